This is an optimization exercise on Yosys and OpenROAD, whose aim is small area, a short achievable clock period and few clock cycles per item, not a production implementation.
In this exercise RTL edits were held to simulation tests only and were not proved equivalent to the original.
Runs are listed by start time; runs that overlapped did not see each other's results, and the first one shown may already differ from the original design.
Not every run is shown, and edits may drop behaviour that the tests do not exercise.

===== run.sh =====
#!/bin/bash
# synth_recipe.tcl (not shown) runs the flow's synth.tcl, then flattens the netlist and writes it again
# the make line also repeats each setting of config.mk as NAME=value (left out here)
make -C /OpenROAD-flow-scripts/flow DESIGN_CONFIG=/design/flow/config.mk WORK_HOME=/design/flow/orfs CLKGATE_MAP_FILE= SYNTH_SCRIPT=/design/flow/synth_recipe.tcl finish

===== config.mk =====
export PLATFORM = sky130hd
export DESIGN_NAME = sha256d_nonce_scanner
export DESIGN_NICKNAME = sha256d_nonce_scanner
export VERILOG_FILES = /design/flow/design.v
export SDC_FILE = /design/flow/constraint.sdc
export NUM_CORES = 4
export LEC_CHECK = 0
export CAP_MARGIN = 20
export CORE_MARGIN = 2
export CORE_UTILIZATION = 40
export SLEW_MARGIN = 20

===== constraint.sdc =====
create_clock -name core_clock -period 11.0 [get_ports {clk}]
set_input_delay 2.2000 -clock core_clock [delete_from_list [all_inputs] [get_ports {clk}]]
set_output_delay 2.2000 -clock core_clock [all_outputs]
set_load 0.01 [all_outputs]

===== design.v =====
module sha256d_nonce_scanner #(
  parameter int RPC        = 1,
  parameter int NONCE_STEP = 1
) (
  input  logic         clk,
  input  logic         rst_n,
  input  logic         start,
  input  logic         abort,
  input  logic [639:0] header,
  input  logic [31:0]  nonce_start,
  input  logic [31:0]  nonce_end,
  input  logic [255:0] target,
  output logic         busy,
  output logic         done,
  output logic         found,
  output logic [31:0]  found_nonce,
  output logic [255:0] found_hash,
  output logic [31:0]  cur_nonce
);
  if (!(RPC == 1 || RPC == 2 || RPC == 4)) begin : g_bad_rpc
    $error("sha256d_nonce_scanner: RPC must be 1, 2 or 4");
  end
  localparam int          ROUND_CYCLES = 64 / RPC;
  localparam logic [6:0]  LAST_STEP    = 7'(ROUND_CYCLES + 1);
  localparam logic [31:0] STEP_V       = 32'(NONCE_STEP);
  typedef enum logic [2:0] {S_IDLE, S_MID, S_B2, S_DBL, S_CHK} state_e;
  typedef logic [511:0] win_t;    
  typedef logic [255:0] work_t;   
  localparam work_t IV = {32'h5be0cd19, 32'h1f83d9ab, 32'h9b05688c, 32'h510e527f,
                          32'ha54ff53a, 32'h3c6ef372, 32'hbb67ae85, 32'h6a09e667};
  localparam logic [2047:0] K = {
    32'h428a2f98, 32'h71374491, 32'hb5c0fbcf, 32'he9b5dba5, 32'h3956c25b, 32'h59f111f1, 32'h923f82a4, 32'hab1c5ed5,
    32'hd807aa98, 32'h12835b01, 32'h243185be, 32'h550c7dc3, 32'h72be5d74, 32'h80deb1fe, 32'h9bdc06a7, 32'hc19bf174,
    32'he49b69c1, 32'hefbe4786, 32'h0fc19dc6, 32'h240ca1cc, 32'h2de92c6f, 32'h4a7484aa, 32'h5cb0a9dc, 32'h76f988da,
    32'h983e5152, 32'ha831c66d, 32'hb00327c8, 32'hbf597fc7, 32'hc6e00bf3, 32'hd5a79147, 32'h06ca6351, 32'h14292967,
    32'h27b70a85, 32'h2e1b2138, 32'h4d2c6dfc, 32'h53380d13, 32'h650a7354, 32'h766a0abb, 32'h81c2c92e, 32'h92722c85,
    32'ha2bfe8a1, 32'ha81a664b, 32'hc24b8b70, 32'hc76c51a3, 32'hd192e819, 32'hd6990624, 32'hf40e3585, 32'h106aa070,
    32'h19a4c116, 32'h1e376c08, 32'h2748774c, 32'h34b0bcb5, 32'h391c0cb3, 32'h4ed8aa4a, 32'h5b9cca4f, 32'h682e6ff3,
    32'h748f82ee, 32'h78a5636f, 32'h84c87814, 32'h8cc70208, 32'h90befffa, 32'ha4506ceb, 32'hbef9a3f7, 32'hc67178f2
  };
  function automatic logic [31:0] rotr(input logic [31:0] x, input int n);
    rotr = (x >> n) | (x << (32 - n));
  endfunction
  function automatic logic [31:0] bsig0(input logic [31:0] x);
    bsig0 = rotr(x, 2) ^ rotr(x, 13) ^ rotr(x, 22);
  endfunction
  function automatic logic [31:0] bsig1(input logic [31:0] x);
    bsig1 = rotr(x, 6) ^ rotr(x, 11) ^ rotr(x, 25);
  endfunction
  function automatic logic [31:0] ssig0(input logic [31:0] x);
    ssig0 = rotr(x, 7) ^ rotr(x, 18) ^ (x >> 3);
  endfunction
  function automatic logic [31:0] ssig1(input logic [31:0] x);
    ssig1 = rotr(x, 17) ^ rotr(x, 19) ^ (x >> 10);
  endfunction
  function automatic logic [31:0] bswap32(input logic [31:0] x);
    bswap32 = {x[7:0], x[15:8], x[23:16], x[31:24]};
  endfunction
  state_e         state_q, state_d;
  logic [6:0]     step_q, step_d;
  logic [31:0]    nonce_q, nonce_d;
  logic           done_q, done_d;
  logic           found_q, found_d;
  logic [31:0]    found_nonce_q, found_nonce_d;
  logic [255:0]   found_hash_q, found_hash_d;
  logic [607:0]   hdr_q, hdr_d;
  logic [31:0]    nonce_end_q, nonce_end_d;
  logic [255:0]   target_q, target_d;
  win_t           w_q, w_d;
  work_t          wk_q, wk_d;
  work_t          h_q, h_d;
  work_t          mid_q, mid_d;
  win_t           load_words;
  work_t          load_cv;
  work_t          round_out;
  win_t           win_next;
  work_t          digest;
  logic [5:0]     t_base;
  logic [255:0]   raw_hash;
  logic [255:0]   hash_le;
  logic           unused_nonce_field;
  assign unused_nonce_field = ^header[31:0];
  win_t  words_mid;
  win_t  words_b2;
  win_t  words_dbl;
  for (genvar i = 0; i < 16; i++) begin : g_words_mid
    assign words_mid[32*i +: 32] = hdr_q[607 - 32*i -: 32];
  end
  assign words_b2  = {32'h00000280, 320'h0, 32'h80000000, bswap32(nonce_q), hdr_q[31:0], hdr_q[63:32], hdr_q[95:64]};
  assign words_dbl = {32'h00000100, 192'h0, 32'h80000000, h_q};
  always_comb begin
    case (state_q)
      S_MID:   begin load_words = words_mid; load_cv = IV;   end
      S_B2:    begin load_words = words_b2;  load_cv = mid_q; end
      S_DBL:   begin load_words = words_dbl; load_cv = IV;   end
      default: begin load_words = '0;        load_cv = IV;   end
    endcase
  end
  assign t_base = 6'(int'(step_q - 7'd1) * RPC);
  for (genvar i = 0; i < 8; i++) begin : g_digest
    assign digest[32*i +: 32]                  = h_q[32*i +: 32] + wk_q[32*i +: 32];
    assign raw_hash[255 - 32*i -: 32] = h_q[32*i +: 32];
  end
  for (genvar b = 0; b < 32; b++) begin : g_hash_le
    assign hash_le[8*b +: 8] = raw_hash[255 - 8*b -: 8];
  end
  logic [256*(RPC+1)-1:0] rchain;
  logic [512*(RPC+1)-1:0] wchain;
  assign rchain[256*(0) +: 256] = wk_q;
  assign wchain[512*(0) +: 512] = w_q;
  for (genvar j = 0; j < RPC; j++) begin : g_round
    work_t       s;
    win_t        w;
    logic [5:0]  tj;
    logic [31:0] t1;
    logic [31:0] t2;
    logic [31:0] nw;
    work_t       r;
    assign s    = rchain[256*(j) +: 256];
    assign w    = wchain[512*(j) +: 512];
    assign tj   = t_base + 6'(j);
    assign t1   = s[32*7 +: 32] + bsig1(s[32*4 +: 32]) + ((s[32*4 +: 32] & s[32*5 +: 32]) ^ (~s[32*4 +: 32] & s[32*6 +: 32])) + K[2047 - 32*tj -: 32] + w_q[32*j +: 32];
    assign t2   = bsig0(s[32*0 +: 32]) + ((s[32*0 +: 32] & s[32*1 +: 32]) ^ (s[32*0 +: 32] & s[32*2 +: 32]) ^ (s[32*1 +: 32] & s[32*2 +: 32]));
    assign r    = {s[32*6 +: 32], s[32*5 +: 32], s[32*4 +: 32], s[32*3 +: 32] + t1, s[32*2 +: 32], s[32*1 +: 32], s[32*0 +: 32], t1 + t2};
    assign rchain[256*(j+1) +: 256] = r;
    assign nw   = ssig1(w[32*14 +: 32]) + w[32*9 +: 32] + ssig0(w[32*1 +: 32]) + w[32*0 +: 32];
    assign wchain[512*(j+1) +: 512] = {nw, w[511:32]};
  end
  assign round_out = rchain[256*(RPC) +: 256];
  assign win_next  = wchain[512*(RPC) +: 512];
  always_comb begin
    state_d       = state_q;
    step_d        = step_q;
    nonce_d       = nonce_q;
    done_d        = 1'b0;
    found_d       = found_q;
    found_nonce_d = found_nonce_q;
    found_hash_d  = found_hash_q;
    hdr_d         = hdr_q;
    nonce_end_d   = nonce_end_q;
    target_d      = target_q;
    w_d           = w_q;
    wk_d          = wk_q;
    h_d           = h_q;
    mid_d         = mid_q;
    if (abort) begin
      state_d = S_IDLE;
    end else begin
      case (state_q)
        S_IDLE: begin
          if (start) begin
            hdr_d         = header[639:32];
            nonce_d       = nonce_start;
            nonce_end_d   = nonce_end;
            target_d      = target;
            found_d       = 1'b0;
            found_nonce_d = '0;
            found_hash_d  = '0;
            step_d        = '0;
            state_d       = S_MID;
          end
        end
        S_MID, S_B2, S_DBL: begin
          if (step_q == 7'd0) begin
            step_d = 7'd1;
            w_d    = load_words;
            h_d    = load_cv;
            wk_d   = load_cv;
          end else if (step_q == LAST_STEP) begin
            step_d = '0;
            if (state_q == S_MID) begin
              mid_d   = digest;
              state_d = S_B2;
            end else begin
              h_d     = digest;
              state_d = (state_q == S_B2) ? S_DBL : S_CHK;
            end
          end else begin
            step_d = step_q + 7'd1;
            wk_d   = round_out;
            w_d    = win_next;
          end
        end
        S_CHK: begin
          if (hash_le <= target_q) begin
            found_d       = 1'b1;
            found_nonce_d = nonce_q;
            found_hash_d  = raw_hash;
            done_d        = 1'b1;
            state_d       = S_IDLE;
          end else if (nonce_q == nonce_end_q) begin
            done_d  = 1'b1;
            state_d = S_IDLE;
          end else begin
            nonce_d = nonce_q + STEP_V;
            state_d = S_B2;
          end
        end
        default: state_d = S_IDLE;
      endcase
    end
  end
  always_ff @(posedge clk or negedge rst_n) begin
    if (!rst_n) begin
      state_q       <= S_IDLE;
      step_q        <= '0;
      nonce_q       <= '0;
      done_q        <= 1'b0;
      found_q       <= 1'b0;
      found_nonce_q <= '0;
      found_hash_q  <= '0;
    end else begin
      state_q       <= state_d;
      step_q        <= step_d;
      nonce_q       <= nonce_d;
      done_q        <= done_d;
      found_q       <= found_d;
      found_nonce_q <= found_nonce_d;
      found_hash_q  <= found_hash_d;
    end
  end
  always_ff @(posedge clk) begin
    hdr_q       <= hdr_d;
    nonce_end_q <= nonce_end_d;
    target_q    <= target_d;
    w_q         <= w_d;
    wk_q        <= wk_d;
    h_q         <= h_d;
    mid_q       <= mid_d;
  end
  assign busy        = (state_q != S_IDLE);
  assign done        = done_q;
  assign found       = found_q;
  assign found_nonce = found_nonce_q;
  assign found_hash  = found_hash_q;
  assign cur_nonce   = nonce_q;
endmodule

==> out/metrics.yaml, run 1 <==
routing:
  first_pass_iters: 8
  vias: 98300
  wl_met3_mm: 45.4
  met1_length_mm: 218
  drt-vias-per-instance: 5.73
  wirelength_mm: 516
  top_layer: "met5"
  wl_per_cell_um: 30.1
  ant_nets: 0
  drc: 0
  drt_iter0_drc: 11100
  wl_met2_mm: 231
cells_and_area:
  stdcell_count: 17200
  nFillCells: 29000
  final_nets: 14400
  ff_latch_area_um2: 73700
  multi_input_area_um2: 52100
  drive_above_1_share_pct: 8.61
  areaGrowthSynthToFinish_pct: 22.0
sta:
  drv_slew: 0
  max_freq_mhz: 103
  post-route-period-util_pct: 88.4
  max_slew_margin_pct: 19.6
  finalHoldViolCount: 0
  tightest_slew_ns: 1.19
  setup_viol: 0
  grt_setup_unrepaired: "no"
  tns_ns: 0
  fin_crit_ns: 9.72
  skew_ns: 0.0635
yosys:
  seq_area_frac_synth_pct: 56.0
  syn_nets: 13000
  synth_edf_count: 2176
  ys_warn_count: 1
  syn_inst: 11200
  ys_ff_latch: 2508
  async_flop_share_pct: 13.2
  syn_avg_cell_area_um2: 11.8
  syn_area_um2: 132000
  ys.flop_type: "edfxtp_1"
  ys_types: 83
floorplan:
  initial_utilization_pct: 40.2
  die_y_um: 578
  rows: 210
  die-width_um: 578
  fp.dieArea_um2: 334000
  coreArea_um2: 327000
  boundaryPins: 1287
clock_tree:
  clockBufferDepth: 4
  clk_latency_ns: 0.92
  h-tree-depth: 5
  root_buffer: "clkbuf_16"
  tritoncts: "built"
  cts_sinks: 2508
  cts_buffers: 287
  cts.repair.resized: 0
  clk_pin_slew_ns: 0.06
  holdBufCountCts: 0
  post-cts-setup-buffer-count: 0
grt:
  grt_pass1_vias: 96200
  grt_max_degree: 162
  overflow: 0
  grt_pass1_wl_mm: 714
  grtUsageTotal_pct: 30.0
  antenna_found_initial: 67
worst_hold_path:
  min-delay-start: "w_q[358]"
  min_path_cells: 2
  min_to: "w_q[326]"
  holdCritPathClass: "flop to flop"
worst_setup_path:
  crit_path_start_kind: "flop"
  crit_fanout: 27
  r2r_end: "wk_q[29]"
  slowest_stage: "xnor2_4"
  slowest_delay_ns: 0.89
  critPathArrivalTime_ns: 10.38
  critPathCaptureType: "flop"
  r2r_setup_slack_ns: 1.28
  r2r_cells: 39
  cp.required_ns: 11.65
  r2r_start: "step_q[1]"
  worstSetupPathType: "flop to flop"
placement:
  dpl.hpwl_mm: 391
  portBuffers: 1254
  gp_congestion: 0.943
  post-place-cells: 16600
outcome:
  status: "no timing/DRC/antenna violations"
job:
  maxCapViolations: 0
[critical path, delay by kind of cell (launching register included)]
family / cells / cell delay (ns)
flops: 1 / 0.37
buf+inv: 6 / 1.25
xor+xnor: 2 / 1.14
compound gates: 14 / 3.60
mux: 1 / 0.17
simple gates: 11 / 1.09
fa+ha+maj: 5 / 1.82
[cell usage after synthesis (26+ instances only)]
cell type	instances	area share, %
buf_4	40	0.23
a31oi_1	48	0.23
and3_1	44	0.21
inv_1	923	2.6
a211oi_1	42	0.24
a22oi_1	131	0.75
or3_1	31	0.15
mux2i_1	425	3.2
dfrtp_1	332	6.3
clkbuf_1	519	1.5
o311ai_0	41	0.27
o21ai_0	513	2.0
fa_1	197	3.0
o31ai_1	160	0.91
xor2_1	144	0.96
maj3_1	30	0.23
nor2_1	437	1.2
a21oi_1	457	1.7
nor4_1	26	0.12
nand3_1	358	1.4
xnor2_1	488	3.2
ha_1	660	6.3
o21bai_1	40	0.23
o211ai_1	54	0.31
o21a_1	62	0.35
nand2_1	1341	3.8
a21o_1	219	1.2
o22a_1	197	1.3
nor3_1	135	0.51
nand4_1	86	0.41
mux2_2	157	1.3
nor2b_1	68	0.32
edfxtp_1	2176	50
a22o_1	167	1.1
nand2b_1	61	0.29
[flip-flops by register name (all words and copies together) (netlist names)]
signal         cells
found_nonce_q     32
mid_q            256
found_q            1
wk_q             256
nonce_end_q       32
w_q              512
found_hash_q     256
target_q         256
hdr_q            608
done_q             1
nonce_q           32
step_q             7
state_q            3
h_q              256
[cells by family after synthesis]
| group | after synthesis | share of synthesized area [%] |
|---|---|---|
| XOR/XNOR | 632 | 4.21 |
| adder cells (fa/ha/maj) | 887 | 9.50 |
| flip-flops | 2508 | 56.0 |
| buffers and inverters | 1528 | 4.61 |
| AO/OA/AOI/OAI | 2359 | 12.2 |
| AND/OR/NAND/NOR | 2673 | 8.93 |
| multiplexers | 585 | 4.63 |
[metrics by stage]
step | hold slack [ns] | util [%] | setup WS [ns] | cell area [um2]
after global placement | 0.490 | 46.1 | 1.22 | 151000
after CTS | 0.499 | 49.0 | 1.26 | 160000
after floorplan | 0.484 | - | -16.22 | 132000
after detailed placement | 0.493 | 46.1 | 1.31 | 151000
after global routing | 0.511 | 49.0 | 0.650 | 160000
final | 0.496 | 49.0 | 1.28 | 160000
[cell type report]
class	count	share of cell area, %
well taps	4346	3.39
flip-flops and latches	2508	45.9
repair buffers	1699	10.1
diodes	29	0.0452
clock inverters	144	0.990
inverters	925	2.17
multi-input cells	7136	32.5
clock buffers	379	4.93
[metal layers]
| metal | up-vias | track usage, % |
|---|---|---|
| met5 | - | 0 |
| met4 | 40 | 11.3 |
| met3 | 759 | 5.55 |
| met2 | 5010 | 46.6 |
| met1 | 49200 | 41.8 |
| li1 | 43300 | - |
[layout by cell type (no fill, tap or decap), drive strengths merged, types with 93 or more instances in the layout]
master / count
edfxtp: 2176
nand2: 1341
clkdlybuf4s50: 1253
inv: 941
ha: 660
o21ai: 518
xnor2: 488
a21oi: 457
buf: 446
nor2: 437
mux2i: 425
clkbuf: 379
nand3: 358
dfrtp: 332
a21o: 219
o22a: 197
fa: 197
a22o: 167
o31ai: 160
mux2: 157
xor2: 144
nor3: 135
a22oi: 131
clkinv: 93
[worst max-delay path by stage]
| stage | startpoint | to | slack [ns] | depth (start not counted) |
|---|---|---|---|---|
| 6_report | step_q[1] | wk_q[29] | 1.28 | 39 |
| 5_1_grt | step_q[1] | wk_q[29] | 0.65 | 39 |
| 4_1_cts | step_q[1] | wk_q[29] | 1.26 | 39 |
| 3_5_place_dp | step_q[1] | wk_q[29] | 1.31 | 39 |
| 3_3_place_gp | step_q[1] | wk_q[29] | 1.22 | 39 |
| 2_1_floorplan | abort | step_q[0] | -16.22 | 3 |
Testbench counts, summed over its fixed seeds: cycles 226,925, items 1,545.
Power of run 1 is left out: the tool's default activity adds up to more than one toggle a clock period on the data nets, which glitch-free logic cannot reach.
==> run 2, diff against run 1 <==
==> design.v (replaced) <==
module sha256d_nonce_scanner (
  input  logic         clk,
  input  logic         rst_n,
  input  logic         start,
  input  logic         abort,
  input  logic [639:0] header,
  input  logic [31:0]  nonce_start,
  input  logic [31:0]  nonce_end,
  input  logic [255:0] target,
  output logic         busy,
  output logic         done,
  output logic         found,
  output logic [31:0]  found_nonce,
  output logic [255:0] found_hash,
  output logic [31:0]  cur_nonce
);
  localparam logic [2047:0] K = {
    32'h428a2f98, 32'h71374491, 32'hb5c0fbcf, 32'he9b5dba5, 32'h3956c25b, 32'h59f111f1, 32'h923f82a4, 32'hab1c5ed5,
    32'hd807aa98, 32'h12835b01, 32'h243185be, 32'h550c7dc3, 32'h72be5d74, 32'h80deb1fe, 32'h9bdc06a7, 32'hc19bf174,
    32'he49b69c1, 32'hefbe4786, 32'h0fc19dc6, 32'h240ca1cc, 32'h2de92c6f, 32'h4a7484aa, 32'h5cb0a9dc, 32'h76f988da,
    32'h983e5152, 32'ha831c66d, 32'hb00327c8, 32'hbf597fc7, 32'hc6e00bf3, 32'hd5a79147, 32'h06ca6351, 32'h14292967,
    32'h27b70a85, 32'h2e1b2138, 32'h4d2c6dfc, 32'h53380d13, 32'h650a7354, 32'h766a0abb, 32'h81c2c92e, 32'h92722c85,
    32'ha2bfe8a1, 32'ha81a664b, 32'hc24b8b70, 32'hc76c51a3, 32'hd192e819, 32'hd6990624, 32'hf40e3585, 32'h106aa070,
    32'h19a4c116, 32'h1e376c08, 32'h2748774c, 32'h34b0bcb5, 32'h391c0cb3, 32'h4ed8aa4a, 32'h5b9cca4f, 32'h682e6ff3,
    32'h748f82ee, 32'h78a5636f, 32'h84c87814, 32'h8cc70208, 32'h90befffa, 32'ha4506ceb, 32'hbef9a3f7, 32'hc67178f2
  };
  localparam logic [255:0] IV = {32'h5be0cd19, 32'h1f83d9ab, 32'h9b05688c, 32'h510e527f,
                                 32'ha54ff53a, 32'h3c6ef372, 32'hbb67ae85, 32'h6a09e667};
  localparam logic [31:0] K0   = 32'h428a2f98;
  localparam logic [31:0] IV7  = 32'h5be0cd19;
  function automatic logic [31:0] rotr(input logic [31:0] x, input int n);
    rotr = (x >> n) | (x << (32 - n));
  endfunction
  function automatic logic [31:0] bsig0(input logic [31:0] x);
    bsig0 = rotr(x, 2) ^ rotr(x, 13) ^ rotr(x, 22);
  endfunction
  function automatic logic [31:0] bsig1(input logic [31:0] x);
    bsig1 = rotr(x, 6) ^ rotr(x, 11) ^ rotr(x, 25);
  endfunction
  function automatic logic [31:0] ssig0(input logic [31:0] x);
    ssig0 = rotr(x, 7) ^ rotr(x, 18) ^ (x >> 3);
  endfunction
  function automatic logic [31:0] ssig1(input logic [31:0] x);
    ssig1 = rotr(x, 17) ^ rotr(x, 19) ^ (x >> 10);
  endfunction
  function automatic logic [31:0] bswap32(input logic [31:0] x);
    bswap32 = {x[7:0], x[15:8], x[23:16], x[31:24]};
  endfunction
  function automatic logic [31:0] csa_s(input logic [31:0] x, input logic [31:0] y, input logic [31:0] z);
    csa_s = x ^ y ^ z;
  endfunction
  function automatic logic [31:0] csa_c(input logic [31:0] x, input logic [31:0] y, input logic [31:0] z);
    csa_c = {(x[30:0] & y[30:0]) | (x[30:0] & z[30:0]) | (y[30:0] & z[30:0]), 1'b0};
  endfunction
  localparam logic [1:0] P_IDLE = 2'd0, P_PRE = 2'd1, P_RUN = 2'd2;
  localparam logic [1:0] B_1 = 2'd0, B_2 = 2'd1, B_3 = 2'd2;
  logic [1:0]   phase_q;
  logic [1:0]   blk_q;
  logic [6:0]   c_q;
  logic         done_q, found_q, last_q;
  logic [31:0]  nonce_q;
  logic         hi_lt_q, hi_eq_q, lo_lt_q, lo_eq_q;
  logic [31:0]  a_q, b_q, c2_q, d_q, e_q, f_q, g_q, hkw_q;
  logic [511:0] w_q;      
  logic [255:0] mid_q;    
  function automatic logic [31:0] hw(input int j);
    hw = header[639 - 32*j -: 32];
  endfunction
  logic [31:0] s0, s1, ch, mj, x1, y1, x2, y2, x3, y3, xe, ye, a_n, e_n;
  assign s0 = bsig0(a_q);
  assign s1 = bsig1(e_q);
  assign ch = (e_q & f_q) ^ (~e_q & g_q);
  assign mj = (a_q & b_q) ^ (a_q & c2_q) ^ (b_q & c2_q);
  assign x1 = csa_s(hkw_q, s1, ch);
  assign y1 = csa_c(hkw_q, s1, ch);
  assign xe = csa_s(x1, y1, d_q);
  assign ye = csa_c(x1, y1, d_q);
  assign e_n = xe + ye;
  assign x2 = csa_s(x1, y1, s0);
  assign y2 = csa_c(x1, y1, s0);
  assign x3 = csa_s(x2, y2, mj);
  assign y3 = csa_c(x2, y2, mj);
  assign a_n = x3 + y3;
  logic [31:0] w0, w1, w9, w14, sx1, sy1, sx2, sy2, w_new;
  assign w0  = w_q[32*0 +: 32];
  assign w1  = w_q[32*1 +: 32];
  assign w9  = w_q[32*9 +: 32];
  assign w14 = w_q[32*14 +: 32];
  assign sx1 = csa_s(w0, w9, ssig0(w1));
  assign sy1 = csa_c(w0, w9, ssig0(w1));
  assign sx2 = csa_s(sx1, sy1, ssig1(w14));
  assign sy2 = csa_c(sx1, sy1, ssig1(w14));
  assign w_new = sx2 + sy2;
  logic f_round_q, f_hy0_q, f_67b1_q, f_67b2_q, f_68_q, f_inj_q;
  logic [3:0] f_sel_q;      
  logic [3:0] jj_q;         
  logic [31:0] k_q;         
  logic [255:0] cv;
  logic [31:0]  cva, cve, a_add, e_add;
  assign cv = (blk_q == B_2) ? mid_q : IV;
  always_comb begin
    cva = '0;
    cve = '0;
    for (int i = 0; i < 4; i++) begin
      cva = cva | ({32{f_sel_q[i]}} & cv[32*(3-i) +: 32]);
      cve = cve | ({32{f_sel_q[i]}} & cv[32*(7-i) +: 32]);
    end
  end
  assign a_add = d_q + cva;
  assign e_add = hkw_q + cve;
  logic [31:0] t_hi, t_lo, v_hi, v_lo;
  always_comb begin
    t_hi = '0;
    t_lo = '0;
    for (int i = 0; i < 4; i++) begin
      t_hi = t_hi | ({32{f_sel_q[i]}} & target[32*(7-i) +: 32]);
      t_lo = t_lo | ({32{f_sel_q[i]}} & target[32*(3-i) +: 32]);
    end
  end
  assign v_hi = bswap32(e_add);
  assign v_lo = bswap32(a_add);
  logic first_cmp, hit;
  assign first_cmp = f_sel_q[0];
  logic hi_lt_d, hi_eq_d, lo_lt_d, lo_eq_d;
  assign hi_lt_d = (first_cmp ? 1'b0 : hi_lt_q) | ((first_cmp | hi_eq_q) & (v_hi < t_hi));
  assign hi_eq_d = (first_cmp | hi_eq_q) & (v_hi == t_hi);
  assign lo_lt_d = (first_cmp ? 1'b0 : lo_lt_q) | ((first_cmp | lo_eq_q) & (v_lo < t_lo));
  assign lo_eq_d = (first_cmp | lo_eq_q) & (v_lo == t_lo);
  assign hit = hi_lt_q | (hi_eq_q & (lo_lt_q | lo_eq_q));
  logic [31:0] inj;
  logic [31:0] n_next;
  assign n_next = (blk_q == B_3) ? nonce_q + 32'd1 : nonce_q;
  always_comb begin
    inj = 32'h0;
    if (blk_q == B_2) begin
      if (jj_q == 4'd8)  inj = 32'h80000000;
      if (jj_q == 4'd15) inj = 32'h00000100;
    end else begin
      case (jj_q)
        4'd0:  inj = hw(16);
        4'd1:  inj = hw(17);
        4'd2:  inj = hw(18);
        4'd3:  inj = bswap32(n_next);
        4'd4:  inj = 32'h80000000;
        4'd15: inj = 32'h00000280;
        default: inj = 32'h0;
      endcase
    end
  end
  logic [31:0] hx, hy, hkw_sum;
  logic        stop;    
  assign stop = hit | last_q;
  always_comb begin
    hx = g_q;
    if (phase_q == P_PRE) hx = 32'h0;
    if (f_67b2_q)         hx = d_q;
    if (f_68_q)           hx = mid_q[32*7 +: 32];
    hy = f_hy0_q ? 32'h0 : (f_67b2_q ? cva : w1);
  end
  logic [31:0] hkx, hky;
  assign hkx = csa_s(hx, hy, k_q);
  assign hky = csa_c(hx, hy, k_q);
  assign hkw_sum = hkx + hky;
  logic [1:0]   phase_d, blk_d;
  logic [6:0]   c_d;
  logic         done_d, found_d;
  logic [31:0]  nonce_d;
  logic [255:0] st_d;       
  logic         st_en;
  logic [511:0] w_d;
  logic [255:0] mid_d;
  logic         mid_en;
  logic         accept;
  assign accept = (phase_q == P_IDLE) && start && !abort;
  always_comb begin
    phase_d = phase_q;
    blk_d   = blk_q;
    c_d     = c_q + 7'd1;
    done_d  = 1'b0;
    found_d = found_q;
    nonce_d = nonce_q;
    st_en   = 1'b1;
    st_d    = {hkw_sum, f_q, e_q, e_add, c2_q, b_q, a_q, a_add};           
    w_d     = {(f_inj_q ? inj : w_new), w_q[511:32]};
    mid_d   = {g_q, f_q, e_q, e_add, c2_q, b_q, a_q, a_add};
    mid_en  = 1'b0;
    case (phase_q)
      P_IDLE: begin
        st_en = 1'b0;
        for (int j = 1; j < 16; j++) w_d[32*j +: 32] = hw(j - 1);
        if (accept) begin
          phase_d = P_PRE;
          nonce_d = nonce_start;
          found_d = 1'b0;
        end
      end
      P_PRE: begin
        st_d    = {hkw_sum, IV[32*6 +: 32], IV[32*5 +: 32], IV[32*4 +: 32], IV[32*3 +: 32],
                   IV[32*2 +: 32], IV[32*1 +: 32], IV[32*0 +: 32]};
        w_d[32*15 +: 32] = hw(15);
        c_d     = '0;
        blk_d   = B_1;
        phase_d = P_RUN;
      end
      default: begin
        if (f_round_q) begin
          st_d = {hkw_sum, f_q, e_q, e_n, c2_q, b_q, a_q, a_n};
        end else if (f_67b1_q) begin
          mid_en = 1'b1;
          c_d    = '0;
          blk_d  = B_2;
        end else if (f_67b2_q) begin
          st_d = {hkw_sum, IV[32*6 +: 32], IV[32*5 +: 32], IV[32*4 +: 32], IV[32*3 +: 32],
                  IV[32*2 +: 32], IV[32*1 +: 32], IV[32*0 +: 32]};
          w_d[255:0] = {g_q, f_q, e_q, e_add, c2_q, b_q, a_q, a_add};
          c_d   = '0;
          blk_d = B_3;
        end else if (f_68_q) begin
          if (stop) begin
            st_en   = 1'b0;
            done_d  = 1'b1;
            found_d = hit;
            phase_d = P_IDLE;
          end else begin
            st_d    = {hkw_sum, mid_q[223:0]};
            nonce_d = nonce_q + 32'd1;
            c_d     = '0;
            blk_d   = B_2;
          end
        end
      end
    endcase
    if (abort) begin
      phase_d = P_IDLE;
      done_d  = 1'b0;
    end
  end
  logic       nf_round, nf_hy0, nf_67b1, nf_67b2, nf_68, nf_inj;
  logic [3:0] nf_sel, njj;
  logic [31:0] k_d;
  always_comb begin
    nf_round = (phase_d == P_RUN) && (c_d < 7'd64);
    nf_hy0   = (phase_d == P_RUN) && ((c_d >= 7'd63 && c_d <= 7'd66) || (c_d == 7'd67 && blk_d == B_3));
    nf_67b1  = (phase_d == P_RUN) && (c_d == 7'd67) && (blk_d == B_1);
    nf_67b2  = (phase_d == P_RUN) && (c_d == 7'd67) && (blk_d == B_2);
    nf_68    = (phase_d == P_RUN) && (c_d == 7'd68);
    nf_inj   = (c_d >= ((blk_d == B_3) ? 7'd53 : 7'd52));
    njj      = c_d[3:0] - ((blk_d == B_3) ? 4'd5 : 4'd4);
    nf_sel   = 4'b0001 << c_d[1:0];
    k_d = 32'h0;
    case (c_d[5:0])
      6'd0: k_d = K[2047 - 32*1 -: 32];
      6'd1: k_d = K[2047 - 32*2 -: 32];
      6'd2: k_d = K[2047 - 32*3 -: 32];
      6'd3: k_d = K[2047 - 32*4 -: 32];
      6'd4: k_d = K[2047 - 32*5 -: 32];
      6'd5: k_d = K[2047 - 32*6 -: 32];
      6'd6: k_d = K[2047 - 32*7 -: 32];
      6'd7: k_d = K[2047 - 32*8 -: 32];
      6'd8: k_d = K[2047 - 32*9 -: 32];
      6'd9: k_d = K[2047 - 32*10 -: 32];
      6'd10: k_d = K[2047 - 32*11 -: 32];
      6'd11: k_d = K[2047 - 32*12 -: 32];
      6'd12: k_d = K[2047 - 32*13 -: 32];
      6'd13: k_d = K[2047 - 32*14 -: 32];
      6'd14: k_d = K[2047 - 32*15 -: 32];
      6'd15: k_d = K[2047 - 32*16 -: 32];
      6'd16: k_d = K[2047 - 32*17 -: 32];
      6'd17: k_d = K[2047 - 32*18 -: 32];
      6'd18: k_d = K[2047 - 32*19 -: 32];
      6'd19: k_d = K[2047 - 32*20 -: 32];
      6'd20: k_d = K[2047 - 32*21 -: 32];
      6'd21: k_d = K[2047 - 32*22 -: 32];
      6'd22: k_d = K[2047 - 32*23 -: 32];
      6'd23: k_d = K[2047 - 32*24 -: 32];
      6'd24: k_d = K[2047 - 32*25 -: 32];
      6'd25: k_d = K[2047 - 32*26 -: 32];
      6'd26: k_d = K[2047 - 32*27 -: 32];
      6'd27: k_d = K[2047 - 32*28 -: 32];
      6'd28: k_d = K[2047 - 32*29 -: 32];
      6'd29: k_d = K[2047 - 32*30 -: 32];
      6'd30: k_d = K[2047 - 32*31 -: 32];
      6'd31: k_d = K[2047 - 32*32 -: 32];
      6'd32: k_d = K[2047 - 32*33 -: 32];
      6'd33: k_d = K[2047 - 32*34 -: 32];
      6'd34: k_d = K[2047 - 32*35 -: 32];
      6'd35: k_d = K[2047 - 32*36 -: 32];
      6'd36: k_d = K[2047 - 32*37 -: 32];
      6'd37: k_d = K[2047 - 32*38 -: 32];
      6'd38: k_d = K[2047 - 32*39 -: 32];
      6'd39: k_d = K[2047 - 32*40 -: 32];
      6'd40: k_d = K[2047 - 32*41 -: 32];
      6'd41: k_d = K[2047 - 32*42 -: 32];
      6'd42: k_d = K[2047 - 32*43 -: 32];
      6'd43: k_d = K[2047 - 32*44 -: 32];
      6'd44: k_d = K[2047 - 32*45 -: 32];
      6'd45: k_d = K[2047 - 32*46 -: 32];
      6'd46: k_d = K[2047 - 32*47 -: 32];
      6'd47: k_d = K[2047 - 32*48 -: 32];
      6'd48: k_d = K[2047 - 32*49 -: 32];
      6'd49: k_d = K[2047 - 32*50 -: 32];
      6'd50: k_d = K[2047 - 32*51 -: 32];
      6'd51: k_d = K[2047 - 32*52 -: 32];
      6'd52: k_d = K[2047 - 32*53 -: 32];
      6'd53: k_d = K[2047 - 32*54 -: 32];
      6'd54: k_d = K[2047 - 32*55 -: 32];
      6'd55: k_d = K[2047 - 32*56 -: 32];
      6'd56: k_d = K[2047 - 32*57 -: 32];
      6'd57: k_d = K[2047 - 32*58 -: 32];
      6'd58: k_d = K[2047 - 32*59 -: 32];
      6'd59: k_d = K[2047 - 32*60 -: 32];
      6'd60: k_d = K[2047 - 32*61 -: 32];
      6'd61: k_d = K[2047 - 32*62 -: 32];
      6'd62: k_d = K[2047 - 32*63 -: 32];
      default: k_d = 32'h0;
    endcase
    if (c_d[6]) k_d = 32'h0;
    if (nf_67b1 || nf_68) k_d = K0;
    if (nf_67b2) k_d = IV7 + K0;
    if (phase_d == P_PRE) k_d = IV7 + K0;
  end
  always_ff @(posedge clk or negedge rst_n) begin
    if (!rst_n) begin
      phase_q <= P_IDLE;
      done_q  <= 1'b0;
      found_q <= 1'b0;
      nonce_q <= '0;
    end else begin
      phase_q <= phase_d;
      done_q  <= done_d;
      found_q <= found_d;
      nonce_q <= nonce_d;
    end
  end
  always_ff @(posedge clk) begin
    blk_q   <= blk_d;
    c_q     <= c_d;
    f_round_q <= nf_round;
    f_hy0_q   <= nf_hy0;
    f_67b1_q  <= nf_67b1;
    f_67b2_q  <= nf_67b2;
    f_68_q    <= nf_68;
    f_inj_q   <= nf_inj;
    f_sel_q   <= nf_sel;
    jj_q      <= njj;
    k_q       <= k_d;
    last_q  <= (nonce_q == nonce_end);
    hi_lt_q <= hi_lt_d;
    hi_eq_q <= hi_eq_d;
    lo_lt_q <= lo_lt_d;
    lo_eq_q <= lo_eq_d;
    if (st_en) {hkw_q, g_q, f_q, e_q, d_q, c2_q, b_q, a_q} <= st_d;
    w_q     <= w_d;
    if (mid_en) mid_q <= mid_d;
  end
  assign busy        = (phase_q != P_IDLE);
  assign done        = done_q;
  assign found       = found_q;
  assign found_nonce = found_q ? nonce_q : 32'h0;
  assign found_hash  = found_q ? {a_q, b_q, c2_q, d_q, e_q, f_q, g_q, hkw_q} : 256'h0;
  assign cur_nonce   = nonce_q;
endmodule
--- a/config.mk
+++ b/config.mk
@@ -8,4 +8,5 @@
 export CAP_MARGIN = 20
 export CORE_MARGIN = 2
 export CORE_UTILIZATION = 40
+export SETUP_SLACK_MARGIN = 5
 export SLEW_MARGIN = 20
==> run 2 against run 1 <==
Still clean on timing, DRC and antenna; clock-buffer cell count shrank 195; maximum frequency grew 60%; clock skew shrank 0.022 ns; critical path type unchanged; critical endpoint is now a_q[31]; largest cell class is now multi-input combinational cells.
==> out/metrics.yaml, run 2 <==
floorplan:
  fp.dieArea_um2: 177000
  boundaryPins: 1287
  rows: 152
  die_y_um: 420
  initial_utilization_pct: 40.4
  coreArea_um2: 172000
  die-width_um: 420
sta:
  tightest_slew_ns: 1.32
  fin_crit_ns: 6.06
  finalHoldViolCount: 0
  post-route-period-util_pct: 55.1
  grt_setup_unrepaired: "yes"
  tns_ns: 0
  drv_slew: 0
  skew_ns: 0.0412
  setup_viol: 0
  max_freq_mhz: 165
  max_slew_margin_pct: 12.1
  layout_setup_ws_ns: 4.94
yosys:
  syn_avg_cell_area_um2: 9.19
  synth_edf_count: 512
  yosys.area_share.adder_pct: 11.9
  ys_warn_count: 1
  syn_area_um2: 69400
  synthTopCellsByCount: "nand2_1 (1481), dfxtp_1 (572), edfxtp_1 (512)"
  ys.flop_type: "dfxtp_1"
  synth_top_area_cell: "edfxtp_1"
  synth-compound-area-share_pct: 19.1
  async_flop_share_pct: 3.21
  synth_area_leaders: "edfxtp_1 (22%), dfxtp_1 (17%), nand2_1 (8.0%)"
  ys_ff_latch: 1120
  yosysMostFrequentCell: "nand2_1"
  synthSimpleGateAreaFrac_pct: 16.5
  synth.top_cell.area_share_pct: 22.2
  ys_types: 94
  syn_nets: 9020
  syn_inst: 7549
  synth-xor-area-share_pct: 6.01
  synthMuxAreaShare_pct: 2.31
  synth_comb_area_leader: "compound AO/OA/AOI/OAI gates"
  seq_area_frac_synth_pct: 40.0
clock_tree:
  clockBufferDepth: 3
  root_buffer: "clkbuf_16"
  h-tree-depth: 4
  holdBufCountCts: 0
  tritoncts: "built"
  clk_pin_slew_ns: 0.07
  cts_sinks: 1120
  cts_buffers: 134
  clk_latency_ns: 0.82
worst_setup_path:
  crit_fanout: 8
  crit_path_start_kind: "flop"
  slowest_delay_ns: 0.55
  critPathArrivalTime_ns: 6.60
  slowest_stage: "fa_2"
  worstSetupPathType: "flop to flop"
  critPathCaptureType: "flop"
  critical_path_buf_inv_count: 3
  crit_top_cell: "fa_1"
  critical_path.top_delay_family: "adder cells"
  cp.required_ns: 11.54
  crit_chain: "buf_6 -> xor2_2 -> xnor2_2 -> fa_2 -> fa_1 -> inv_1 -> fa_1 -> ha_1 -> inv_1 -> fa_1 -> nand2b_2 -> a21o_1 -> a31oi_4 -> a311o_1 -> a32o_2 -> a211oi_2 -> o31ai_1 -> a21oi_1 -> xnor2_1 -> a221o_1"
grt:
  antenna_found_initial: 62
  grt_pass1_vias: 64300
  overflow: 0
  grtUsageTotal_pct: 44.8
  grt_max_degree: 95
  grt_pass1_wl_mm: 540
worst_hold_path:
  holdCritPathClass: "flop to flop"
cells_and_area:
  final_nets: 10100
  layout_commonest_cell: "nand2_1"
  areaGrowthSynthToFinish_pct: 29.9
  layout_common_cells: "nand2_1 (1477), clkdlybuf4s50_1 (1253), dfxtp_1 (561), edfxtp_1 (512), o21ai_0 (454)"
  top_register: "w_q"
  drive_above_1_share_pct: 6.95
  largest_registers: "w_q: 512 flops, mid_q: 256 flops"
  stdcell_count: 11100
  largest_reg_flops: 512
routing:
  ant_nets: 0
  wirelength_mm: 413
  drt_iter0_drc: 9435
  wl_per_cell_um: 37.3
  vias: 68500
  drc: 0
  drt-vias-per-instance: 6.19
  first_pass_iters: 7
job:
  maxCapViolations: 0
placement:
  dpl.hpwl_mm: 320
  portBuffers: 1254
  place_ws_ns: 3.49
  gp_congestion: 1.08
  post-place-cells: 10700
outcome:
  status: "no timing/DRC/antenna violations"
run 2: cell types whose count changed after synthesis, moves of 296 or more:
cell	before	now
ha_1	660	288
dfrtp_1	332	36
edfxtp_1	2176	512
dfxtp_1	0	572
mux2i_1	425	78
inv_1	923	204
run 2: per-layer routing:
metal	GRT usage, %	share of wire, %	vias to the layer above
li1	-	-	29000
met1	53.0	35	33700
met2	68.3	44	4705
met3	12.5	11	1079
met4	35.5	9.3	24
met5	0	0.038	-
run 2: timing repair:
action	4_1_cts	5_1_grt
pin swaps	7	17
gates resized for setup	40	45
cloned	3	1
endpoints found under the setup margin	37	17
setup buffers	25	20
run 2: cell type report:
type	count	area, um2
Clock buffer	184	3910
Fill cell	16100	81800
Inverter	207	788
Tap cell	2310	2890
Antenna cell	42	105
Sequential cell	1120	27800
Multi-Input combinational cell	5667	39200
Clock inverter	64	890
Timing Repair Buffer	1477	14600
run 2: final timing paths:
check / slack (ns) / from / to / cells after the start
max in group asynchronous: 8.76 / rst_n / found_q / 1
min: 0.42 / w_q[254] / w_q[222] / 2
max: 4.94 / e_q[12] / a_q[31] / 20
min in group asynchronous: 1.55 / rst_n / nonce_q[20] / 1
max reg2reg: 4.94 / e_q[12] / a_q[31] / 20
min reg2reg: 0.42 / w_q[254] / w_q[222] / 2
run 2: metrics by stage:
stage | hold WS (ns) | utilization, % | cell area [um2]
floorplan | 0.399 | - | 69400
global placement | 0.402 | 49.0 | 84200
detailed placement | 0.405 | 49.0 | 84200
CTS | 0.412 | 52.1 | 89600
global route | 0.431 | 52.4 | 90100
finish | 0.416 | 52.4 | 90100
run 2: kinds of logic after synthesis:
logic type                 after synthesis
xor gates and xnor gates               476
AOI/OAI and AO/OA                     1958
muxes                                  124
and+or+nand+nor                       2570
buffers and inverters                  764
adders and majority gates              537
DFF                                   1120
run 2: tightest hold or removal path: stages, from the launching register on:
cell and delay (ns):
dfxtp_1 0.31, nand2_1 0.04, nand2_1 0.05
Testbench counts for the RTL of run 2, summed over its fixed seeds: cycles 234,065, items 1,545.
Power of run 2 is left out for the same reason.
==> run 3, diff against run 2 <==
==> flow/run.sh (new file) <==
#!/bin/bash
set -uo pipefail
export BUFFER_PORTS_ARGS="-buffer_cell sky130_fd_sc_hd__buf_1"
export SETUP_SLACK_MARGIN=6
for step in synth floorplan place cts route finish; do
  if ! bash standard.sh "$step" > "$step.log" 2>&1; then
    tail -n 40 "$step.log"
    exit 1
  fi
done
test -s out/final.def
==> standard.sh (new file) <==
#!/bin/bash
# synth_recipe.tcl (not shown) runs the flow's synth.tcl, then flattens the netlist and writes it again
# the make line also repeats each setting of config.mk as NAME=value (left out here)
make -C /OpenROAD-flow-scripts/flow DESIGN_CONFIG=/design/flow/config.mk WORK_HOME=/design/flow/orfs CLKGATE_MAP_FILE= SYNTH_SCRIPT=/design/flow/synth_recipe.tcl "${@:-finish}"
--- a/config.mk
+++ b/config.mk
@@ -8,5 +8,4 @@
 export CAP_MARGIN = 20
 export CORE_MARGIN = 2
 export CORE_UTILIZATION = 40
-export SETUP_SLACK_MARGIN = 5
 export SLEW_MARGIN = 20
removed: run.sh
==> run 3 against run 2 <==
Die area unchanged; register-to-register slack better by 0.37 ns; synthesized cell count unchanged; clock-buffer cell count up 5; critical endpoint unchanged; largest cell class unchanged; highest routed layer unchanged.
==> out/metrics.yaml, run 3 <==
grt:
  grt_util_met1_pct: 53.1
  grt_pass1_vias: 64400
  grt_max_degree: 192
  overflow: 0
  use_met2_pct: 67.0
  grtUsageTotal_pct: 44.8
  use_met3_pct: 12.8
  grt.busiest_layer: "met2"
  antenna_found_initial: 73
  grt_pass1_wl_mm: 539
yosys:
  ys_types: 94
  synth.top_cell.area_share_pct: 22.2
  synthSimpleGateAreaFrac_pct: 16.5
  synthTopCellsByCount: "nand2_1 (1481), dfxtp_1 (572), edfxtp_1 (512)"
  ys_warn_count: 1
  yosys.area_share.adder_pct: 11.9
  ys_ff_latch: 1120
  synth_comb_area_leader: "compound AO/OA/AOI/OAI gates"
  syn_inst: 7549
  synthMuxAreaShare_pct: 2.31
  yosysMostFrequentCell: "nand2_1"
  seq_area_frac_synth_pct: 40.0
  synth-compound-area-share_pct: 19.1
  syn_nets: 9020
  ys.flop_type: "dfxtp_1"
  synth_top_area_cell: "edfxtp_1"
  synth_area_leaders: "edfxtp_1 (22%), dfxtp_1 (17%), nand2_1 (8.0%)"
  synth-xor-area-share_pct: 6.01
  syn_area_um2: 69400
  synth_edf_count: 512
  async_flop_share_pct: 3.21
  syn_avg_cell_area_um2: 9.19
sta:
  max_freq_mhz: 176
  grt_setup_unrepaired: "yes"
  finalHoldViolCount: 0
  post-route-period-util_pct: 51.8
  tightest_slew_ns: 1.39
  layout_setup_ws_ns: 5.30
  max_slew_margin_pct: 7.39
  setup_viol: 0
  fin_crit_ns: 5.70
  tns_ns: 0
  skew_ns: 0.0421
  drv_slew: 0
worst_hold_path:
  min_path_cells: 2
  holdCritPathClass: "flop to flop"
worst_setup_path:
  slowest_delay_ns: 0.57
  critPathCaptureType: "flop"
  cp.required_ns: 11.57
  critical_path.top_delay_family: "adder cells"
  r2r_cells: 19
  slowest_stage: "fa_2"
  crit_top_cell: "fa_2"
  worstSetupPathType: "flop to flop"
  critPathArrivalTime_ns: 6.27
  critical_path_buf_inv_count: 2
  crit_fanout: 2
  cp.depth: 19
  crit_path_start_kind: "flop"
  crit_chain: "xor2_2 -> xnor2_2 -> fa_2 -> fa_2 -> inv_2 -> fa_1 -> ha_2 -> inv_2 -> fa_2 -> nand2b_4 -> a21o_1 -> a31oi_4 -> a311o_2 -> a32o_2 -> a211oi_4 -> o31ai_2 -> a21oi_2 -> xnor2_1 -> a221o_1"
routing:
  wirelength_mm: 413
  ant_nets: 0
  drt-vias-per-instance: 6.24
  wl_per_cell_um: 36.8
  first_pass_iters: 7
  vias: 70100
  drt_iter0_drc: 10000
  drc: 0
placement:
  dpl.hpwl_mm: 314
  portBuffers: 1254
  place_ws_ns: 3.58
  gp_congestion: 1.09
  post-place-cells: 10700
cells_and_area:
  final_nets: 10200
  drive_above_1_share_pct: 10.9
  largest_reg_flops: 512
  multi_input_area_um2: 40700
  stdcell_count: 11200
  nFillCells: 16700
  largest_registers: "w_q: 512 flops, mid_q: 256 flops"
  top_register: "w_q"
  areaGrowthSynthToFinish_pct: 22.7
  ff_latch_area_um2: 27800
  layout_common_cells: "nand2_1 (1472), buf_1 (1252), dfxtp_1 (552), edfxtp_1 (512), o21ai_0 (408)"
  layout_commonest_cell: "nand2_1"
outcome:
  status: "no timing/DRC/antenna violations"
clock_tree:
  tritoncts: "built"
  clockBufferDepth: 3
  cts_buffers: 134
  clk_latency_ns: 0.84
  root_buffer: "clkbuf_16"
  cts_sinks: 1120
  holdBufCountCts: 0
  h-tree-depth: 4
  clk_pin_slew_ns: 0.06
floorplan:
  die-width_um: 420
  coreArea_um2: 172000
  initial_utilization_pct: 40.4
  fp.dieArea_um2: 177000
  die_y_um: 420
  boundaryPins: 1287
  rows: 152
job:
  maxCapViolations: 0
==> run 3: cell counts after synthesis <==
No cell type changed its count.
==> run 3: kinds of logic after synthesis <==
| group | after synthesis |
|---|---|
| buffers and inverters | 764 |
| and+or+nand+nor | 2570 |
| xor gates and xnor gates | 476 |
| adders and majority gates | 537 |
| muxes | 124 |
| AOI/OAI and AO/OA | 1958 |
| DFF | 1120 |
==> run 3: layout make-up <==
class,instances,area share [%]
tap,2310,3.40
multi-input combinational,5672,47.8
clock buffer,189,4.51
sequential,1120,32.7
antenna,50,0.147
inverter,207,0.931
clock inverter,56,0.820
timing repair buffer,1625,9.75
==> run 3: repair_timing <==
| item | CTS | global route |
|---|---|---|
| setup endpoints to repair | 367 | 66 |
| pin swaps | 87 | 149 |
| cloned | 8 | 8 |
| setup buffers | 104 | 72 |
| gates resized for setup | 266 | 231 |
==> run 3: stage by stage <==
step | utilization, % | hold WS (ns) | instance area (um2)
2_1_floorplan | - | 0.399 | 69400
6_report | 49.5 | 0.412 | 85100
4_1_cts | 48.4 | 0.412 | 83200
3_3_place_gp | 44.5 | 0.403 | 76500
3_5_place_dp | 44.5 | 0.405 | 76500
5_1_grt | 49.5 | 0.424 | 85000
==> run 3: worst paths after layout <==
kind,startpoint,end,slack [ns]
worst max-delay path,e_q[26],a_q[31],5.30
worst min-delay path,w_q[226],w_q[194],0.41
worst max register to register,e_q[26],a_q[31],5.30
worst min register to register,w_q[226],w_q[194],0.41
max in group asynchronous,rst_n,phase_q[1],9.13
min in group asynchronous,rst_n,nonce_q[29],1.45
==> run 3: worst register-to-register path, cell delays in order (launching register included) <==
cell,delay (ns)
edfxtp_1,0.55
xor2_2,0.23
xnor2_2,0.29
fa_2,0.57
fa_2,0.56
inv_2,0.04
fa_1,0.50
ha_2,0.20
inv_2,0.04
fa_2,0.38
nand2b_4,0.16
a21o_1,0.21
a31oi_4,0.19
a311o_2,0.28
a32o_2,0.27
a211oi_4,0.09
o31ai_2,0.28
a21oi_2,0.11
xnor2_1,0.14
a221o_1,0.33
==> run 3: routing by layer <==
metal	share of wire, %	vias up
met5	0.037	-
met4	10	22
met3	11	1189
met2	43	4971
met1	36	34600
li1	-	29300
Power of run 3 is left out for the same reason.
==> run 4, diff against run 3 <==
--- a/design.v
+++ b/design.v
@@ -91,13 +91,14 @@
   assign sx2 = csa_s(sx1, sy1, ssig1(w14));
   assign sy2 = csa_c(sx1, sy1, ssig1(w14));
   assign w_new = sx2 + sy2;
-  logic f_round_q, f_hy0_q, f_67b1_q, f_67b2_q, f_68_q, f_inj_q;
+  logic f_gate_q, f_cvmid_q, f_round_q, f_hy0_q, f_67b1_q, f_67b2_q, f_68_q, f_69_q, f_inj_q;
   logic [3:0] f_sel_q;      
+  logic [3:0] f_csel_q;     
   logic [3:0] jj_q;         
   logic [31:0] k_q;         
   logic [255:0] cv;
   logic [31:0]  cva, cve, a_add, e_add;
-  assign cv = (blk_q == B_2) ? mid_q : IV;
+  assign cv = f_cvmid_q ? mid_q : IV;
   always_comb begin
     cva = '0;
     cve = '0;
@@ -106,27 +107,31 @@
       cve = cve | ({32{f_sel_q[i]}} & cv[32*(7-i) +: 32]);
     end
   end
-  assign a_add = d_q + cva;
-  assign e_add = hkw_q + cve;
+  assign a_add = (f_gate_q ? 32'h0 : d_q) + cva;
+  assign e_add = (f_gate_q ? 32'h0 : hkw_q) + cve;
   logic [31:0] t_hi, t_lo, v_hi, v_lo;
   always_comb begin
     t_hi = '0;
     t_lo = '0;
     for (int i = 0; i < 4; i++) begin
-      t_hi = t_hi | ({32{f_sel_q[i]}} & target[32*(7-i) +: 32]);
-      t_lo = t_lo | ({32{f_sel_q[i]}} & target[32*(3-i) +: 32]);
+      t_hi = t_hi | ({32{f_csel_q[i]}} & target[32*(7-i) +: 32]);
+      t_lo = t_lo | ({32{f_csel_q[i]}} & target[32*(3-i) +: 32]);
     end
   end
-  assign v_hi = bswap32(e_add);
-  assign v_lo = bswap32(a_add);
-  logic first_cmp, hit;
-  assign first_cmp = f_sel_q[0];
+  assign v_hi = bswap32(e_q);
+  assign v_lo = bswap32(a_q);
+  logic first_cmp, hit, h_lt, h_eq, l_lt, l_eq;
+  assign first_cmp = f_csel_q[0];
+  assign h_lt = (v_hi < t_hi);
+  assign h_eq = (v_hi == t_hi);
+  assign l_lt = (v_lo < t_lo);
+  assign l_eq = (v_lo == t_lo);
   logic hi_lt_d, hi_eq_d, lo_lt_d, lo_eq_d;
-  assign hi_lt_d = (first_cmp ? 1'b0 : hi_lt_q) | ((first_cmp | hi_eq_q) & (v_hi < t_hi));
-  assign hi_eq_d = (first_cmp | hi_eq_q) & (v_hi == t_hi);
-  assign lo_lt_d = (first_cmp ? 1'b0 : lo_lt_q) | ((first_cmp | lo_eq_q) & (v_lo < t_lo));
-  assign lo_eq_d = (first_cmp | lo_eq_q) & (v_lo == t_lo);
-  assign hit = hi_lt_q | (hi_eq_q & (lo_lt_q | lo_eq_q));
+  assign hi_lt_d = (first_cmp ? 1'b0 : hi_lt_q) | ((first_cmp | hi_eq_q) & h_lt);
+  assign hi_eq_d = (first_cmp | hi_eq_q) & h_eq;
+  assign lo_lt_d = (first_cmp ? 1'b0 : lo_lt_q) | ((first_cmp | lo_eq_q) & l_lt);
+  assign lo_eq_d = (first_cmp | lo_eq_q) & l_eq;
+  assign hit = hi_lt_d | (hi_eq_d & (lo_lt_d | lo_eq_d));
   logic [31:0] inj;
   logic [31:0] n_next;
   assign n_next = (blk_q == B_3) ? nonce_q + 32'd1 : nonce_q;
@@ -154,8 +159,8 @@
     hx = g_q;
     if (phase_q == P_PRE) hx = 32'h0;
     if (f_67b2_q)         hx = d_q;
-    if (f_68_q)           hx = mid_q[32*7 +: 32];
-    hy = f_hy0_q ? 32'h0 : (f_67b2_q ? cva : w1);
+    if (f_69_q)           hx = mid_q[32*7 +: 32];
+    hy = f_hy0_q ? 32'h0 : (f_67b2_q ? mid_q[31:0] : w1);
   end
   logic [31:0] hkx, hky;
   assign hkx = csa_s(hx, hy, k_q);
@@ -166,7 +171,6 @@
   logic         done_d, found_d;
   logic [31:0]  nonce_d;
   logic [255:0] st_d;       
-  logic         st_en;
   logic [511:0] w_d;
   logic [255:0] mid_d;
   logic         mid_en;
@@ -179,14 +183,12 @@
     done_d  = 1'b0;
     found_d = found_q;
     nonce_d = nonce_q;
-    st_en   = 1'b1;
     st_d    = {hkw_sum, f_q, e_q, e_add, c2_q, b_q, a_q, a_add};           
     w_d     = {(f_inj_q ? inj : w_new), w_q[511:32]};
     mid_d   = {g_q, f_q, e_q, e_add, c2_q, b_q, a_q, a_add};
     mid_en  = 1'b0;
     case (phase_q)
       P_IDLE: begin
-        st_en = 1'b0;
         for (int j = 1; j < 16; j++) w_d[32*j +: 32] = hw(j - 1);
         if (accept) begin
           phase_d = P_PRE;
@@ -195,8 +197,8 @@
         end
       end
       P_PRE: begin
-        st_d    = {hkw_sum, IV[32*6 +: 32], IV[32*5 +: 32], IV[32*4 +: 32], IV[32*3 +: 32],
-                   IV[32*2 +: 32], IV[32*1 +: 32], IV[32*0 +: 32]};
+        st_d    = {hkw_sum, IV[32*6 +: 32], IV[32*5 +: 32], e_add, IV[32*3 +: 32],
+                   IV[32*2 +: 32], IV[32*1 +: 32], a_add};
         w_d[32*15 +: 32] = hw(15);
         c_d     = '0;
         blk_d   = B_1;
@@ -216,17 +218,18 @@
           c_d   = '0;
           blk_d = B_3;
         end else if (f_68_q) begin
+          mid_en = hit;
           if (stop) begin
-            st_en   = 1'b0;
             done_d  = 1'b1;
             found_d = hit;
             phase_d = P_IDLE;
-          end else begin
-            st_d    = {hkw_sum, mid_q[223:0]};
-            nonce_d = nonce_q + 32'd1;
-            c_d     = '0;
-            blk_d   = B_2;
           end
+        end else if (f_69_q) begin
+          st_d    = {hkw_sum, mid_q[32*6 +: 32], mid_q[32*5 +: 32], e_add, mid_q[32*3 +: 32],
+                     mid_q[32*2 +: 32], mid_q[32*1 +: 32], a_add};
+          nonce_d = nonce_q + 32'd1;
+          c_d     = '0;
+          blk_d   = B_2;
         end
       end
     endcase
@@ -235,18 +238,21 @@
       done_d  = 1'b0;
     end
   end
-  logic       nf_round, nf_hy0, nf_67b1, nf_67b2, nf_68, nf_inj;
+  logic       nf_round, nf_hy0, nf_67b1, nf_67b2, nf_68, nf_69, nf_inj;
   logic [3:0] nf_sel, njj;
   logic [31:0] k_d;
+  logic run_d;    
+  assign run_d = (phase_q == P_PRE) || (phase_q == P_RUN);
   always_comb begin
-    nf_round = (phase_d == P_RUN) && (c_d < 7'd64);
-    nf_hy0   = (phase_d == P_RUN) && ((c_d >= 7'd63 && c_d <= 7'd66) || (c_d == 7'd67 && blk_d == B_3));
-    nf_67b1  = (phase_d == P_RUN) && (c_d == 7'd67) && (blk_d == B_1);
-    nf_67b2  = (phase_d == P_RUN) && (c_d == 7'd67) && (blk_d == B_2);
-    nf_68    = (phase_d == P_RUN) && (c_d == 7'd68);
-    nf_inj   = (c_d >= ((blk_d == B_3) ? 7'd53 : 7'd52));
-    njj      = c_d[3:0] - ((blk_d == B_3) ? 4'd5 : 4'd4);
-    nf_sel   = 4'b0001 << c_d[1:0];
+    nf_round = run_d && (c_d < 7'd64);
+    nf_hy0   = run_d && ((c_d >= 7'd63 && c_d <= 7'd66) || (c_d == 7'd67 && blk_d == B_3));
+    nf_67b1  = run_d && (c_d == 7'd67) && (blk_d == B_1);
+    nf_67b2  = run_d && (c_d == 7'd67) && (blk_d == B_2);
+    nf_68    = run_d && (c_d == 7'd68);
+    nf_69    = run_d && (c_d == 7'd69);
+    nf_inj   = (c_d >= ((blk_d == B_3) ? 7'd54 : 7'd52));
+    njj      = c_d[3:0] - ((blk_d == B_3) ? 4'd6 : 4'd4);
+    nf_sel   = ((phase_d == P_PRE) || nf_69) ? 4'b1000 : nf_68 ? 4'b0000 : (4'b0001 << c_d[1:0]);
     k_d = 32'h0;
     case (c_d[5:0])
       6'd0: k_d = K[2047 - 32*1 -: 32];
@@ -315,7 +321,7 @@
       default: k_d = 32'h0;
     endcase
     if (c_d[6]) k_d = 32'h0;
-    if (nf_67b1 || nf_68) k_d = K0;
+    if (nf_67b1 || nf_69) k_d = K0;
     if (nf_67b2) k_d = IV7 + K0;
     if (phase_d == P_PRE) k_d = IV7 + K0;
   end
@@ -335,11 +341,15 @@
   always_ff @(posedge clk) begin
     blk_q   <= blk_d;
     c_q     <= c_d;
+    f_cvmid_q <= run_d && (phase_q != P_PRE) && ((blk_d == B_2) || nf_69);
+    f_gate_q  <= (phase_d == P_PRE) || nf_69;
+    f_csel_q  <= f_sel_q;
     f_round_q <= nf_round;
     f_hy0_q   <= nf_hy0;
     f_67b1_q  <= nf_67b1;
     f_67b2_q  <= nf_67b2;
     f_68_q    <= nf_68;
+    f_69_q    <= nf_69;
     f_inj_q   <= nf_inj;
     f_sel_q   <= nf_sel;
     jj_q      <= njj;
@@ -349,7 +359,7 @@
     hi_eq_q <= hi_eq_d;
     lo_lt_q <= lo_lt_d;
     lo_eq_q <= lo_eq_d;
-    if (st_en) {hkw_q, g_q, f_q, e_q, d_q, c2_q, b_q, a_q} <= st_d;
+    {hkw_q, g_q, f_q, e_q, d_q, c2_q, b_q, a_q} <= st_d;
     w_q     <= w_d;
     if (mid_en) mid_q <= mid_d;
   end
@@ -357,6 +367,7 @@
   assign done        = done_q;
   assign found       = found_q;
   assign found_nonce = found_q ? nonce_q : 32'h0;
-  assign found_hash  = found_q ? {a_q, b_q, c2_q, d_q, e_q, f_q, g_q, hkw_q} : 256'h0;
+  assign found_hash  = found_q ? {mid_q[32*1 +: 32], mid_q[32*2 +: 32], mid_q[32*3 +: 32], mid_q[32*0 +: 32],
+                                   mid_q[32*5 +: 32], mid_q[32*6 +: 32], mid_q[32*7 +: 32], mid_q[32*4 +: 32]} : 256'h0;
   assign cur_nonce   = nonce_q;
 endmodule
--- a/config.mk
+++ b/config.mk
@@ -8,4 +8,5 @@
 export CAP_MARGIN = 20
 export CORE_MARGIN = 2
 export CORE_UTILIZATION = 40
+export CTS_BUF_LIST = sky130_fd_sc_hd__clkbuf_8
 export SLEW_MARGIN = 20
==> run 4 against run 3 <==
Final cell count shrank 6.0%; global-route usage up 3.6 points; clock skew grew 0.015 ns; critical path type unchanged; sequential cell count increased by 6; clock-buffer cell count rose by 46; critical path depth down 4; largest cell class unchanged; final area is 5.1% lower; routed wire length is 4.7% higher; register-to-register slack improved by 0.55 ns.
==> out/metrics.yaml, run 4 <==
sta:
  max_slew_margin_pct: 19.3
  grt_setup_unrepaired: "yes"
  setup_viol: 0
  layout_setup_ws_ns: 5.85
  fin_crit_ns: 5.15
  tightest_slew_ns: 1.21
  drv_slew: 0
  max_freq_mhz: 194
  post-route-period-util_pct: 46.8
  finalHoldViolCount: 0
  skew_ns: 0.0569
grt:
  grt_pass1_wl_mm: 567
  grt_max_degree: 137
  grtUsageTotal_pct: 48.5
  grt_pass1_vias: 63800
  grt.busiest_layer: "met2"
  overflow: 0
  antenna_found_initial: 96
  grt_util_met1_pct: 57.1
  use_met2_pct: 70.2
  use_met3_pct: 15.5
outcome:
  status: "no timing/DRC/antenna violations"
routing:
  drt-vias-per-instance: 6.48
  drt_iter0_drc: 10800
  wirelength_mm: 433
  drc: 0
  first_pass_iters: 13
  wl_per_cell_um: 41.0
  ant_nets: 0
  vias: 68400
yosys:
  syn_area_um2: 67400
  ys_types: 95
  synthTopCellsByCount: "dfxtp_1 (834), a22oi_1 (511), clkbuf_1 (504)"
  ys.flop_type: "dfxtp_1"
  synth_edf_count: 256
  ys_warn_count: 1
  syn_avg_cell_area_um2: 9.71
  seq_area_frac_synth_pct: 37.5
  async_flop_share_pct: 3.20
  syn_nets: 8403
  yosysMostFrequentCell: "dfxtp_1"
  synth.top_cell.area_share_pct: 24.8
  synth_area_leaders: "dfxtp_1 (25%), edfxtp_1 (11%), fa_1 (6.5%)"
  ys_ff_latch: 1126
  synth_top_area_cell: "dfxtp_1"
  syn_inst: 6941
cells_and_area:
  layout_common_cells: "buf_1 (1251), dfxtp_1 (779), a22oi_1 (509), o21ai_0 (443), nand2_1 (331)"
  largest_registers: "w_q: 512 flops, mid_q: 256 flops"
  final_nets: 9556
  layout_commonest_cell: "buf_1"
  stdcell_count: 10600
  areaGrowthSynthToFinish_pct: 19.8
  final_area_um2: 80800
  drive_above_1_share_pct: 13.4
  largest_reg_flops: 512
  top_register: "w_q"
clock_tree:
  clk_latency_ns: 0.99
  cts_sinks: 1126
  clk_pin_slew_ns: 0.07
  cts_buffers: 196
  tritoncts: "built"
  clockBufferDepth: 3
  root_buffer: "clkbuf_8"
  h-tree-depth: 4
floorplan:
  rows: 150
  die_y_um: 415
  initial_utilization_pct: 40.3
  die-width_um: 415
  fp.dieArea_um2: 172000
  boundaryPins: 1287
  coreArea_um2: 167000
worst_hold_path:
  holdCritPathClass: "flop to flop"
worst_setup_path:
  cp.required_ns: 11.76
  critPathCaptureType: "flop"
  crit_chain: "buf_6 -> buf_6 -> o21ai_2 -> nand3_1 -> ha_1 -> and3_1 -> and2_1 -> nand2_1 -> a211oi_4 -> o41ai_4 -> buf_4 -> xnor2_2 -> buf_4 -> a22oi_1 -> o21ai_4"
  worstSetupPathType: "flop to flop"
  slowest_stage: "o21ai_2"
  crit_path_start_kind: "flop"
  critPathArrivalTime_ns: 5.91
  crit_fanout: 17
  slowest_delay_ns: 0.85
placement:
  place_ws_ns: 4.28
  portBuffers: 1254
  gp_congestion: 1.19
  place_area_um2: 74600
  post-place-cells: 10000
  dpl.hpwl_mm: 340
job:
  maxCapViolations: 0
==> run 4: worst max-delay path, delay by kind of cell (launching register included) <==
kind,cells,cell delay (ns)
buffers and inverters,4,0.81
XOR/XNOR,1,0.21
AO/OA/AOI/OAI,5,2.10
flip-flops,1,0.32
adder cells (fa/ha/maj),1,0.54
AND/OR/NAND/NOR,4,0.83
==> run 4: worst paths after layout <==
path	from	to	depth (start not counted)	slack [ns]
min in group asynchronous	rst_n	nonce_q[1]	2	1.31
min	w_q[430]	w_q[398]	1	0.44
max in group asynchronous	rst_n	found_q	2	9.19
max reg2reg	f_sel_q[3]	w_q[152]	15	5.85
max	f_sel_q[3]	w_q[152]	15	5.85
min reg2reg	w_q[430]	w_q[398]	1	0.44
==> run 4: stage by stage <==
stage                     utilization (%)  TNS (ns)  hold slack (ns)
after floorplan                         -    -50.30            0.329
final                                48.3         0            0.441
after detailed placement             44.6         0            0.440
after global routing                 48.2         0            0.441
after global placement               44.6         0            0.436
after CTS                            47.6         0            0.429
==> run 4: what timing repair did <==
action                     4_1_cts  5_1_grt
gates cloned                     3        4
setup buffers                   17       35
gates resized for setup        176      120
hold buffers                     0        0
pin swaps                       12       32
setup endpoints to repair      566      320
==> run 4: cell type report <==
type                       count  area, um2
clock buffer                 235       3230
timing repair buffer        1511       7210
antenna                       92        230
multi-input combinational   5007      40100
inverter                     252        947
fill                       16300      86400
clock inverter               127        922
sequential                  1126      25400
tap                         2204       2760
==> run 4: cell families after synthesis <==
| family | synth area share (%) |
|---|---|
| flip-flops | 37.5 |
| buffers and inverters | 4.53 |
| adder cells (fa/ha/maj) | 12.1 |
| multiplexers | 6.12 |
| AO/OA/AOI/OAI | 23.0 |
| XOR/XNOR | 6.14 |
| AND/OR/NAND/NOR | 10.6 |
==> run 4: routing by layer <==
layer,share of wire (%),routed length [um],vias up
met5,0.056,242,-
met4,11,47300,34
met3,12,51200,1303
met2,42,181000,5345
met1,35,153000,33800
li1,-,-,27900
Testbench counts for the RTL of run 4, summed over its fixed seeds: cycles 235,290, items 1,545.
Power of run 4 is left out for the same reason.
==> run 5, diff against run 4 <==
--- a/design.v
+++ b/design.v
@@ -66,21 +66,28 @@
   function automatic logic [31:0] hw(input int j);
     hw = header[639 - 32*j -: 32];
   endfunction
-  logic [31:0] s0, s1, ch, mj, x1, y1, x2, y2, x3, y3, xe, ye, a_n, e_n;
-  assign s0 = bsig0(a_q);
-  assign s1 = bsig1(e_q);
-  assign ch = (e_q & f_q) ^ (~e_q & g_q);
-  assign mj = (a_q & b_q) ^ (a_q & c2_q) ^ (b_q & c2_q);
-  assign x1 = csa_s(hkw_q, s1, ch);
-  assign y1 = csa_c(hkw_q, s1, ch);
-  assign xe = csa_s(x1, y1, d_q);
-  assign ye = csa_c(x1, y1, d_q);
-  assign e_n = xe + ye;
-  assign x2 = csa_s(x1, y1, s0);
-  assign y2 = csa_c(x1, y1, s0);
-  assign x3 = csa_s(x2, y2, mj);
-  assign y3 = csa_c(x2, y2, mj);
+  logic [31:0] s0, s1, ch, mj, x1, y1, x2, y2, x3, y3, xe1, ye1, xe, ye, a_n, e_n;
+  logic [31:0] hf, hg, hdf, hdg;
+  assign s0  = bsig0(a_q);
+  assign s1  = bsig1(e_q);
+  assign ch  = (e_q & f_q) | (~e_q & g_q);
+  assign mj  = (a_q & (b_q | c2_q)) | (~a_q & (b_q & c2_q));
+  assign hf  = hkw_q ^ f_q;
+  assign hg  = hkw_q ^ g_q;
+  assign hdf = hf ^ d_q;
+  assign hdg = hg ^ d_q;
+  assign x1  = ((e_q & hf) | (~e_q & hg)) ^ mj;
+  assign y1  = {((hkw_q[30:0] & ch[30:0]) | (hkw_q[30:0] & mj[30:0]) | (ch[30:0] & mj[30:0])), 1'b0};
+  assign xe1 = (e_q & hdf) | (~e_q & hdg);
+  assign ye1 = {((hkw_q[30:0] & ch[30:0]) | (hkw_q[30:0] & d_q[30:0]) | (ch[30:0] & d_q[30:0])), 1'b0};
+  assign x2 = csa_s(x1, y1, s1);
+  assign y2 = csa_c(x1, y1, s1);
+  assign x3 = csa_s(x2, y2, s0);
+  assign y3 = csa_c(x2, y2, s0);
   assign a_n = x3 + y3;
+  assign xe = csa_s(xe1, ye1, s1);
+  assign ye = csa_c(xe1, ye1, s1);
+  assign e_n = xe + ye;
   logic [31:0] w0, w1, w9, w14, sx1, sy1, sx2, sy2, w_new;
   assign w0  = w_q[32*0 +: 32];
   assign w1  = w_q[32*1 +: 32];
@@ -91,7 +98,8 @@
   assign sx2 = csa_s(sx1, sy1, ssig1(w14));
   assign sy2 = csa_c(sx1, sy1, ssig1(w14));
   assign w_new = sx2 + sy2;
-  logic f_gate_q, f_cvmid_q, f_round_q, f_hy0_q, f_67b1_q, f_67b2_q, f_68_q, f_69_q, f_inj_q;
+  logic f_pre_q, f_gate_q, f_cvmid_q, f_round_q, f_hy0_q, f_67b1_q, f_67b2_q, f_68_q, f_69_q, f_inj_q;
+  logic hit_q, stop_q;      
   logic [3:0] f_sel_q;      
   logic [3:0] f_csel_q;     
   logic [3:0] jj_q;         
@@ -157,7 +165,7 @@
   assign stop = hit | last_q;
   always_comb begin
     hx = g_q;
-    if (phase_q == P_PRE) hx = 32'h0;
+    if (f_pre_q)          hx = 32'h0;
     if (f_67b2_q)         hx = d_q;
     if (f_69_q)           hx = mid_q[32*7 +: 32];
     hy = f_hy0_q ? 32'h0 : (f_67b2_q ? mid_q[31:0] : w1);
@@ -217,17 +225,16 @@
           w_d[255:0] = {g_q, f_q, e_q, e_add, c2_q, b_q, a_q, a_add};
           c_d   = '0;
           blk_d = B_3;
-        end else if (f_68_q) begin
-          mid_en = hit;
-          if (stop) begin
+        end else if (f_69_q) begin
+          mid_en = hit_q;
+          if (stop_q) begin
             done_d  = 1'b1;
-            found_d = hit;
+            found_d = hit_q;
             phase_d = P_IDLE;
           end
-        end else if (f_69_q) begin
           st_d    = {hkw_sum, mid_q[32*6 +: 32], mid_q[32*5 +: 32], e_add, mid_q[32*3 +: 32],
                      mid_q[32*2 +: 32], mid_q[32*1 +: 32], a_add};
-          nonce_d = nonce_q + 32'd1;
+          nonce_d = stop_q ? nonce_q : nonce_q + 32'd1;
           c_d     = '0;
           blk_d   = B_2;
         end
@@ -245,14 +252,14 @@
   assign run_d = (phase_q == P_PRE) || (phase_q == P_RUN);
   always_comb begin
     nf_round = run_d && (c_d < 7'd64);
-    nf_hy0   = run_d && ((c_d >= 7'd63 && c_d <= 7'd66) || (c_d == 7'd67 && blk_d == B_3));
+    nf_hy0   = run_d && ((c_d >= 7'd63 && c_d <= 7'd66) || ((c_d == 7'd67 || c_d == 7'd68) && blk_d == B_3));
     nf_67b1  = run_d && (c_d == 7'd67) && (blk_d == B_1);
     nf_67b2  = run_d && (c_d == 7'd67) && (blk_d == B_2);
     nf_68    = run_d && (c_d == 7'd68);
     nf_69    = run_d && (c_d == 7'd69);
     nf_inj   = (c_d >= ((blk_d == B_3) ? 7'd54 : 7'd52));
     njj      = c_d[3:0] - ((blk_d == B_3) ? 4'd6 : 4'd4);
-    nf_sel   = ((phase_d == P_PRE) || nf_69) ? 4'b1000 : nf_68 ? 4'b0000 : (4'b0001 << c_d[1:0]);
+    nf_sel   = ((phase_d == P_PRE) || (nf_69 && !stop)) ? 4'b1000 : (nf_68 || nf_69) ? 4'b0000 : (4'b0001 << c_d[1:0]);
     k_d = 32'h0;
     case (c_d[5:0])
       6'd0: k_d = K[2047 - 32*1 -: 32];
@@ -341,8 +348,11 @@
   always_ff @(posedge clk) begin
     blk_q   <= blk_d;
     c_q     <= c_d;
-    f_cvmid_q <= run_d && (phase_q != P_PRE) && ((blk_d == B_2) || nf_69);
-    f_gate_q  <= (phase_d == P_PRE) || nf_69;
+    f_cvmid_q <= run_d && (phase_q != P_PRE) && ((blk_d == B_2) || (nf_69 && !stop));
+    f_gate_q  <= (phase_d == P_PRE) || (nf_69 && !stop);
+    f_pre_q   <= (phase_d == P_PRE);
+    hit_q     <= hit;
+    stop_q    <= stop;
     f_csel_q  <= f_sel_q;
     f_round_q <= nf_round;
     f_hy0_q   <= nf_hy0;
@@ -367,7 +377,7 @@
   assign done        = done_q;
   assign found       = found_q;
   assign found_nonce = found_q ? nonce_q : 32'h0;
-  assign found_hash  = found_q ? {mid_q[32*1 +: 32], mid_q[32*2 +: 32], mid_q[32*3 +: 32], mid_q[32*0 +: 32],
-                                   mid_q[32*5 +: 32], mid_q[32*6 +: 32], mid_q[32*7 +: 32], mid_q[32*4 +: 32]} : 256'h0;
+  assign found_hash  = found_q ? {mid_q[32*2 +: 32], mid_q[32*3 +: 32], mid_q[32*0 +: 32], mid_q[32*1 +: 32],
+                                   mid_q[32*6 +: 32], mid_q[32*7 +: 32], mid_q[32*4 +: 32], mid_q[32*5 +: 32]} : 256'h0;
   assign cur_nonce   = nonce_q;
 endmodule
==> flow/run.sh (replaced) <==
#!/bin/bash
set -uo pipefail
export BUFFER_PORTS_ARGS="-buffer_cell sky130_fd_sc_hd__buf_1"
export SETUP_SLACK_MARGIN=6.5
for step in synth floorplan place cts route finish; do
  if ! bash standard.sh "$step" > "$step.log" 2>&1; then
    tail -n 40 "$step.log"
    exit 1
  fi
done
test -s out/final.def
==> run 5 against run 4 <==
Clock-buffer cell count unchanged; clock skew up 0.0083 ns; global-route usage down 4.7 points; sequential cell count up 2; first-iteration DRC count up 11%; via count down 0.68%; synthesized area about the same; worst hold slack worse by 0.0022 ns; sequential share of layout area down 1.5 points; critical path type unchanged; register-to-register slack better by 0.39 ns; still clean; non-clock buffer count up 82.
==> out/metrics.yaml, run 5 <==
outcome:
  status: "no timing/DRC/antenna violations"
yosys:
  ys_types: 101
  yosysMostFrequentCell: "dfxtp_1"
  synth_top_area_cell: "dfxtp_1"
  ys_ff_latch: 1128
  ys.flop_type: "dfxtp_1"
  synth_area_leaders: "dfxtp_1 (25%), edfxtp_1 (11%), fa_1 (5.6%)"
  synthTopCellsByCount: "dfxtp_1 (836), inv_1 (544), clkbuf_1 (460)"
  syn_inst: 7150
  ys_warn_count: 1
  seq_area_frac_synth_pct: 37.5
  syn_nets: 8581
  synth_edf_count: 256
  synth.top_cell.area_share_pct: 24.8
  syn_avg_cell_area_um2: 9.44
  syn_area_um2: 67500
  async_flop_share_pct: 3.19
grt:
  grt_pass1_wl_mm: 525
  grt_pass1_vias: 62700
  antenna_found_initial: 57
  overflow: 0
  grtUsageTotal_pct: 43.8
  grt_max_degree: 159
worst_setup_path:
  startpoint: "a_q[4]"
  slowest_delay_ns: 0.48
  worstSetupPathType: "flop to flop"
  critPathCaptureType: "flop"
  slowest_stage: "maj3_1"
  cp.required_ns: 11.93
  crit_fanout: 8
  crit_path_start_kind: "flop"
  critPathArrivalTime_ns: 5.69
  r2r_start: "a_q[4]"
  critical_path_buf_inv_count: 3
  critical_path.top_delay_family: "compound AO/OA/AOI/OAI gates"
  crit_chain: "buf_4 -> maj3_1 -> o21ai_1 -> fa_2 -> inv_1 -> fa_1 -> ha_1 -> o21ai_1 -> or4_4 -> a31oi_4 -> a221o_4 -> a221oi_4 -> o211ai_1 -> buf_4 -> and4b_1 -> a211oi_2"
clock_tree:
  holdBufCountCts: 0
  h-tree-depth: 4
  tritoncts: "built"
  root_buffer: "clkbuf_8"
  clockBufferDepth: 3
  cts_sinks: 1128
  clk_pin_slew_ns: 0.08
  clk_latency_ns: 1.02
  cts_buffers: 195
sta:
  grt_setup_unrepaired: "yes"
  max_slew_margin_pct: 4.17
  tns_ns: 0
  max_freq_mhz: 210
  post-route-period-util_pct: 43.3
  setup_viol: 0
  finalHoldViolCount: 0
  tightest_slew_ns: 1.44
  fin_crit_ns: 4.76
  drv_slew: 0
  skew_ns: 0.0652
worst_hold_path:
  min-delay-start: "w_q[95]"
  holdCritPathClass: "flop to flop"
routing:
  drt_iter0_drc: 12000
  wirelength_mm: 401
  first_pass_iters: 15
  ant_nets: 0
  drc: 0
  drt-vias-per-instance: 6.28
  wl_per_cell_um: 37.1
  vias: 68000
floorplan:
  coreArea_um2: 167000
  die-width_um: 415
  rows: 150
  fp.dieArea_um2: 172000
  die_y_um: 415
  initial_utilization_pct: 40.3
  boundaryPins: 1287
cells_and_area:
  largest_reg_flops: 512
  largest_registers: "w_q: 512 flops, mid_q: 256 flops"
  layout_commonest_cell: "buf_1"
  top_register: "w_q"
  areaGrowthSynthToFinish_pct: 26.3
  layout_common_cells: "buf_1 (1056), dfxtp_1 (737), inv_1 (603), nor2_1 (412), a21oi_1 (385)"
  post-route-util_pct: 50.9
  nFillCells: 15800
  drive_above_1_share_pct: 20.2
  final_area_um2: 85200
  final_nets: 9838
job:
  maxCapViolations: 0
placement:
  dpl.hpwl_mm: 303
  gp_congestion: 1.08
  portBuffers: 1254
  place_area_um2: 74300
-- run 5: path summary, 6_finish.rpt --
| path | to | slack, ns | cells after the start |
|---|---|---|---|
| setup reg to reg | a_q[30] | 6.24 | 16 |
| setup / recovery | a_q[30] | 6.24 | 16 |
| max in group asynchronous | found_q | 8.92 | 1 |
| hold reg to reg | w_q[63] | 0.44 | 2 |
| hold / removal | w_q[63] | 0.44 | 2 |
| min in group asynchronous | nonce_q[22] | 1.33 | 1 |
-- run 5: what timing repair did --
| item | 4_1_cts | 5_1_grt |
|---|---|---|
| setup buffers | 72 | 78 |
| hold endpoints to repair | 0 | 0 |
| gates cloned | 22 | 20 |
| pin swaps | 67 | 124 |
| setup endpoints to repair | 465 | 269 |
| resized for setup | 596 | 701 |
-- run 5: cells by family after synthesis --
family,share of synthesized area [%]
AO/OA/AOI/OAI,19.8
AND/OR/NAND/NOR,12.1
flip-flops,37.5
buffers and inverters,6.09
XOR/XNOR,7.20
adder cells (fa/ha/maj),11.5
multiplexers,5.88
-- run 5: cell type report --
cell class	instances	area (um2)	share of cell area, %
antenna	36	90.1	0.106
timing repair buffer	1593	9970	11.7
sequential	1128	25600	30.0
tap	2204	2760	3.24
clock buffer	235	3230	3.79
multi-input combinational	4939	40500	47.6
inverter	550	2070	2.43
clock inverter	135	1000	1.17
-- run 5: per-stage QoR --
stage,setup WS (ns),hold slack [ns],cells
5_1_grt,6.14,0.456,10800
3_5_place_dp,5.28,0.431,10200
2_1_floorplan,3.35,0.329,7150
3_3_place_gp,5.35,0.431,10200
6_report,6.24,0.439,10800
4_1_cts,6.34,0.442,10700
-- run 5: worst register-to-register path, stage by stage (launching register included) --
cell	delay, ns
dfxtp_1	0.29
buf_4	0.21
maj3_1	0.50
o21ai_1	0.26
fa_2	0.48
inv_1	0.08
fa_1	0.41
ha_1	0.38
o21ai_1	0.28
or4_4	0.21
a31oi_4	0.11
a221o_4	0.45
a221oi_4	0.35
o211ai_1	0.15
buf_4	0.16
and4b_1	0.20
a211oi_2	0.19
-- run 5: per-layer routing --
metal  vias to the layer above  wire (um)  global-route usage [%]
met5                         -        366                       0
met2                      5294     170000                    65.4
met1                     33400     152000                    56.3
li1                      28200          -                       -
met4                        40      28700                    25.0
met3                      1018      50000                    13.0
Testbench counts for the RTL of run 5, summed over its fixed seeds: cycles 235,610, items 1,545.
Power of run 5 is left out for the same reason.
==> run 6, diff against run 5 <==
--- a/config.mk
+++ b/config.mk
@@ -8,5 +8,6 @@
 export CAP_MARGIN = 20
 export CORE_MARGIN = 2
 export CORE_UTILIZATION = 40
-export CTS_BUF_LIST = sky130_fd_sc_hd__clkbuf_8
+export CTS_CLUSTER_DIAMETER = 120
+export CTS_CLUSTER_SIZE = 24
 export SLEW_MARGIN = 20
==> run 6 against run 5 <==
Die area did not move; largest cell class unchanged; worst hold slack better by 0.015 ns; register-to-register slack got worse by 0.02 ns; routed wire length shrank 2.7%.
==> out/metrics.yaml, run 6 <==
outcome:
  status: "no timing/DRC/antenna violations"
sta:
  skew_ns: 0.0435
  post-route-period-util_pct: 43.5
  tns_ns: 0
  fin_crit_ns: 4.78
  tightest_slew_ns: 1.33
  drv_slew: 0
  grt_setup_unrepaired: "yes"
  finalHoldViolCount: 0
  max_slew_margin_pct: 11.4
  setup_viol: 0
  max_freq_mhz: 209
routing:
  drc: 0
  vias: 66300
  wl_per_cell_um: 37.2
  first_pass_iters: 14
  drt_iter0_drc: 11800
  ant_nets: 0
  drt-vias-per-instance: 6.32
  wirelength_mm: 390
yosys:
  ys_warn_count: 1
  ys_ff_latch: 1128
  ys_types: 101
  async_flop_share_pct: 3.19
  synth.top_cell.area_share_pct: 24.8
  seq_area_frac_synth_pct: 37.5
  syn_area_um2: 67500
  syn_avg_cell_area_um2: 9.44
  syn_nets: 8581
  yosysMostFrequentCell: "dfxtp_1"
  syn_inst: 7150
  synth_edf_count: 256
  synthTopCellsByCount: "dfxtp_1 (836), inv_1 (544), clkbuf_1 (460)"
  ys.flop_type: "dfxtp_1"
  synth_area_leaders: "dfxtp_1 (25%), edfxtp_1 (11%), fa_1 (5.6%)"
  synth_top_area_cell: "dfxtp_1"
worst_setup_path:
  critPathArrivalTime_ns: 5.45
  crit_fanout: 8
  cp.required_ns: 11.67
  crit_chain: "buf_4 -> maj3_1 -> o21ai_1 -> fa_1 -> inv_1 -> fa_1 -> ha_1 -> o21ai_1 -> or4_4 -> a31oi_4 -> a221o_4 -> a221oi_4 -> o211ai_1 -> buf_4 -> and4b_1 -> a211oi_2"
  slowest_stage: "maj3_1"
  slowest_delay_ns: 0.47
  crit_path_start_kind: "flop"
  critPathCaptureType: "flop"
  worstSetupPathType: "flop to flop"
worst_hold_path:
  holdCritPathClass: "flop to flop"
grt:
  antenna_found_initial: 51
  grt_max_degree: 159
  grt_pass1_vias: 61000
  overflow: 0
  grtUsageTotal_pct: 42.9
  grt_pass1_wl_mm: 516
floorplan:
  die-width_um: 415
  coreArea_um2: 167000
  rows: 150
  die_y_um: 415
  boundaryPins: 1287
  initial_utilization_pct: 40.3
  fp.dieArea_um2: 172000
cells_and_area:
  layout_commonest_cell: "buf_1"
  layout_common_cells: "buf_1 (1236), dfxtp_1 (741), inv_1 (536), nor2_1 (412), a21oi_1 (389)"
  final_nets: 9642
  drive_above_1_share_pct: 13.1
  top_register: "w_q"
  largest_reg_flops: 512
  areaGrowthSynthToFinish_pct: 18.4
  largest_registers: "w_q: 512 flops, mid_q: 256 flops"
clock_tree:
  root_buffer: "clkbuf_16"
  tritoncts: "built"
  clk_latency_ns: 0.77
  cts_buffers: 56
  h-tree-depth: 2
  clk_pin_slew_ns: 0.11
  cts_sinks: 1128
  clockBufferDepth: 3
job:
  maxCapViolations: 0
placement:
  portBuffers: 1254
  dpl.hpwl_mm: 303
  gp_congestion: 1.08
run 6: cell counts after synthesis:
No cell type changed its count.
run 6: cell families (layout without fill, tap and decap cells):
kind of cell / after synthesis / count (layout) / synth area share [%]
simple gates: 1641 / 1641 / 12.1
other cells: 0 / 29 / 0
fa+ha+maj: 516 / 516 / 11.5
buf+inv: 1083 / 2186 / 6.09
xor+xnor: 555 / 555 / 7.20
compound gates: 1892 / 1892 / 19.8
mux: 335 / 335 / 5.88
flops: 1128 / 1128 / 37.5
run 6: layer usage:
layer	vias to the layer above	wire (um)	share of wire, %	GRT usage, %
met4	30	25900	6.6	22.9
met2	4844	167000	43	64.6
li1	27700	-	-	-
met5	-	277	0.071	0.472
met1	32900	151000	39	56.4
met3	795	45700	12	11.1
run 6: worst max-delay path, delay by kind of cell (launching register included):
kind | cells | cell delay [ns]
DFF | 1 | 0.31
buffers and inverters | 3 | 0.45
AOI/OAI and AO/OA | 7 | 1.77
and+or+nand+nor | 2 | 0.41
adders and majority gates | 4 | 1.71
run 6: worst paths after layout:
kind,start,end,slack (ns),depth (start not counted)
min,w_q[357],w_q[325],0.45,1
max reg2reg,a_q[4],a_q[30],6.22,16
max in group asynchronous,rst_n,found_q,8.71,1
min in group asynchronous,rst_n,nonce_q[0],1.60,1
max,a_q[4],a_q[30],6.22,16
min reg2reg,w_q[357],w_q[325],0.45,1
run 6: layout make-up:
class | count | area, um2
Antenna cell | 29 | 72.6
Clock buffer | 88 | 1530
Clock inverter | 12 | 189
Fill cell | 16300 | 87500
Inverter | 550 | 2070
Multi-Input combinational cell | 4939 | 40100
Sequential cell | 1128 | 25600
Tap cell | 2204 | 2760
Timing Repair Buffer | 1536 | 7630
run 6: per-stage QoR:
| stage | cells | instance area (um2) | utilization, % | hold slack [ns] | setup slack (ns) |
|---|---|---|---|---|---|
| global route | 10500 | 79800 | 47.7 | 0.473 | 6.09 |
| global placement | 10200 | 74300 | 44.4 | 0.431 | 5.35 |
| detailed placement | 10200 | 74300 | 44.4 | 0.431 | 5.28 |
| floorplan | 7150 | 67600 | - | 0.329 | 3.35 |
| CTS | 10400 | 78200 | 46.7 | 0.461 | 6.28 |
| finish | 10500 | 79900 | 47.7 | 0.454 | 6.22 |
run 6: timing repair:
item                       CTS  global route
cloned                       7             4
setup endpoints to repair  444           143
setup buffers               69            55
hold buffers                 0             0
pin swaps                   75           109
resized for setup          344           245
Power of run 6 is left out for the same reason.
==> run 7, diff against run 6 <==
--- a/config.mk
+++ b/config.mk
@@ -10,4 +10,5 @@
 export CORE_UTILIZATION = 40
 export CTS_CLUSTER_DIAMETER = 120
 export CTS_CLUSTER_SIZE = 24
+export PLACE_DENSITY = 0.75
 export SLEW_MARGIN = 20
==> run 7 against run 6 <==
Still clean; non-clock buffer count is 22 lower; final cell count decreased by 0.21%; via count is 1.7% higher; setup slack gained 0.051 ns; critical path depth grew 3; worst hold slack got worse by 0.010 ns; synthesized cell count did not move; final area down 0.46%; sequential cell count is the same; routed wire length rose by 1.7%; clock skew up 0.050 ns; die area unchanged.
==> out/metrics.yaml, run 7 <==
routing:
  wl_per_cell_um: 37.9
  wirelength_mm: 397
  ant_nets: 0
  drc: 0
  vias: 67400
  drt-vias-per-instance: 6.44
  drt_iter0_drc: 13100
  first_pass_iters: 22
placement:
  portBuffers: 1254
  dpl.hpwl_mm: 307
  gp_congestion: 1.08
sta:
  tns_ns: 0
  tightest_slew_ns: 1.19
  drv_slew: 0
  post-route-period-util_pct: 43.0
  setup_viol: 0
  finalHoldViolCount: 0
  max_slew_margin_pct: 20.4
  max_freq_mhz: 211
  skew_ns: 0.0937
  grt_setup_unrepaired: "yes"
  fin_crit_ns: 4.73
worst_setup_path:
  critPathArrivalTime_ns: 5.38
  cp.required_ns: 11.65
  worstSetupPathType: "flop to flop"
  crit_chain: "mux2i_4 -> nand2_1 -> nor2b_4 -> xor2_2 -> fa_1 -> inv_2 -> fa_1 -> inv_2 -> ha_4 -> a21o_1 -> a21o_1 -> a21oi_2 -> nand2_2 -> o21ai_4 -> a21oi_4 -> a221o_1 -> a41oi_2 -> mux2i_1 -> o211ai_1"
  critical_path_buf_inv_count: 2
  critPathCaptureType: "flop"
  crit_fanout: 3
  slowest_stage: "fa_1"
  crit_path_start_kind: "flop"
  critical_path.top_delay_family: "compound AO/OA/AOI/OAI gates"
  slowest_delay_ns: 0.55
cells_and_area:
  top_register: "w_q"
  layout_commonest_cell: "buf_1"
  areaGrowthSynthToFinish_pct: 17.8
  layout_common_cells: "buf_1 (1253), dfxtp_1 (738), inv_1 (533), nor2_1 (415), a21oi_1 (387)"
  largest_reg_flops: 512
  final_nets: 9618
  drive_above_1_share_pct: 12.9
  largest_registers: "w_q: 512 flops, mid_q: 256 flops"
  post-route-util_pct: 47.5
worst_hold_path:
  holdCritPathClass: "flop to flop"
grt:
  grt_pass1_wl_mm: 524
  overflow: 0
  grt_max_degree: 186
  grt_pass1_vias: 61800
  antenna_found_initial: 68
  grtUsageTotal_pct: 43.7
yosys:
  syn_avg_cell_area_um2: 9.44
  ys_ff_latch: 1128
  synthTopCellsByCount: "dfxtp_1 (836), inv_1 (544), clkbuf_1 (460)"
  ys_warn_count: 1
  ys_types: 101
  yosysMostFrequentCell: "dfxtp_1"
  synth_area_leaders: "dfxtp_1 (25%), edfxtp_1 (11%), fa_1 (5.6%)"
  synth.top_cell.area_share_pct: 24.8
  syn_area_um2: 67500
  syn_inst: 7150
  seq_area_frac_synth_pct: 37.5
  async_flop_share_pct: 3.19
  synth_top_area_cell: "dfxtp_1"
  syn_nets: 8581
  ys.flop_type: "dfxtp_1"
  synth_edf_count: 256
floorplan:
  rows: 150
  coreArea_um2: 167000
  initial_utilization_pct: 40.3
  fp.dieArea_um2: 172000
  boundaryPins: 1287
  die_y_um: 415
  die-width_um: 415
clock_tree:
  cts_sinks: 1128
  tritoncts: "built"
  clockBufferDepth: 3
  cts_buffers: 54
  h-tree-depth: 2
  root_buffer: "clkbuf_16"
  clk_latency_ns: 0.78
  holdBufCountCts: 0
  clk_pin_slew_ns: 0.11
outcome:
  status: "no timing/DRC/antenna violations"
job:
  maxCapViolations: 0
## run 7: timing repair
action / 4_1_cts / 5_1_grt
resized for setup: 370 / 224
setup buffers: 76 / 38
gates cloned: 7 / 3
pin swaps: 75 / 98
setup endpoints to repair: 461 / 144
## run 7: final timing paths
kind	start	endpoint	slack, ns	cells past startpoint
setup / recovery	e_q[10]	a_q[31]	6.27	19
hold / removal	w_q[430]	w_q[398]	0.44	1
setup reg to reg	e_q[10]	a_q[31]	6.27	19
hold reg to reg	w_q[430]	w_q[398]	0.44	1
max in group asynchronous	rst_n	found_q	9.09	2
min in group asynchronous	rst_n	nonce_q[0]	1.49	2
## run 7: layout make-up
cell class                      instances  area [um2]
Multi-Input combinational cell       4939       40000
Clock buffer                           88        1490
Sequential cell                      1128       25600
Clock inverter                          9         129
Tap cell                             2204        2760
Inverter                              550        2070
Antenna cell                           32        80.1
Fill cell                           16100       87900
Timing Repair Buffer                 1514        7360
## run 7: cells by family after synthesis
| family | Yosys count | synth area share, % |
|---|---|---|
| AND/OR/NAND/NOR | 1641 | 12.1 |
| multiplexers | 335 | 5.88 |
| XOR/XNOR | 555 | 7.20 |
| AO/OA/AOI/OAI | 1892 | 19.8 |
| adder cells (fa/ha/maj) | 516 | 11.5 |
| buffers and inverters | 1083 | 6.09 |
| flip-flops | 1128 | 37.5 |
## run 7: stage by stage
step	hold WS, ns	setup WS, ns	instances	cell area, um2
after floorplan	0.329	3.35	7150	67600
after global placement	0.425	5.27	10200	74300
after detailed placement	0.433	5.23	10200	74300
after CTS	0.456	6.38	10400	78200
after global routing	0.466	6.14	10400	79500
final	0.444	6.27	10500	79500
## run 7: per-layer routing
| metal | vias up | share of wire (%) | GRT usage, % |
|---|---|---|---|
| met5 | - | 0.15 | 0.639 |
| met2 | 5614 | 42 | 64.8 |
| li1 | 27600 | - | - |
| met4 | 46 | 8.4 | 28.0 |
| met1 | 33000 | 37 | 55.9 |
| met3 | 1132 | 13 | 12.1 |
Power of run 7 is left out for the same reason.

==> port drivers added, routing unchanged <==
No port has a modelled driver above. Below, the same layouts with a new extraction and two added sets of constraints.
Step 1 sets driving cells, clkbuf_16 on the clock port and buf_2 on the other inputs (assumed; they add their load-dependent delay and slew).
Step 2 moves the port delays by t, midway between the first and last clock arrival at a register: inputs arrive t later, outputs are due t later. That takes back most of the time a late clock gives input paths.
Three values: ideal ports, drivers, drivers and shift; two values: the first two.
run | t, ns | setup WS [ns] | hold slack, ns | slew at the worst register clock pin (ns) | worst data-port slew with drivers (ns)
run 1 | 0.995 | 1.275 / 1.275 / 1.275 | 0.496 / 0.496 / 0.496 | 0.07 / 0.07 | 0.37
run 2 | 0.875 | 4.936 / 4.936 / 4.936 | 0.416 / 0.416 / 0.416 | 0.07 / 0.07 | 0.29
run 3 | 0.921 | 5.303 / 5.303 / 5.303 | 0.412 / 0.412 / 0.412 | 0.07 / 0.07 | 0.28
run 4 | 1.054 | 5.848 / 5.848 / 5.035 | 0.441 / 0.441 / 0.441 | 0.08 / 0.08 | 0.28
run 5 | 1.082 | 6.242 / 6.242 / 5.614 | 0.439 / 0.439 / 0.439 | 0.08 / 0.08 | 0.22
run 6 | 0.833 | 6.220 / 6.220 / 5.777 | 0.454 / 0.454 / 0.454 | 0.12 / 0.12 | 0.24
run 7 | 0.829 | 6.271 / 6.271 / 5.674 | 0.444 / 0.444 / 0.444 | 0.11 / 0.11 | 0.21
After both steps setup and hold are still met in every run listed. The setup slack of run 4, which loses most, moves by 0.000 ns with the drivers and by -0.813 ns with both steps.
